Context: an optimization exercise on an open-source flow, tuned for small area. The choices shown serve that exercise and are no tape-out recipe.
Only simulation tests tie the RTL to the original design; equivalence was not proved.
Runs are listed by start time; runs that overlapped did not see each other's results, and the first one shown may already differ from the original design.
The series may have gaps, and a smaller design here may also do less where the tests do not look.
Power and IR drop assume default switching activity.

==> design.v <==
module regfile_sb #(
  parameter int XLEN     = 32,
  parameter int AW       = 5,
  parameter int ZERO_REG = 1
) (
  input  logic            CLK,
  input  logic            RST,
  input  logic [AW-1:0]   rs1,
  input  logic [AW-1:0]   rs2,
  output logic [XLEN-1:0] rs1_value,
  output logic [XLEN-1:0] rs2_value,
  input  logic [AW-1:0]   rd,
  input  logic [XLEN-1:0] indata,
  input  logic            RegWrite,
  input  logic            issue_valid,
  input  logic [AW-1:0]   issue_rd,
  input  logic            issue_wr,
  input  logic            use_rs1,
  input  logic            use_rs2,
  output logic            stall,
  output logic            rs1_busy,
  output logic            rs2_busy,
  output logic [AW:0]     pend_cnt
);
  localparam int NREG = 1 << AW;
  logic [XLEN-1:0] regs_q [NREG];
  logic [NREG-1:0] busy_q, busy_d;
  logic [AW:0]     pend_cnt_q, pend_cnt_d;
  logic wr_en;       
  logic set_en;      
  logic waw_busy;    
  logic raw1, raw2, waw;
  logic inc, dec;
  function automatic logic is_zero(input logic [AW-1:0] a);
    is_zero = (ZERO_REG != 0) && (a == '0);
  endfunction
  assign wr_en = RegWrite && !is_zero(rd);
  logic fwd1, fwd2;
  assign fwd1 = wr_en && (rd == rs1);
  assign fwd2 = wr_en && (rd == rs2);
  always_comb begin
    rs1_value = is_zero(rs1) ? '0 : (fwd1 ? indata : regs_q[rs1]);
    rs2_value = is_zero(rs2) ? '0 : (fwd2 ? indata : regs_q[rs2]);
  end
  assign rs1_busy = busy_q[rs1] && !fwd1;
  assign rs2_busy = busy_q[rs2] && !fwd2;
  assign waw_busy = busy_q[issue_rd] && !(RegWrite && (rd == issue_rd));
  assign raw1  = use_rs1 && rs1_busy;
  assign raw2  = use_rs2 && rs2_busy;
  assign waw   = issue_wr && waw_busy;
  assign stall = issue_valid && (raw1 || raw2 || waw);
  assign set_en = issue_valid && !stall && issue_wr && !is_zero(issue_rd);
  assign inc = set_en && !busy_q[issue_rd];
  assign dec = RegWrite && busy_q[rd] && !(set_en && (issue_rd == rd));
  always_comb begin
    busy_d = busy_q;
    if (RegWrite) busy_d[rd]       = 1'b0;
    if (set_en)   busy_d[issue_rd] = 1'b1;
    pend_cnt_d = pend_cnt_q + (AW+1)'(inc) - (AW+1)'(dec);
  end
  always_ff @(posedge CLK or posedge RST) begin
    if (RST) begin
      busy_q     <= '0;
      pend_cnt_q <= '0;
    end else begin
      busy_q     <= busy_d;
      pend_cnt_q <= pend_cnt_d;
    end
  end
  always_ff @(posedge CLK or posedge RST) begin
    if (RST) begin
      for (int i = 0; i < NREG; i++) regs_q[i] <= '0;
    end else if (wr_en) begin
      regs_q[rd] <= indata;
    end
  end
  assign pend_cnt = pend_cnt_q;
endmodule
==> run.sh <==
#!/bin/bash
# synth_recipe.tcl (not shown) runs the flow's synth.tcl, then flattens the netlist and writes it again
# the make line also repeats each setting of config.mk as NAME=value (left out here)
make -C /OpenROAD-flow-scripts/flow DESIGN_CONFIG=/design/flow/config.mk WORK_HOME=/design/flow/orfs CLKGATE_MAP_FILE= SYNTH_SCRIPT=/design/flow/synth_recipe.tcl finish
==> config.mk <==
export PLATFORM = sky130hd
export DESIGN_NAME = regfile_sb
export DESIGN_NICKNAME = regfile_sb
export VERILOG_FILES = /design/flow/design.v
export SDC_FILE = /design/flow/constraint.sdc
export NUM_CORES = 4
export LEC_CHECK = 0
export CAP_MARGIN = 20
export CORE_MARGIN = 2
export CORE_UTILIZATION = 35
export SETUP_SLACK_MARGIN = 0.2
export SLEW_MARGIN = 20
==> constraint.sdc <==
create_clock -name core_clock -period 7.0 [get_ports {CLK}]
set_input_delay 1.4000 -clock core_clock [delete_from_list [all_inputs] [get_ports {CLK}]]
set_output_delay 1.4000 -clock core_clock [all_outputs]
set_load 0.01 [all_outputs]
==> results.sh, run 1 <==
export IMPL_route_detailed_drc=0
export IMPL_p_leak_nw=27.2
export IMPL_yosysMostFrequentCell="dfrtp_1"
export IMPL_arrival_ps=5460
export IMPL_ys_warn_count=2
export IMPL_first_pass_iters=11
export IMPL_holdCritPathClass="reg2reg"
export IMPL_cap_violations=0
export IMPL_antenna_found_initial=14
export IMPL_max_freq_mhz=146
export IMPL_clock_sinks=1030
export IMPL_wirelength_um=283000
export IMPL_grt_pass1_wl_um=387000
export IMPL_yosys_top_cells_count="1,030 x dfrtp_1, 996 x mux2_2, 784 x a22oi_1, 252 x nand2_1, 199 x clkbuf_1"
export IMPL_grt_usage_pct=35.5
export IMPL_avgSynthCellArea_sq_um=11.5
export IMPL_period_share_pct=97.9
export IMPL_die_y_um=394
export IMPL_ys_seq_elements=1030
export IMPL_start_util_pct=35.1
export IMPL_syn2layout_area_growth_pct=18.2
export IMPL_synth_top_cell_by_area="dfrtp_1"
export IMPL_final_nets=4817
export IMPL_drt_iter0_drc=8928
export IMPL_core_area_sq_mm=0.151
export IMPL_seq_area_frac_synth_pct=48.5
export IMPL_use_met2_pct=50.1
export IMPL_clock_path_buffers=3
export IMPL_multi_input_area_sq_mm=0.0260
export IMPL_cts_tree="done"
export IMPL_ys_types=80
export IMPL_drive_gt1_share_pct=35.2
export IMPL_ctsHoldBuffers=0
export IMPL_dp_final_hpwl_um=178000
export IMPL_status="timing/DRC/antenna clean"
export IMPL_vias=48497
export IMPL_crit_fanout=10
export IMPL_grt_pass1_vias=46474
export IMPL_synth_cell_area_sq_mm=0.0532
export IMPL_p_per_area_mw_per_mm2=282
export IMPL_routed_via_density=7.06
export IMPL_synthTopCellsByArea="dfrtp_1 48%, mux2_2 21%, a22oi_1 11%, nand2_1 1.8%, clkbuf_1 1.4%"
export IMPL_wl_per_cell_um=41.2
export IMPL_syn_inst=4608
export IMPL_io_buffer_count=131
export IMPL_die_area_sq_mm=0.155
export IMPL_use_met1_pct=45.1
export IMPL_synth_edff_count=0
export IMPL_clk_pin_slew_worst_paths_ps=60
export IMPL_tns_ps=0
export IMPL_final_util_pct=41.5
export IMPL_min_period_ps=6860
export IMPL_rows=143
export IMPL_crit_path_start_kind="primary input"
export IMPL_root_buffer="clkbuf_16"
export IMPL_path_class="in2out"
export IMPL_grt_util_met3_pct=12.8
export IMPL_synth_top_area_share_pct=48.5
export IMPL_grt_max_degree=176
export IMPL_ff_latch_area_sq_mm=0.0258
export IMPL_ant_nets=0
export IMPL_setup_viol=0
export IMPL_overflow=0
export IMPL_ys_async_sr_fraction_pct=100
export IMPL_hold_viol_final=0
export IMPL_slew_headroom_pct=17.5
export IMPL_pin_count=132
export IMPL_skew_ps=7.57
export IMPL_gp_congestion=1.02
export IMPL_numCtsBuffers=112
export IMPL_crit_required_ps=5600
export IMPL_n_fill_cell=14416
export IMPL_peakVddDrop_mv=0.192
export IMPL_slew_violations=0
export IMPL_worstSetupEndpointType="output port"
export IMPL_clk_latency_ps=740
export IMPL_die_width_um=394
export IMPL_worst_pin_slew_ps=1230
export IMPL_synthFlopType="dfrtp_1"
export IMPL_rsz0062_at_grt="true"
export IMPL_busiest_layer="met2"
export IMPL_htree_levels=3
[cell type report]
cell class                      count  share of cell area (%)
Clock buffer                      149                    5.11
Clock inverter                     51                    1.07
Timing Repair Buffer              476                    7.32
Antenna cell                       12                  0.0478
Multi-Input combinational cell   3100                    41.3
Inverter                           21                   0.131
Sequential cell                  1030                    41.0
Tap cell                         2030                    4.04
[cells in the final DEF, fill, tap and decap left out, types with 12 or more instances in the layout]
cell type           n
dfrtp_1          1030
mux2_2            996
a22oi_1           784
buf_4             283
nand2_1           221
clkbuf_16         115
clkdlybuf4s50_1   112
nand4_1           100
o21ai_0            97
nand3_1            85
a21oi_1            78
nor2_1             77
nor2_4             60
buf_12             56
nor3_1             51
a222oi_1           44
nor4_1             39
and3_1             38
a22o_1             33
o41ai_1            32
nand2_2            30
mux4_2             25
clkbuf_8           21
inv_1              19
o21ai_1            19
clkinv_2           19
mux2i_1            18
and4_1             18
buf_2              17
xnor2_1            16
or3_1              16
ha_1               16
a221oi_1           15
a31oi_1            14
clkbuf_1           13
diode_2            12
bufinv_16          12
[where the power goes]
part	internal (mW)	switching [mW]	total, mW	leakage, nW
Sequential	7.14	1.33	8.46	13.2
Clock	3.67	2.69	6.36	1.91
Combinational	1.48	1.40	2.88	12.1
[critical path: stages]
cell	delay (ps)
clkdlybuf4s50_1	690
nand2b_1	490
buf_4	320
nor2_4	70
buf_4	230
a22oi_1	260
nand4_1	130
or4_1	530
a22oi_1	460
buf_4	270
nor2_1	60
clkdlybuf4s50_1	500
[logic make-up after synthesis]
logic type,Yosys count,synth area share [%]
xor gates and xnor gates,22,0.362
muxes,1040,22.5
and+or+nand+nor,821,7.78
AOI/OAI and AO/OA,1200,16.6
buffers and inverters,478,3.86
DFF,1030,48.5
adders and majority gates,17,0.414
[path summary, 6_finish.rpt]
| path | from | end | slack [ps] | cells after the start |
|---|---|---|---|---|
| max | rs2[0] | rs2_value[2] | 140 | 12 |
| min | pend_cnt_q[0] | pend_cnt_q[0] | 510 | 1 |
| max reg2reg | busy_q[18] | pend_cnt_q[4] | 3000 | 15 |
| min reg2reg | pend_cnt_q[0] | pend_cnt_q[0] | 510 | 1 |
| max in group asynchronous | RST | regs_q[10][5] | 4200 | 5 |
| min in group asynchronous | RST | regs_q[12][29] | 1060 | 2 |
[sequential cells by signal, summed over array words and instances, names as in the netlist]
register    cells
busy_q         32
regs_q        992
pend_cnt_q      6
[stage by stage]
step                      power, mW  cell area, sq um  instances  hold slack (ps)  setup WS, ps
after global routing           18.2             62900       6861              532           114
after CTS                      17.6             62800       6850              511           222
after detailed placement       11.3             58800       6643              497          84.8
final                          17.7             62900       6869              508           144
after global placement         11.2             58800       6641              489           108
after floorplan                9.80             53200       4608              485         -8600
[metal layers]
metal	up-vias	part of all wire, %
met5	-	0.037
met4	16	8.4
met3	1390	14
met2	4443	41
met1	24602	37
li1	18046	-
[timing repair]
item | CTS | global route
pin swaps | 3 | 2
gates resized for setup | 1 | 7
setup endpoints to repair | 2 | 9
setup buffers | 7 | 3
==> run 2, diff against run 1 <==
==> design.v (replaced) <==
module regfile_sb_aoi3 (
  input  logic [2:0] s,
  input  logic [2:0] d,
  output logic       y_n
);
  assign y_n = ~|(s & d);
endmodule
module regfile_sb_nand2 (
  input  logic s,
  input  logic d,
  output logic y_n
);
  assign y_n = ~(s & d);
endmodule
module regfile_sb_sel32 (
  input  logic [31:0] s,
  input  logic [31:0] d,
  output logic        y
);
  logic [11:0] n;
  for (genvar g = 0; g < 10; g++) begin : g_aoi3
    regfile_sb_aoi3 u (.s(s[3*g +: 3]), .d(d[3*g +: 3]), .y_n(n[g]));
  end
  regfile_sb_nand2 u_n30 (.s(s[30]), .d(d[30]), .y_n(n[10]));
  regfile_sb_nand2 u_n31 (.s(s[31]), .d(d[31]), .y_n(n[11]));
  assign y = ~&n;
endmodule
module regfile_sb #(
  parameter int XLEN     = 32,
  parameter int AW       = 5,
  parameter int ZERO_REG = 1
) (
  input  logic            CLK,
  input  logic            RST,
  input  logic [AW-1:0]   rs1,
  input  logic [AW-1:0]   rs2,
  output logic [XLEN-1:0] rs1_value,
  output logic [XLEN-1:0] rs2_value,
  input  logic [AW-1:0]   rd,
  input  logic [XLEN-1:0] indata,
  input  logic            RegWrite,
  input  logic            issue_valid,
  input  logic [AW-1:0]   issue_rd,
  input  logic            issue_wr,
  input  logic            use_rs1,
  input  logic            use_rs2,
  output logic            stall,
  output logic            rs1_busy,
  output logic            rs2_busy,
  output logic [AW:0]     pend_cnt
);
  localparam int NREG = 32;
  localparam logic [NREG-1:0] NOT0 = {{(NREG-1){1'b1}}, 1'b0};
  logic [XLEN-1:0] regs_q [NREG];
  logic [NREG-1:0] valid_q, busy_q;
  logic [AW-1:0]   cnt_q;
  logic [NREG-1:0] rd_oh, rs1_oh, rs2_oh, ird_oh;
  always_comb begin
    for (int i = 0; i < NREG; i++) begin
      rd_oh[i]  = (i != 0) && (rd == i);
      rs1_oh[i] = (i != 0) && (rs1 == i);
      rs2_oh[i] = (i != 0) && (rs2 == i);
      ird_oh[i] = (i != 0) && (issue_rd == i);
    end
  end
  logic [NREG-1:0] we;      
  logic [NREG-1:0] keep;    
  logic [NREG-1:0] bk;      
  assign we   = {NREG{RegWrite}} & rd_oh;
  assign keep = valid_q & ~we;
  assign bk   = busy_q & ~we;
  logic fwd1, fwd2;
  assign fwd1 = RegWrite && (rd != '0) && (rd == rs1);
  assign fwd2 = RegWrite && (rd != '0) && (rd == rs2);
  logic [NREG-1:0] sel1, sel2;
  assign sel1 = (rs1_oh & keep) | {{(NREG-1){1'b0}}, fwd1};
  assign sel2 = (rs2_oh & keep) | {{(NREG-1){1'b0}}, fwd2};
  for (genvar b = 0; b < XLEN; b++) begin : g_rd
    logic [NREG-1:0] col;
    assign col[0] = indata[b];
    for (genvar i = 1; i < NREG; i++) begin : g_col
      assign col[i] = regs_q[i][b];
    end
    regfile_sb_sel32 u_p1 (.s(sel1), .d(col), .y(rs1_value[b]));
    regfile_sb_sel32 u_p2 (.s(sel2), .d(col), .y(rs2_value[b]));
  end
  logic waw_busy, busy_rd;
  regfile_sb_sel32 u_b1 (.s(rs1_oh), .d(bk),     .y(rs1_busy));
  regfile_sb_sel32 u_b2 (.s(rs2_oh), .d(bk),     .y(rs2_busy));
  regfile_sb_sel32 u_bw (.s(ird_oh), .d(bk),     .y(waw_busy));
  regfile_sb_sel32 u_br (.s(we),     .d(busy_q), .y(busy_rd));
  assign stall = issue_valid &&
                 ((use_rs1 && rs1_busy) || (use_rs2 && rs2_busy) || (issue_wr && waw_busy));
  logic set_en;
  assign set_en = issue_valid && !stall && issue_wr && (issue_rd != '0);
  always_ff @(posedge CLK or posedge RST) begin
    if (RST) begin
      valid_q <= '0;
      busy_q  <= '0;
      cnt_q   <= '0;
    end else begin
      valid_q <= (valid_q | we) & NOT0;
      busy_q  <= (bk | ({NREG{set_en}} & ird_oh)) & NOT0;
      cnt_q   <= cnt_q + {{(AW-1){1'b0}}, set_en} - {{(AW-1){1'b0}}, busy_rd};
    end
  end
  always_ff @(posedge CLK) begin
    for (int i = 1; i < NREG; i++)
      if (we[i]) regs_q[i] <= indata;
  end
  assign pend_cnt = {1'b0, cnt_q};
endmodule
==> flow/run.sh (new file) <==
#!/bin/bash
# Own layout flow: the standard ORFS flow (standard synthesis unchanged),
# with three layout settings changed:
#   - CTS: larger sink clusters on clkbuf_16 and no dummy loads
#   - port buffers use buf_1 (repair_design upsizes where needed)
#   - power recovery (downsizing of non-critical cells) after global route
# Each tool's output goes to the ORFS logs under orfs/logs; make's own
# output goes to flow_make.log in this folder.
set -uo pipefail
bash standard.sh \
  "CTS_ARGS=-sink_clustering_enable -repair_clock_nets -dont_use_dummy_load -buf_list sky130_fd_sc_hd__clkbuf_16 -sink_clustering_size 24 -sink_clustering_max_diameter 80" \
  "BUFFER_PORTS_ARGS=-buffer_cell sky130_fd_sc_hd__buf_1" \
  RECOVER_POWER=100 \
  finish > flow_make.log 2>&1
==> standard.sh (new file) <==
#!/bin/bash
# synth_recipe.tcl (not shown) runs the flow's synth.tcl, then flattens the netlist and writes it again
# the make line also repeats each setting of config.mk as NAME=value (left out here)
make -C /OpenROAD-flow-scripts/flow DESIGN_CONFIG=/design/flow/config.mk WORK_HOME=/design/flow/orfs CLKGATE_MAP_FILE= SYNTH_SCRIPT=/design/flow/synth_recipe.tcl "${@:-finish}"
--- a/config.mk
+++ b/config.mk
@@ -9,4 +9,5 @@
 export CORE_MARGIN = 2
-export CORE_UTILIZATION = 35
-export SETUP_SLACK_MARGIN = 0.2
+export CORE_UTILIZATION = 50
+export SETUP_SLACK_MARGIN = 0.0
 export SLEW_MARGIN = 20
+export SYNTH_HIERARCHICAL = 1
removed: run.sh
==> results.sh, run 2 <==
export IMPL_status="complete, but fails checks"
export IMPL_so_faults="capacitance limit, slew limit"
export IMPL_arrival_ps=5180
export IMPL_pwr_share_clk_pct=28.2
export IMPL_routed_via_density=8.05
export IMPL_avgSynthCellArea_sq_um=16.3
export IMPL_comb_power_share_pct=9.6
export IMPL_yosys_top_cells_count="992 x edfxtp_1, 680 x a222oi_1, 208 x nand4_1, 148 x nand2_1, 128 x nor2_1"
export IMPL_slowest_stage="or3_1"
export IMPL_vias=32769
export IMPL_wl_per_cell_um=40.5
export IMPL_max_freq_mhz=152
export IMPL_mostFrequentLayoutCells="992 x edfxtp_1, 680 x a222oi_1, 208 x nand4_1"
export IMPL_core_area_sq_mm=0.0853
export IMPL_pin_count=132
export IMPL_grt_usage_pct=35.9
export IMPL_synth_top_cell_by_area="edfxtp_1"
export IMPL_switching_power_mw=2.79
export IMPL_start_util_pct=50.5
export IMPL_cts_resized=0
export IMPL_io_buffer_count=130
export IMPL_final_instance_count_excl_fill=4071
export IMPL_wirelength_um=165000
export IMPL_setup_viol=0
export IMPL_path_class="in2out"
export IMPL_min_period_ps=6580
export IMPL_crit_chain="clkbuf_1 -> nand4_1 -> clkbuf_1 -> o21ai_0 -> nor3_2 -> buf_4 -> a222oi_1 -> nand4_1 -> or3_1 -> buf_1"
export IMPL_drive_gt1_share_pct=8.38
export IMPL_reg_top3="regs_q (992), busy_q (31), valid_q (31)"
export IMPL_peakVddDrop_mv=0.223
export IMPL_ys_seq_elements=1059
export IMPL_tns_ps=0
export IMPL_synthFlopType="edfxtp_1"
export IMPL_worst_pin_slew_ps=4020
export IMPL_final_nets=2990
export IMPL_die_y_um=297
export IMPL_dp_final_hpwl_um=92700
export IMPL_grt_max_degree=68
export IMPL_rows=107
export IMPL_holdCritPathClass="reg2reg"
export IMPL_p_per_area_mw_per_mm2=243
export IMPL_cap_violations=46
export IMPL_grt_pass1_vias=31886
export IMPL_die_area_sq_mm=0.0885
export IMPL_switching_share_pct=24.2
export IMPL_p_int_mw=8.74
export IMPL_critPathLaunch="rd[1]"
export IMPL_whs_ps=469
export IMPL_slew_violations=1578
export IMPL_syn2layout_area_growth_pct=10.1
export IMPL_overflow=0
export IMPL_grt_pass1_wl_um=229000
export IMPL_ys_warn_count=8
export IMPL_ys_async_sr_fraction_pct=6.33
export IMPL_n_fill_cell=6748
export IMPL_root_buffer="clkbuf_16"
export IMPL_post_cts_buffers=0
export IMPL_ys_types=41
export IMPL_drt_iter0_drc=8370
export IMPL_worstSetupEndpointType="output port"
export IMPL_p_leak_nw=14.4
export IMPL_gp_congestion=0.950
export IMPL_ant_nets=0
export IMPL_numCtsBuffers=53
export IMPL_regMostFlops="regs_q"
export IMPL_critPathMaxStageDelay_ps=570
export IMPL_yosysMostFrequentCell="edfxtp_1"
export IMPL_crit_required_ps=5600
export IMPL_synth_top_area_share_pct=69.2
export IMPL_clk_latency_ps=630
export IMPL_cts_tree="done"
export IMPL_rsz0062_at_grt="false"
export IMPL_clk_pin_slew_worst_paths_ps=50
export IMPL_final_common_cell="edfxtp_1"
export IMPL_route_detailed_drc=0
export IMPL_crit_path_start_kind="primary input"
export IMPL_seq_area_frac_synth_pct=73.1
export IMPL_crit_fanout=32
export IMPL_slew_headroom_pct=-168
export IMPL_skew_ps=36.8
export IMPL_syn_inst=2634
export IMPL_rr_startpoint="busy_q[15]"
export IMPL_largest_reg_flops=992
export IMPL_htree_levels=2
export IMPL_clock_sinks=1059
export IMPL_antenna_found_initial=3
export IMPL_dp_cells=4014
export IMPL_first_pass_iters=13
export IMPL_ctsHoldBuffers=0
export IMPL_seqPwrFrac_pct=62.2
export IMPL_synth_edff_count=992
export IMPL_die_width_um=297
export IMPL_hold_viol_final=0
export IMPL_synth_cell_area_sq_mm=0.0431
export IMPL_clock_path_buffers=3
export IMPL_synthTopCellsByArea="edfxtp_1 69%, a222oi_1 16%, dfrtp_1 3.9%, nand4_1 3.0%, nand2_1 1.3%"
export IMPL_period_share_pct=94.0
export IMPL_min_delay_start="valid_q[27]"
run 2: cell count changes in the layout (fill, tap and decap cells not counted), sizes merged, moves of 58 or more:
cell,delta
a21oi,-77
a222oi,+636
a22oi,-783
buf,-180
clkdlybuf4s50,-112
dfrtp,-963
edfxtp,+992
mux2,-996
nand2,-105
nand3,-79
nand4,+108
o21ai,-58
run 2: critical path, delay by kind of cell:
family,cells,cell delay (ps)
compound gates,2,1030
buf+inv,4,1380
simple gates,4,1340
run 2: power groups by stage:
stage	registers (mW)	clock network, mW	logic (mW)
finish	7.16	3.25	1.11
global route	7.18	3.45	1.15
CTS	7.15	3.25	1.09
detailed placement	7.29	0	1.09
global placement	7.29	0	1.06
floorplan	7.28	0	0.518
run 2: cell type report:
| type | instances | area [sq um] | share of cell area (%) |
|---|---|---|---|
| Antenna cell | 4 | 10.0 | 0.0211 |
| Clock buffer | 53 | 1330 | 2.80 |
| Inverter | 28 | 105 | 0.222 |
| Multi-Input combinational cell | 1506 | 11800 | 24.8 |
| Sequential cell | 1059 | 31500 | 66.4 |
| Tap cell | 1144 | 1430 | 3.02 |
| Timing Repair Buffer | 277 | 1310 | 2.76 |
run 2: modules after synthesis, one instance, submodules excluded:
module | times used | area (sq um) | flops+latches | cells
regfile_sb | 1 | 34000 | 1059 | 1546
regfile_sb_sel32 | 68 | 25.0 | 0 | 4
regfile_sb_aoi3 | 680 | 10.0 | 0 | 1
regfile_sb_nand2 | 136 | 3.75 | 0 | 1
run 2: stage by stage:
step                area [sq um]  utilization [%]  setup WS (ps)  power [mW]
finish                     47400             55.6            417        11.5
global placement           46400             54.4            833        8.35
detailed placement         46400             54.4            769        8.38
floorplan                  43100                -            799        7.79
global route               47400             55.6            396        11.8
CTS                        47700             56.0            764        11.5
run 2: logic make-up after synthesis:
family	count (synthesis)	synth area share (%)
compound gates	772	17.1
xor+xnor	14	0.285
fa+ha+maj	6	0.192
buf+inv	77	0.729
flops	1059	73.1
other cells	1	0.00871
simple gates	705	8.62
run 2: layer usage:
layer  global-route usage, %  vias up  share of wire, %
li1                        -    12884                 -
met2                    54.3     3168                44
met4                    23.1        4               7.6
met3                    8.79      529                15
met5                       0        -             0.016
met1                    46.7    16184                33
run 2: path summary, 6_finish.rpt:
path / slack (ps) / cells after the start / end
max in group asynchronous: 2380 / 3 / busy_q[16]
max: 420 / 10 / rs2_value[21]
min in group asynchronous: 2300 / 3 / valid_q[12]
max reg2reg: 3150 / 15 / cnt_q[4]
min: 470 / 1 / valid_q[27]
min reg2reg: 470 / 1 / valid_q[27]
==> run 3, diff against run 2 <==
==> run.sh (new file) <==
#!/bin/bash
# synth_recipe.tcl (not shown) runs the flow's synth.tcl, then flattens the netlist and writes it again
# the make line also repeats each setting of config.mk as NAME=value (left out here)
make -C /OpenROAD-flow-scripts/flow DESIGN_CONFIG=/design/flow/config.mk WORK_HOME=/design/flow/orfs CLKGATE_MAP_FILE= SYNTH_SCRIPT=/design/flow/synth_recipe.tcl finish
--- a/config.mk
+++ b/config.mk
@@ -10,3 +10,6 @@
 export CORE_UTILIZATION = 50
-export SETUP_SLACK_MARGIN = 0.0
+export CTS_BUF_LIST = sky130_fd_sc_hd__clkbuf_16
+export CTS_CLUSTER_DIAMETER = 80
+export CTS_CLUSTER_SIZE = 24
+export SETUP_SLACK_MARGIN = 0.3
 export SLEW_MARGIN = 20
removed: flow/run.sh
removed: standard.sh
==> results.sh, run 3 <==
export IMPL_grt_max_degree=68
export IMPL_p_total_mw=11.9
export IMPL_largest_reg_flops=992
export IMPL_reg_top3="regs_q (992), busy_q (31), valid_q (31)"
export IMPL_htree_levels=2
export IMPL_vias=32682
export IMPL_busiest_layer="met2"
export IMPL_seqPwrFrac_pct=60.4
export IMPL_final_common_cell="edfxtp_1"
export IMPL_syn_inst=2634
export IMPL_io_buffer_count=130
export IMPL_die_area_sq_mm=0.0885
export IMPL_syn2layout_area_growth_pct=15.4
export IMPL_period_share_pct=95.8
export IMPL_rows=107
export IMPL_drive_gt1_share_pct=13.3
export IMPL_status="timing/DRC/antenna clean"
export IMPL_wirelength_um=164000
export IMPL_clock_path_buffers=3
export IMPL_drt_iter0_drc=8327
export IMPL_cts_tree="done"
export IMPL_final_nets=3031
export IMPL_clk_pin_slew_worst_paths_ps=90
export IMPL_dp_final_hpwl_um=97400
export IMPL_die_width_um=297
export IMPL_synth_top_area_share_pct=69.2
export IMPL_grt_pass1_vias=31274
export IMPL_clk_latency_ps=640
export IMPL_use_met2_pct=55.2
export IMPL_slew_headroom_pct=21.2
export IMPL_mostFrequentLayoutCells="992 x edfxtp_1, 680 x a222oi_1, 208 x nand4_1"
export IMPL_synth_top_cell_by_area="edfxtp_1"
export IMPL_p_per_area_mw_per_mm2=239
export IMPL_crit_required_ps=5600
export IMPL_switching_share_pct=24.2
export IMPL_numCtsBuffers=53
export IMPL_overflow=0
export IMPL_crit_path_start_kind="primary input"
export IMPL_yosysMostFrequentCell="edfxtp_1"
export IMPL_pwr_share_clk_pct=28.8
export IMPL_ys_async_sr_fraction_pct=6.33
export IMPL_seq_area_frac_synth_pct=73.1
export IMPL_start_util_pct=50.5
export IMPL_synth_cell_area_sq_mm=0.0431
export IMPL_worstSetupEndpointType="output port"
export IMPL_yosys_top_cells_count="992 x edfxtp_1, 680 x a222oi_1, 208 x nand4_1, 148 x nand2_1, 128 x nor2_1"
export IMPL_crit_fanout=32
export IMPL_switching_power_mw=2.86
export IMPL_max_freq_mhz=149
export IMPL_path_class="in2out"
export IMPL_regMostFlops="regs_q"
export IMPL_worst_slack_ps=297
export IMPL_p_leak_nw=15.5
export IMPL_arrival_ps=5300
export IMPL_clock_sinks=1059
export IMPL_worst_pin_slew_ps=1180
export IMPL_synthTopCellsByArea="edfxtp_1 69%, a222oi_1 16%, dfrtp_1 3.9%, nand4_1 3.0%, nand2_1 1.3%"
export IMPL_whs_ps=472
export IMPL_tns_ps=0
export IMPL_first_pass_iters=14
export IMPL_use_met1_pct=47.6
export IMPL_route_detailed_drc=0
export IMPL_synthFlopType="edfxtp_1"
export IMPL_comb_power_share_pct=10.8
export IMPL_core_area_sq_mm=0.0853
export IMPL_fin_area_sq_mm=0.0497
export IMPL_die_y_um=297
export IMPL_ant_nets=0
export IMPL_synth_edff_count=992
export IMPL_holdCritPathClass="reg2reg"
export IMPL_p_int_mw=8.99
export IMPL_rsz0062_at_grt="true"
export IMPL_skew_ps=13.8
export IMPL_ys_types=41
export IMPL_antenna_found_initial=1
export IMPL_preCtsSetupSlack_ps=273
export IMPL_min_period_ps=6700
export IMPL_wl_per_cell_um=39.7
export IMPL_final_util_pct=58.2
export IMPL_slew_violations=0
export IMPL_hold_viol_final=0
export IMPL_gp_congestion=0.996
export IMPL_cap_violations=0
export IMPL_n_fill_cell=6522
export IMPL_setup_viol=0
export IMPL_grt_util_met3_pct=7.40
export IMPL_pin_count=132
export IMPL_peakVddDrop_mv=0.202
export IMPL_root_buffer="clkbuf_16"
export IMPL_grt_pass1_wl_um=228000
export IMPL_final_instance_count_excl_fill=4141
export IMPL_grt_usage_pct=36.0
export IMPL_ys_seq_elements=1059
export IMPL_placed_area_sq_mm=0.0481
export IMPL_dp_cells=4053
export IMPL_avgSynthCellArea_sq_um=16.3
export IMPL_routed_via_density=7.89
export IMPL_ys_warn_count=8
==> run 3: cell counts after synthesis <==
Identical to the previous run, type by type.
==> run 3: repair_timing <==
action	4_1_cts	5_1_grt
endpoints found under the setup margin	2	62
setup buffers	0	2
cloned	0	0
gates resized for setup	0	22
pin swaps	1	4
hold buffers	0	0
==> run 3: routing by layer <==
metal	routed length, um	part of all wire, %
met1	55800	34
met2	73100	44
met3	23200	14
met4	12300	7.5
met5	0	0
==> run 3: critical path: stages <==
cell	delay, ps
clkdlybuf4s50_1	660
or4b_4	760
o21ai_1	260
nor3_2	90
buf_12	200
a222oi_1	390
nand4_1	470
or3_1	530
clkdlybuf4s50_1	490
==> run 3: cells by family after synthesis <==
group | after synthesis | share of synthesized area (%)
simple gates | 705 | 8.62
buf+inv | 77 | 0.729
other cells | 1 | 0.00871
fa+ha+maj | 6 | 0.192
flops | 1059 | 73.1
xor+xnor | 14 | 0.285
compound gates | 772 | 17.1
==> run 3: worst paths after layout <==
kind | startpoint | slack [ps] | to | cells after the start
hold reg to reg | valid_q[31] | 470 | valid_q[31] | 1
max in group asynchronous | RST | 5020 | busy_q[15] | 3
hold / removal | valid_q[31] | 470 | valid_q[31] | 1
setup reg to reg | busy_q[15] | 3000 | cnt_q[4] | 16
setup / recovery | rd[1] | 300 | rs1_value[1] | 9
min in group asynchronous | RST | 1330 | cnt_q[0] | 3
==> run 3: layout make-up <==
cell class | count | area [sq um] | share of cell area [%]
sequential | 1059 | 31500 | 63.4
multi-input combinational | 1506 | 11900 | 23.9
timing repair buffer | 318 | 3260 | 6.56
tap | 1144 | 1430 | 2.88
clock buffer | 53 | 1330 | 2.67
clock inverter | 29 | 211 | 0.426
inverter | 28 | 105 | 0.212
antenna | 4 | 10.0 | 0.0202
==> run 3: per-module statistics from Yosys (local to each module, per instance) <==
| module | area [sq um] | times used | cells | flip-flops and latches |
|---|---|---|---|---|
| regfile_sb_nand2 | 3.75 | 136 | 1 | 0 |
| regfile_sb | 34000 | 1 | 1546 | 1059 |
| regfile_sb_aoi3 | 10.0 | 680 | 1 | 0 |
| regfile_sb_sel32 | 25.0 | 68 | 4 | 0 |
==> run 3: power by group through the flow <==
stage               clock [mW]  sequential [mW]  combinational, mW
floorplan                    0             7.28              0.518
global placement             0             7.28               1.23
detailed placement           0             7.29               1.26
CTS                       3.44             7.15               1.26
global route              3.66             7.17               1.34
finish                    3.41             7.15               1.29
==> run 4, diff against run 3 <==
==> flow/run.sh (new file) <==
#!/bin/bash
# Own layout flow: the standard ORFS flow (standard synthesis unchanged),
# with two layout settings changed:
#   - CTS: larger sink clusters on clkbuf_16 and no dummy loads
#   - port buffers use buf_1 (repair_design upsizes where needed)
# Each tool's output goes to the ORFS logs under orfs/logs; make's own
# output goes to flow_make.log in this folder.
set -uo pipefail
bash standard.sh \
  "CTS_ARGS=-sink_clustering_enable -repair_clock_nets -dont_use_dummy_load -buf_list sky130_fd_sc_hd__clkbuf_16 -sink_clustering_size 24 -sink_clustering_max_diameter 80" \
  "BUFFER_PORTS_ARGS=-buffer_cell sky130_fd_sc_hd__buf_1" \
  finish > flow_make.log 2>&1
==> standard.sh (new file) <==
#!/bin/bash
# synth_recipe.tcl (not shown) runs the flow's synth.tcl, then flattens the netlist and writes it again
# the make line also repeats each setting of config.mk as NAME=value (left out here)
make -C /OpenROAD-flow-scripts/flow DESIGN_CONFIG=/design/flow/config.mk WORK_HOME=/design/flow/orfs CLKGATE_MAP_FILE= SYNTH_SCRIPT=/design/flow/synth_recipe.tcl "${@:-finish}"
--- a/config.mk
+++ b/config.mk
@@ -10,6 +10,3 @@
 export CORE_UTILIZATION = 50
-export CTS_BUF_LIST = sky130_fd_sc_hd__clkbuf_16
-export CTS_CLUSTER_DIAMETER = 80
-export CTS_CLUSTER_SIZE = 24
-export SETUP_SLACK_MARGIN = 0.3
+export SETUP_SLACK_MARGIN = 0.0
 export SLEW_MARGIN = 20
removed: run.sh
==> results.sh, run 4 <==
export IMPL_path_class="in2out"
export IMPL_grt_max_degree=68
export IMPL_hold_viol_final=0
export IMPL_syn2layout_area_growth_pct=10.8
export IMPL_wl_met1_um=55700
export IMPL_route_detailed_drc=0
export IMPL_critPathMaxStageDelay_ps=600
export IMPL_pin_count=132
export IMPL_worstSetupEndpointType="output port"
export IMPL_grt_usage_pct=35.9
export IMPL_slew_headroom_pct=22.3
export IMPL_overflow=0
export IMPL_crit_fanout=32
export IMPL_slew_violations=0
export IMPL_root_buffer="clkbuf_16"
export IMPL_crit_required_ps=5600
export IMPL_tns_ps=0
export IMPL_grt_pass1_vias=31886
export IMPL_clk_pin_slew_worst_paths_ps=70
export IMPL_p_per_area_mw_per_mm2=241
export IMPL_wirelength_um=165000
export IMPL_crit_path_start_kind="primary input"
export IMPL_yosysMostFrequentCell="edfxtp_1"
export IMPL_worst_pin_slew_ps=1170
export IMPL_whs_ps=468
export IMPL_holdCritPathClass="reg2reg"
export IMPL_ctsHoldBuffers=0
export IMPL_ant_nets=0
export IMPL_synthTopCellsByArea="edfxtp_1 69%, a222oi_1 16%, dfrtp_1 3.9%, nand4_1 3.0%, nand2_1 1.3%"
export IMPL_rows=107
export IMPL_min_period_ps=6440
export IMPL_first_pass_iters=14
export IMPL_slowest_stage="nand2b_1"
export IMPL_arrival_ps=5040
export IMPL_regMostFlops="regs_q"
export IMPL_max_freq_mhz=155
export IMPL_start_util_pct=50.5
export IMPL_final_nets=2990
export IMPL_synth_edff_count=992
export IMPL_die_y_um=297
export IMPL_cts_resized=0
export IMPL_drive_gt1_share_pct=11.4
export IMPL_final_common_cell="edfxtp_1"
export IMPL_seq_area_frac_synth_pct=73.1
export IMPL_ys_types=41
export IMPL_post_cts_buffers=0
export IMPL_dp_final_hpwl_um=92700
export IMPL_synth_cell_area_sq_mm=0.0431
export IMPL_mostFrequentLayoutCells="992 x edfxtp_1, 680 x a222oi_1, 208 x nand4_1"
export IMPL_largest_reg_flops=992
export IMPL_cp_top_family="simple AND/OR/NAND/NOR gates"
export IMPL_htree_levels=2
export IMPL_wl_met3_um=24100
export IMPL_n_fill_cell=6664
export IMPL_synthFlopType="edfxtp_1"
export IMPL_crit_chain="buf_1 -> nand2b_1 -> o21ai_0 -> nor3_2 -> buf_4 -> a222oi_1 -> nand4_1 -> or3_1 -> buf_1"
export IMPL_ys_warn_count=8
export IMPL_grt_pass1_wl_um=229000
export IMPL_highest_layer="met5"
export IMPL_ys_seq_elements=1059
export IMPL_clock_sinks=1059
export IMPL_gp_congestion=0.950
export IMPL_wl_met2_um=72800
export IMPL_cap_violations=0
export IMPL_numCtsBuffers=53
export IMPL_crit_path_frequent_cell="buf_1"
export IMPL_ys_async_sr_fraction_pct=6.33
export IMPL_drt_iter0_drc=8154
export IMPL_rsz0062_at_grt="false"
export IMPL_antenna_found_initial=3
export IMPL_yosys_top_cells_count="992 x edfxtp_1, 680 x a222oi_1, 208 x nand4_1, 148 x nand2_1, 128 x nor2_1"
export IMPL_cts_tree="done"
export IMPL_status="timing/DRC/antenna clean"
export IMPL_synth_top_area_share_pct=69.2
export IMPL_period_share_pct=92.1
export IMPL_wl_per_cell_um=40.5
export IMPL_core_area_sq_mm=0.0853
export IMPL_p_leak_nw=14.7
export IMPL_avgSynthCellArea_sq_um=16.3
export IMPL_routed_via_density=8.06
export IMPL_clk_latency_ps=620
export IMPL_vias=32820
export IMPL_reg_top3="regs_q (992), busy_q (31), valid_q (31)"
export IMPL_clock_path_buffers=3
export IMPL_synth_top_cell_by_area="edfxtp_1"
export IMPL_syn_inst=2634
export IMPL_die_area_sq_mm=0.0885
export IMPL_path_buf_inv=3
export IMPL_io_buffer_count=130
export IMPL_die_width_um=297
export IMPL_p_total_mw=11.5
export IMPL_peakVddDrop_mv=0.225
export IMPL_setup_viol=0
export IMPL_skew_ps=38.1
==> run 4: cell counts after synthesis <==
Identical to the previous run, type by type.
==> run 4: worst paths after layout <==
path / startpoint / to / slack [ps] / depth (start not counted)
max reg2reg: busy_q[15] / cnt_q[4] / 3140 / 15
min reg2reg: valid_q[23] / valid_q[23] / 470 / 1
min in group asynchronous: RST / valid_q[12] / 1020 / 3
max: rd[0] / rs2_value[21] / 560 / 9
min: valid_q[23] / valid_q[23] / 470 / 1
max in group asynchronous: RST / busy_q[16] / 5290 / 3
==> run 4: power by group <==
group / leakage (nW) / total, mW / switching [mW] / internal [mW]
clock network: 0.653 / 3.24 / 1.90 / 1.35
logic: 4.26 / 1.12 / 0.801 / 0.324
registers: 9.76 / 7.15 / 0.0850 / 7.07
total: 14.7 / 11.5 / 2.78 / 8.74
==> run 4: through the flow <==
stage / std cells / area [sq um] / util (%) / worst slack [ps]
2_1_floorplan: 2642 / 43100 / - / 799
6_report: 4070 / 47700 / 56.0 / 556
3_5_place_dp: 4014 / 46400 / 54.4 / 769
4_1_cts: 4067 / 47700 / 56.0 / 764
3_3_place_gp: 4014 / 46400 / 54.4 / 833
5_1_grt: 4067 / 47700 / 56.0 / 528
==> run 4: kinds of logic (layout without fill, tap and decap cells) <==
kind of cell | after synthesis | after routing | synth area share, %
adder cells (fa/ha/maj) | 6 | 6 | 0.192
XOR/XNOR | 14 | 14 | 0.285
buffers and inverters | 77 | 358 | 0.729
AND/OR/NAND/NOR | 705 | 705 | 8.62
AO/OA/AOI/OAI | 772 | 772 | 17.1
flip-flops | 1059 | 1059 | 73.1
other | 1 | 12 | 0.00871
==> run 4: per-layer routing <==
layer  up-vias  track usage (%)
li1      12881                -
met1     16278             46.7
met2      3110             54.3
met3       547             8.79
met4         4             23.1
met5         -                0
==> run 4: modules after synthesis (local to each module, per instance) <==
module            cells inside  flops+latches  times used  area (sq um)
regfile_sb                1546           1059           1         34000
regfile_sb_aoi3              1              0         680          10.0
regfile_sb_nand2             1              0         136          3.75
regfile_sb_sel32             4              0          68          25.0
==> run 4: cell type report <==
| type | instances | area (sq um) | area share, % |
|---|---|---|---|
| Timing Repair Buffer | 277 | 1590 | 3.33 |
| Tap cell | 1144 | 1430 | 3.00 |
| Sequential cell | 1059 | 31500 | 65.9 |
| Inverter | 28 | 105 | 0.220 |
| Antenna cell | 3 | 7.51 | 0.0157 |
| Clock buffer | 53 | 1330 | 2.78 |
| Multi-Input combinational cell | 1506 | 11800 | 24.7 |
==> run 4: worst register-to-register path, cell delays in order, from the launching register on <==
cell,delay (ps)
dfrtp_1,400
o21ai_0,110
inv_1,150
a222oi_1,360
nand4_1,240
or3_1,440
and3b_1,350
o211ai_1,240
ha_1,330
inv_1,50
ha_1,160
inv_1,60
fa_1,430
nand2b_1,180
a21oi_1,180
xnor2_1,140
==> run 5, diff against run 4 <==
--- a/design.v
+++ b/design.v
@@ -13,2 +13,11 @@
   assign y_n = ~(s & d);
+endmodule
+module regfile_sb_cell (
+  input  logic w,
+  input  logic wn,
+  input  logic c,
+  input  logic q,
+  output logic d
+);
+  assign d = ~((wn | c) & (w | q));
 endmodule
@@ -53,5 +62,7 @@
   localparam logic [NREG-1:0] NOT0 = {{(NREG-1){1'b1}}, 1'b0};
-  logic [XLEN-1:0] regs_q [NREG];
+  logic [XLEN-1:0] regs_q [NREG];    
+  logic [XLEN-1:0] regs_d [NREG];
   logic [NREG-1:0] valid_q, busy_q;
   logic [AW-1:0]   cnt_q;
+  logic            phase_q;
   logic [NREG-1:0] rd_oh, rs1_oh, rs2_oh, ird_oh;
@@ -74,2 +85,4 @@
   assign fwd2 = RegWrite && (rd != '0) && (rd == rs2);
+  logic [XLEN-1:0] col;
+  assign col = indata ^ {XLEN{phase_q}};
   logic [NREG-1:0] sel1, sel2;
@@ -77,10 +90,16 @@
   assign sel2 = (rs2_oh & keep) | {{(NREG-1){1'b0}}, fwd2};
+  logic pf1, pf2;
+  assign pf1 = phase_q & (fwd1 | (|(rs1_oh & valid_q)));
+  assign pf2 = phase_q & (fwd2 | (|(rs2_oh & valid_q)));
   for (genvar b = 0; b < XLEN; b++) begin : g_rd
-    logic [NREG-1:0] col;
-    assign col[0] = indata[b];
+    logic [NREG-1:0] rcol;
+    logic            y1, y2;
+    assign rcol[0] = col[b];
     for (genvar i = 1; i < NREG; i++) begin : g_col
-      assign col[i] = regs_q[i][b];
+      assign rcol[i] = regs_q[i][b];
     end
-    regfile_sb_sel32 u_p1 (.s(sel1), .d(col), .y(rs1_value[b]));
-    regfile_sb_sel32 u_p2 (.s(sel2), .d(col), .y(rs2_value[b]));
+    regfile_sb_sel32 u_p1 (.s(sel1), .d(rcol), .y(y1));
+    regfile_sb_sel32 u_p2 (.s(sel2), .d(rcol), .y(y2));
+    assign rs1_value[b] = y1 ^ pf1;
+    assign rs2_value[b] = y2 ^ pf2;
   end
@@ -100,2 +119,3 @@
       cnt_q   <= '0;
+      phase_q <= 1'b0;
     end else begin
@@ -104,7 +124,13 @@
       cnt_q   <= cnt_q + {{(AW-1){1'b0}}, set_en} - {{(AW-1){1'b0}}, busy_rd};
+      phase_q <= ~phase_q;
     end
   end
-  always_ff @(posedge CLK) begin
-    for (int i = 1; i < NREG; i++)
-      if (we[i]) regs_q[i] <= indata;
+  logic [NREG-1:0] wen;
+  assign wen = ~we;
+  for (genvar i = 1; i < NREG; i++) begin : g_word
+    for (genvar b = 0; b < XLEN; b++) begin : g_bit
+      regfile_sb_cell u_c (.w(we[i]), .wn(wen[i]), .c(col[b]), .q(regs_q[i][b]),
+                           .d(regs_d[i][b]));
+    end
+    always_ff @(posedge CLK) regs_q[i] <= regs_d[i];
   end
--- a/config.mk
+++ b/config.mk
@@ -10,3 +10,3 @@
 export CORE_UTILIZATION = 50
-export SETUP_SLACK_MARGIN = 0.0
+export SETUP_SLACK_MARGIN = 0.2
 export SLEW_MARGIN = 20
==> results.sh, run 5 <==
export IMPL_htree_levels=2
export IMPL_crit_required_ps=5600
export IMPL_first_pass_iters=21
export IMPL_crit_path_start_kind="primary input"
export IMPL_drive_gt1_share_pct=9.01
export IMPL_hold_viol_final=0
export IMPL_synth_cell_area_sq_mm=0.0409
export IMPL_switching_share_pct=32.4
export IMPL_largest_reg_flops=992
export IMPL_ys_warn_count=10
export IMPL_comb_power_share_pct=18.0
export IMPL_yosys_top_cells_count="997 x o22ai_1, 992 x dfxtp_1, 681 x a222oi_1, 217 x nand2_1, 205 x nand4_1"
export IMPL_switching_power_mw=4.77
export IMPL_dp_final_hpwl_um=136000
export IMPL_peakVddDrop_mv=0.215
export IMPL_crit_fanout=11
export IMPL_regMostFlops="regs_q"
export IMPL_crit_end="rs1_value[5]"
export IMPL_routed_via_density=8.65
export IMPL_die_width_um=290
export IMPL_holdCritPathClass="reg2reg"
export IMPL_cts_resized=0
export IMPL_final_instance_count_excl_fill=5248
export IMPL_die_y_um=290
export IMPL_pwr_share_clk_pct=22.8
export IMPL_rrSetupSlack_ps=2770
export IMPL_grt_max_degree=69
export IMPL_crit_chain="buf_1 -> nand2b_1 -> nor2_1 -> nand2_2 -> nand2_1 -> nor3_2 -> buf_4 -> a222oi_1 -> nand4_1 -> or3_1 -> xnor2_1 -> buf_1"
export IMPL_synth_edff_count=0
export IMPL_tns_ps=0
export IMPL_grt_usage_pct=48.8
export IMPL_rsz0062_at_grt="false"
export IMPL_rr_startpoint="busy_q[11]"
export IMPL_synthFlopType="dfxtp_1"
export IMPL_n_fill_cell=6895
export IMPL_syn2layout_area_growth_pct=13.7
export IMPL_die_area_sq_mm=0.0840
export IMPL_setup_viol=0
export IMPL_path_class="in2out"
export IMPL_max_freq_mhz=147
export IMPL_skew_ps=94.5
export IMPL_wirelength_um=216000
export IMPL_clock_path_buffers=3
export IMPL_synthTopCellsByArea="dfxtp_1 49%, a222oi_1 17%, o22ai_1 15%, dfrtp_1 4.2%, nand4_1 3.1%"
export IMPL_vias=45419
export IMPL_grt_pass1_wl_um=306000
export IMPL_rows=104
export IMPL_overflow=0
export IMPL_critPathLaunch="rd[4]"
export IMPL_p_per_area_mw_per_mm2=316
export IMPL_core_area_sq_mm=0.0807
export IMPL_ys_async_sr_fraction_pct=6.42
export IMPL_start_util_pct=50.7
export IMPL_clk_pin_slew_worst_paths_ps=80
export IMPL_status="timing/DRC/antenna clean"
export IMPL_grt_pass1_vias=43524
export IMPL_slew_violations=0
export IMPL_seqPwrFrac_pct=59.2
export IMPL_clk_latency_ps=700
export IMPL_drt_iter0_drc=11069
export IMPL_dp_cells=5185
export IMPL_route_detailed_drc=0
export IMPL_reg2reg_depth=16
export IMPL_synth_top_cell_by_area="dfxtp_1"
export IMPL_slew_headroom_pct=13.9
export IMPL_gp_congestion=1.02
export IMPL_worstSetupEndpointType="output port"
export IMPL_post_cts_buffers=0
export IMPL_cap_violations=0
export IMPL_period_share_pct=96.9
export IMPL_p_int_mw=9.93
export IMPL_ctsHoldBuffers=0
export IMPL_syn_inst=3810
export IMPL_cts_tree="done"
export IMPL_slowest_stage="a222oi_1"
export IMPL_io_buffer_count=130
export IMPL_pin_count=132
export IMPL_synth_top_area_share_pct=48.6
export IMPL_whs_ps=478
export IMPL_worst_pin_slew_ps=1280
export IMPL_root_buffer="clkbuf_16"
export IMPL_p_leak_nw=16.8
export IMPL_ant_nets=0
export IMPL_ys_seq_elements=1060
export IMPL_reg_top3="regs_q (992), busy_q (31), valid_q (31)"
export IMPL_clock_sinks=1060
export IMPL_numCtsBuffers=53
export IMPL_min_period_ps=6780
export IMPL_seq_area_frac_synth_pct=52.8
export IMPL_ys_types=54
export IMPL_worstReg2RegEnd="cnt_q[4]"
export IMPL_mostFrequentLayoutCells="997 x o22ai_1, 992 x dfxtp_1, 681 x a222oi_1"
export IMPL_crit_path_frequent_cell="buf_1"
export IMPL_wl_per_cell_um=41.2
export IMPL_yosysMostFrequentCell="o22ai_1"
export IMPL_avgSynthCellArea_sq_um=10.7
export IMPL_final_common_cell="o22ai_1"
export IMPL_final_nets=4250
export IMPL_arrival_ps=5380
export IMPL_antenna_found_initial=14
export IMPL_critPathMaxStageDelay_ps=600
## run 5: critical path: cells and delay by family
| kind | cells | cell delay, ps |
|---|---|---|
| xor+xnor | 1 | 180 |
| buf+inv | 3 | 800 |
| simple gates | 7 | 2360 |
| compound gates | 1 | 600 |
## run 5: worst min path at each step
| stage | startpoint | endpoint | slack, ps | cells after the start |
|---|---|---|---|---|
| 2_1_floorplan | regs_q[10][0] | regs_q[10][0] | 440 | 1 |
| 3_3_place_gp | regs_q[5][25] | regs_q[5][25] | 450 | 1 |
| 3_5_place_dp | regs_q[16][19] | regs_q[16][19] | 460 | 1 |
| 4_1_cts | regs_q[19][22] | regs_q[19][22] | 480 | 1 |
| 5_1_grt | regs_q[7][2] | regs_q[7][2] | 490 | 1 |
| 6_report | regs_q[4][17] | regs_q[4][17] | 480 | 1 |
## run 5: through the flow
stage	area [sq um]	utilization (%)	total power, mW	setup slack [ps]
CTS	46300	57.4	14.4	495
global route	46500	57.6	15.1	222
global placement	45000	55.7	11.0	498
detailed placement	45000	55.8	11.3	499
floorplan	40900	-	10.0	271
finish	46500	57.6	14.7	220
## run 5: routing by layer
metal / up-vias / wire length [um] / track usage (%)
met5: - / 40 / 0.510
met4: 6 / 18200 / 32.1
met1: 21743 / 74000 / 61.2
li1: 17664 / - / -
met3: 1093 / 39000 / 20.4
met2: 4913 / 85100 / 68.3
## run 5: logic make-up (layout without fill, tap and decap cells)
logic type | Yosys count | count (layout) | synth area share, %
DFF | 1060 | 1060 | 52.8
adders and majority gates | 6 | 6 | 0.202
other | 1 | 14 | 0.00918
buffers and inverters | 99 | 464 | 1.12
AOI/OAI and AO/OA | 1739 | 1739 | 33.2
muxes | 21 | 21 | 0.514
and+or+nand+nor | 774 | 774 | 9.88
xor gates and xnor gates | 110 | 110 | 2.36
## run 5: power by group through the flow
stage	clock, mW	combinational, mW	sequential [mW]
after floorplan	0	1.61	8.42
after global placement	0	2.42	8.63
after detailed placement	0	2.52	8.73
after CTS	3.31	2.52	8.62
after global routing	3.51	2.77	8.84
final	3.35	2.65	8.70
## run 5: Yosys stat by module, one instance, submodules excluded
module / area [sq um] / flip-flops and latches / cells
regfile_sb: 25600 / 1060 / 1730
regfile_sb_aoi3: 10.0 / 0 / 1
regfile_sb_cell: 6.26 / 0 / 1
regfile_sb_nand2: 3.75 / 0 / 1
regfile_sb_sel32: 25.0 / 0 / 4
## run 5: final cells by class
class | count | area (sq um) | area share [%]
clock buffers | 53 | 1330 | 2.85
flip-flops and latches | 1060 | 21600 | 46.4
multi-input cells | 2659 | 19700 | 42.4
well taps | 1060 | 1330 | 2.85
diodes | 5 | 12.5 | 0.0269
repair buffers | 360 | 2370 | 5.10
inverters | 51 | 191 | 0.412
==> run 6, diff against run 5 <==
==> flow/run.sh (replaced) <==
#!/bin/bash
# Own layout flow: the standard ORFS flow. Synthesis runs first, alone and
# unchanged (bash standard.sh synth). The layout steps after it then run with
# these settings changed:
#   - CTS: larger sink clusters on clkbuf_16 and no dummy loads
#   - port buffers use buf_1 (repair_design upsizes where needed)
#   - the _2/_4 XOR/XNOR cells are added to the platform's don't-use list, so
#     repair buffers a heavily loaded XOR instead of upsizing it
# Tool output: ORFS writes each step's log under orfs/logs; make's own output
# goes to flow_synth.log and flow_make.log in this folder.
set -uo pipefail
bash standard.sh synth > flow_synth.log 2>&1 || exit 1
DU="sky130_fd_sc_hd__probe_p_8 sky130_fd_sc_hd__probec_p_8 sky130_fd_sc_hd__lpflow_bleeder_1 sky130_fd_sc_hd__lpflow_clkbufkapwr_1 sky130_fd_sc_hd__lpflow_clkbufkapwr_16 sky130_fd_sc_hd__lpflow_clkbufkapwr_2 sky130_fd_sc_hd__lpflow_clkbufkapwr_4 sky130_fd_sc_hd__lpflow_clkbufkapwr_8 sky130_fd_sc_hd__lpflow_clkinvkapwr_1 sky130_fd_sc_hd__lpflow_clkinvkapwr_16 sky130_fd_sc_hd__lpflow_clkinvkapwr_2 sky130_fd_sc_hd__lpflow_clkinvkapwr_4 sky130_fd_sc_hd__lpflow_clkinvkapwr_8 sky130_fd_sc_hd__lpflow_decapkapwr_12 sky130_fd_sc_hd__lpflow_decapkapwr_3 sky130_fd_sc_hd__lpflow_decapkapwr_4 sky130_fd_sc_hd__lpflow_decapkapwr_6 sky130_fd_sc_hd__lpflow_decapkapwr_8 sky130_fd_sc_hd__lpflow_inputiso0n_1 sky130_fd_sc_hd__lpflow_inputiso0p_1 sky130_fd_sc_hd__lpflow_inputiso1n_1 sky130_fd_sc_hd__lpflow_inputiso1p_1 sky130_fd_sc_hd__lpflow_inputisolatch_1 sky130_fd_sc_hd__lpflow_isobufsrc_1 sky130_fd_sc_hd__lpflow_isobufsrc_16 sky130_fd_sc_hd__lpflow_isobufsrc_2 sky130_fd_sc_hd__lpflow_isobufsrc_4 sky130_fd_sc_hd__lpflow_isobufsrc_8 sky130_fd_sc_hd__lpflow_isobufsrckapwr_16 sky130_fd_sc_hd__lpflow_lsbuf_lh_hl_isowell_tap_1 sky130_fd_sc_hd__lpflow_lsbuf_lh_hl_isowell_tap_2 sky130_fd_sc_hd__lpflow_lsbuf_lh_hl_isowell_tap_4 sky130_fd_sc_hd__lpflow_lsbuf_lh_isowell_4 sky130_fd_sc_hd__lpflow_lsbuf_lh_isowell_tap_1 sky130_fd_sc_hd__lpflow_lsbuf_lh_isowell_tap_2 sky130_fd_sc_hd__lpflow_lsbuf_lh_isowell_tap_4 sky130_fd_sc_hd__xor2_2 sky130_fd_sc_hd__xor2_4 sky130_fd_sc_hd__xnor2_2 sky130_fd_sc_hd__xnor2_4"
bash standard.sh \
  "DONT_USE_CELLS=$DU" \
  "CTS_ARGS=-sink_clustering_enable -repair_clock_nets -dont_use_dummy_load -buf_list sky130_fd_sc_hd__clkbuf_16 -sink_clustering_size 24 -sink_clustering_max_diameter 80" \
  "BUFFER_PORTS_ARGS=-buffer_cell sky130_fd_sc_hd__buf_1" \
  finish > flow_make.log 2>&1
==> results.sh, run 6 <==
export IMPL_status="timing/DRC/antenna clean"
export IMPL_vias=45500
export IMPL_arrival_ps=5290
export IMPL_whs_ps=481
export IMPL_synth_edff_count=0
export IMPL_dp_final_hpwl_um=138000
export IMPL_root_buffer="clkbuf_16"
export IMPL_grt_pass1_wl_um=308000
export IMPL_die_area_sq_mm=0.0840
export IMPL_rrSetupSlack_ps=2700
export IMPL_path_class="in2out"
export IMPL_final_common_cell="o22ai_1"
export IMPL_start_util_pct=50.7
export IMPL_p_per_area_mw_per_mm2=319
export IMPL_yosysMostFrequentCell="o22ai_1"
export IMPL_ff_latch_area_sq_mm=0.0216
export IMPL_reg_top3="regs_q (992), busy_q (31), valid_q (31)"
export IMPL_period_share_pct=95.5
export IMPL_ys_warn_count=10
export IMPL_io_buffer_count=130
export IMPL_clk_latency_ps=700
export IMPL_drt_iter0_drc=11452
export IMPL_crit_chain="buf_1 -> nand2b_1 -> buf_4 -> nor3_1 -> and3_1 -> buf_4 -> a222oi_1 -> nand4_1 -> or3_1 -> xnor2_1 -> buf_1"
export IMPL_synth_cell_area_sq_mm=0.0409
export IMPL_yosys_top_cells_count="997 x o22ai_1, 992 x dfxtp_1, 681 x a222oi_1, 217 x nand2_1, 205 x nand4_1"
export IMPL_ys_seq_elements=1060
export IMPL_antenna_found_initial=13
export IMPL_regMostFlops="regs_q"
export IMPL_ys_types=54
export IMPL_seq_area_frac_synth_pct=52.8
export IMPL_largest_reg_flops=992
export IMPL_synthFlopType="dfxtp_1"
export IMPL_grt_pass1_vias=43438
export IMPL_post_cts_buffers=0
export IMPL_first_pass_iters=22
export IMPL_tns_ps=0
export IMPL_synth_top_area_share_pct=48.6
export IMPL_ctsHoldBuffers=0
export IMPL_route_detailed_drc=0
export IMPL_crit_required_ps=5600
export IMPL_die_width_um=290
export IMPL_htree_levels=2
export IMPL_pin_count=132
export IMPL_n_fill_cell=6966
export IMPL_worst_pin_slew_ps=1270
export IMPL_synth_top_cell_by_area="dfxtp_1"
export IMPL_rows=104
export IMPL_numCtsBuffers=52
export IMPL_cts_tree="done"
export IMPL_syn_inst=3810
export IMPL_max_freq_mhz=150
export IMPL_multi_input_area_sq_mm=0.0191
export IMPL_overflow=0
export IMPL_cts_resized=0
export IMPL_wirelength_um=218000
export IMPL_clock_path_buffers=3
export IMPL_skew_ps=92.0
export IMPL_slew_violations=0
export IMPL_drive_gt1_share_pct=8.73
export IMPL_slowest_stage="or3_1"
export IMPL_grt_max_degree=69
export IMPL_crit_fanout=20
export IMPL_rsz0062_at_grt="false"
export IMPL_worstSetupEndpointType="output port"
export IMPL_clock_sinks=1060
export IMPL_hold_viol_final=0
export IMPL_setup_viol=0
export IMPL_min_period_ps=6690
export IMPL_p_leak_nw=16.8
export IMPL_routed_via_density=8.64
export IMPL_die_y_um=290
export IMPL_crit_path_start_kind="primary input"
export IMPL_clk_pin_slew_worst_paths_ps=90
export IMPL_worst_slack_ps=313
export IMPL_holdCritPathClass="reg2reg"
export IMPL_core_area_sq_mm=0.0807
export IMPL_wl_per_cell_um=41.4
export IMPL_synthTopCellsByArea="dfxtp_1 49%, a222oi_1 17%, o22ai_1 15%, dfrtp_1 4.2%, nand4_1 3.1%"
export IMPL_ys_async_sr_fraction_pct=6.42
export IMPL_slew_headroom_pct=14.8
export IMPL_final_nets=4269
export IMPL_mostFrequentLayoutCells="997 x o22ai_1, 992 x dfxtp_1, 681 x a222oi_1"
export IMPL_critPathMaxStageDelay_ps=590
export IMPL_ant_nets=0
export IMPL_grt_usage_pct=49.3
export IMPL_peakVddDrop_mv=0.231
export IMPL_preCtsSetupSlack_ps=585
export IMPL_syn2layout_area_growth_pct=12.5
export IMPL_gp_congestion=1.05
export IMPL_cap_violations=0
export IMPL_avgSynthCellArea_sq_um=10.7
## run 6: cell types whose count changed in the layout (fill, tap and decap cells not counted), sizes merged
cell   previous run  this run
buf             360       379
diode             5         3
## run 6: worst paths after layout
path,start,to,depth (start not counted)
max,rs1[3],rs1_value[5],11
min,regs_q[21][2],regs_q[21][2],1
max reg2reg,busy_q[15],cnt_q[4],16
min reg2reg,regs_q[21][2],regs_q[21][2],1
max in group asynchronous,RST,valid_q[17],3
min in group asynchronous,RST,valid_q[10],3
## run 6: routing by layer
metal	GRT usage [%]	wire length, um	vias to the layer above
met4	33.6	18900	14
li1	-	-	17706
met2	69.3	86800	4764
met1	61.4	74000	21845
met5	0	90	-
met3	20.3	38400	1171
## run 6: cell type report
type,instances,area share (%)
Timing Repair Buffer,380,5.38
Clock buffer,52,2.83
Inverter,51,0.417
Sequential cell,1060,46.9
Antenna cell,3,0.0163
Multi-Input combinational cell,2659,41.5
Tap cell,1060,2.89
## run 6: critical path: cells and delay by family
kind | cells | cell delay, ps
xor gates and xnor gates | 1 | 170
AOI/OAI and AO/OA | 1 | 390
buffers and inverters | 4 | 1250
and+or+nand+nor | 5 | 2050
## run 6: cell families (layout without fill, tap and decap cells)
logic type,Yosys count,count (layout),share of synthesized area (%)
XOR/XNOR,110,110,2.36
multiplexers,21,21,0.514
other,1,12,0.00918
flip-flops,1060,1060,52.8
adder cells (fa/ha/maj),6,6,0.202
AO/OA/AOI/OAI,1739,1739,33.2
AND/OR/NAND/NOR,774,774,9.88
buffers and inverters,99,483,1.12
## run 6: power by group
group / leakage (nW) / switching [mW] / internal [mW]
clock: 0.641 / 2.00 / 1.32
sequential: 9.34 / 1.20 / 7.49
combinational: 6.80 / 1.56 / 1.08
## run 6: through the flow
stage          util, %  std cells  total power [mW]  area, sq um
2_1_floorplan        -       3818              10.0        40900
3_3_place_gp      55.3       5207              11.0        44600
3_5_place_dp      55.3       5209              11.2        44600
4_1_cts           56.9       5261              14.4        45900
5_1_grt           57.0       5263              15.1        45900
6_report          57.0       5265              14.7        46000
## run 6: modules after synthesis (local to each module, per instance)
| module | area, sq um | times used | cells | flip-flops and latches |
|---|---|---|---|---|
| regfile_sb_cell | 6.26 | 992 | 1 | 0 |
| regfile_sb_aoi3 | 10.0 | 680 | 1 | 0 |
| regfile_sb_sel32 | 25.0 | 68 | 4 | 0 |
| regfile_sb_nand2 | 3.75 | 136 | 1 | 0 |
| regfile_sb | 25600 | 1 | 1730 | 1060 |
==> run 7, diff against run 6 <==
--- a/flow/run.sh
+++ b/flow/run.sh
@@ -4,3 +4,3 @@
 # these settings changed:
-#   - CTS: larger sink clusters on clkbuf_16 and no dummy loads
+#   - CTS: sink clusters of up to 16 on clkbuf_8, and no dummy loads
 #   - port buffers use buf_1 (repair_design upsizes where needed)
@@ -15,3 +15,3 @@
   "DONT_USE_CELLS=$DU" \
-  "CTS_ARGS=-sink_clustering_enable -repair_clock_nets -dont_use_dummy_load -buf_list sky130_fd_sc_hd__clkbuf_16 -sink_clustering_size 24 -sink_clustering_max_diameter 80" \
+  "CTS_ARGS=-sink_clustering_enable -repair_clock_nets -dont_use_dummy_load -buf_list sky130_fd_sc_hd__clkbuf_8 -sink_clustering_size 16 -sink_clustering_max_diameter 60" \
   "BUFFER_PORTS_ARGS=-buffer_cell sky130_fd_sc_hd__buf_1" \
--- a/config.mk
+++ b/config.mk
@@ -9,3 +9,4 @@
 export CORE_MARGIN = 2
-export CORE_UTILIZATION = 50
+export CORE_UTILIZATION = 60
+export PLACE_DENSITY = 0.8
 export SETUP_SLACK_MARGIN = 0.2
==> results.sh, run 7 <==
export IMPL_pin_count=132
export IMPL_slew_headroom_pct=18.2
export IMPL_cts_tree="done"
export IMPL_yosys_top_cells_count="997 x o22ai_1, 992 x dfxtp_1, 681 x a222oi_1, 217 x nand2_1, 205 x nand4_1"
export IMPL_comb_power_share_pct=17.5
export IMPL_routed_via_density=8.74
export IMPL_drt_iter0_drc=11787
export IMPL_peakVddDrop_mv=0.254
export IMPL_crit_required_ps=5600
export IMPL_min_period_ps=6780
export IMPL_syn_inst=3810
export IMPL_antenna_found_initial=15
export IMPL_clock_sinks=1060
export IMPL_p_int_mw=9.61
export IMPL_ys_seq_elements=1060
export IMPL_io_buffer_count=130
export IMPL_critPathMaxStageDelay_ps=770
export IMPL_ys_async_sr_fraction_pct=6.42
export IMPL_largest_reg_flops=992
export IMPL_max_freq_mhz=148
export IMPL_syn2layout_area_growth_pct=10.7
export IMPL_dp_final_hpwl_um=118000
export IMPL_overflow=0
export IMPL_ctsHoldBuffers=0
export IMPL_cap_violations=0
export IMPL_vias=44401
export IMPL_htree_levels=3
export IMPL_rsz0062_at_grt="false"
export IMPL_setup_viol=0
export IMPL_worstSetupEndpointType="output port"
export IMPL_skew_ps=124
export IMPL_tns_ps=0
export IMPL_first_pass_iters=20
export IMPL_synthTopCellsByArea="dfxtp_1 49%, a222oi_1 17%, o22ai_1 15%, dfrtp_1 4.2%, nand4_1 3.1%"
export IMPL_hold_viol_final=0
export IMPL_die_y_um=265
export IMPL_post_cts_buffers=0
export IMPL_worst_pin_slew_ps=1230
export IMPL_wl_per_cell_um=36.5
export IMPL_path_buf_inv=3
export IMPL_seq_area_frac_synth_pct=52.8
export IMPL_yosysMostFrequentCell="o22ai_1"
export IMPL_seqPwrFrac_pct=61.4
export IMPL_avgSynthCellArea_sq_um=10.7
export IMPL_crit_chain="buf_1 -> nand2b_1 -> nor3_1 -> and3_1 -> buf_4 -> a222oi_1 -> nand4_1 -> or3_1 -> xnor2_1 -> buf_1"
export IMPL_crit_path_frequent_cell="buf_1"
export IMPL_die_width_um=265
export IMPL_grt_pass1_vias=40928
export IMPL_status="timing/DRC/antenna clean"
export IMPL_placed_area_sq_mm=0.0441
export IMPL_clk_pin_slew_worst_paths_ps=60
export IMPL_mostFrequentLayoutCells="997 x o22ai_1, 992 x dfxtp_1, 681 x a222oi_1"
export IMPL_synth_top_area_share_pct=48.6
export IMPL_root_buffer="clkbuf_8"
export IMPL_regMostFlops="regs_q"
export IMPL_ys_warn_count=10
export IMPL_final_nets=4265
export IMPL_ant_nets=0
export IMPL_crit_path_start_kind="primary input"
export IMPL_clk_latency_ps=760
export IMPL_p_leak_nw=16.5
export IMPL_n_fill_cell=5349
export IMPL_synth_cell_area_sq_mm=0.0409
export IMPL_slew_violations=0
export IMPL_period_share_pct=96.8
export IMPL_route_detailed_drc=0
export IMPL_ys_types=54
export IMPL_path_class="in2out"
export IMPL_synth_top_cell_by_area="dfxtp_1"
export IMPL_cp_top_family="simple AND/OR/NAND/NOR gates"
export IMPL_holdCritPathClass="reg2reg"
export IMPL_switching_share_pct=32.1
export IMPL_grt_usage_pct=50.2
export IMPL_pwr_share_clk_pct=21.1
export IMPL_synthFlopType="dfxtp_1"
export IMPL_die_area_sq_mm=0.0702
export IMPL_drive_gt1_share_pct=8.43
export IMPL_grt_max_degree=69
export IMPL_core_area_sq_mm=0.0673
export IMPL_arrival_ps=5380
export IMPL_gp_congestion=1.14
export IMPL_final_common_cell="o22ai_1"
export IMPL_slowest_stage="and3_1"
export IMPL_grt_pass1_wl_um=267000
export IMPL_rows=95
export IMPL_numCtsBuffers=82
export IMPL_clock_path_buffers=3
export IMPL_crit_fanout=20
export IMPL_synth_edff_count=0
export IMPL_wirelength_um=186000
export IMPL_fin_area_sq_mm=0.0452
export IMPL_reg_top3="regs_q (992), busy_q (31), valid_q (31)"
export IMPL_p_per_area_mw_per_mm2=313
export IMPL_start_util_pct=60.7
export IMPL_switching_power_mw=4.55
export IMPL_cts_resized=0
[run 7: changes by cell type in the layout (fill, tap and decap cells not counted), sizes merged]
cell	change
buf	-33
clkbuf	+29
diode	+6
[run 7: metrics by stage]
step | setup slack, ps | hold WS, ps | utilization, % | power [mW] | cells
global route | 322 | 487 | 67.2 | 14.6 | 5073
detailed placement | 651 | 458 | 65.5 | 11.1 | 4989
CTS | 634 | 475 | 67.2 | 13.9 | 5071
floorplan | 271 | 441 | - | 10.0 | 3818
finish | 223 | 477 | 67.2 | 14.2 | 5080
global placement | 652 | 449 | 65.5 | 11.0 | 4989
[run 7: power groups by stage]
stage	Combinational (mW)	Clock [mW]	Sequential (mW)
2_1_floorplan	1.61	0	8.42
3_3_place_gp	2.28	0	8.69
3_5_place_dp	2.37	0	8.71
4_1_cts	2.36	2.95	8.61
5_1_grt	2.60	3.16	8.83
6_report	2.48	2.99	8.69
[run 7: worst paths after layout]
path,to,depth (start not counted),startpoint,slack [ps]
hold reg to reg,regs_q[15][30],1,regs_q[15][30],480
min in group asynchronous,cnt_q[2],3,RST,910
max in group asynchronous,phase_q,3,RST,5210
setup / recovery,rs1_value[13],10,rs1[0],220
hold / removal,regs_q[15][30],1,regs_q[15][30],480
setup reg to reg,cnt_q[4],15,busy_q[2],2720
[run 7: cells by family (layout without fill, tap and decap cells)]
family,after synthesis,in the layout,synth area share (%)
buffers and inverters,99,479,1.12
AND/OR/NAND/NOR,774,774,9.88
adder cells (fa/ha/maj),6,6,0.202
other,1,18,0.00918
flip-flops,1060,1060,52.8
XOR/XNOR,110,110,2.36
multiplexers,21,21,0.514
AO/OA/AOI/OAI,1739,1739,33.2
[run 7: area by class of cell]
class / count / area (sq um) / area share (%)
repair buffers: 346 / 2160 / 4.78
multi-input cells: 2659 / 19100 / 42.2
inverters: 51 / 191 / 0.423
clock buffers: 82 / 1130 / 2.50
well taps: 873 / 1090 / 2.42
flip-flops and latches: 1060 / 21600 / 47.7
diodes: 9 / 22.5 / 0.0498
[run 7: per-layer routing]
metal	global-route usage [%]	vias to the layer above	wire (um)
met3	24.2	1119	36200
met1	64.1	20863	63300
met4	22.1	16	11600
met2	71.7	4664	74200
met5	1.11	-	296
li1	-	17739	-
[run 7: per-module statistics from Yosys, one instance, submodules excluded]
module	copies in the design	flip-flops and latches	area (sq um)
regfile_sb_cell	992	0	6.26
regfile_sb_aoi3	680	0	10.0
regfile_sb_sel32	68	0	25.0
regfile_sb_nand2	136	0	3.75
regfile_sb	1	1060	25600

[port drivers added, routing unchanged]
Ports are ideal in the flow. The routed layouts listed here were re-timed in OpenROAD. Step 1 sets driving cells, clkbuf_16 on the clock port and buf_2 on the other inputs (assumed; they add their load-dependent delay and slew). Step 2, shift: input delay + t, output delay - t, t = (earliest + latest rising clock arrival at the registers) / 2. This alone moves slack from input paths to output paths. Three values: ideal ports, drivers, drivers and shift; two values: the first two.
run | shift t [ns] | setup WS [ns] | worst hold slack (ns)
run 1 | 0.835 | 0.144 / 0.047 / 0.047 | 0.508 / 0.508 / 0.508
run 2 | 0.697 | 0.417 / 0.385 / 0.385 | 0.469 / 0.469 / 0.469
run 3 | 0.717 | 0.297 / 0.250 / 0.250 | 0.472 / 0.472 / 0.472
run 4 | 0.695 | 0.556 / 0.530 / 0.530 | 0.468 / 0.468 / 0.468
run 5 | 0.718 | 0.220 / 0.186 / 0.186 | 0.478 / 0.478 / 0.478
run 6 | 0.715 | 0.313 / 0.276 / 0.276 | 0.481 / 0.481 / 0.481
run 7 | 0.760 | 0.223 / 0.190 / 0.190 | 0.477 / 0.477 / 0.477
The setup slack of run 1, which loses most, moves by -0.097 ns with the drivers and by -0.097 ns with both steps.
